Context: an optimization exercise on an open-source flow, tuned for small area. The choices shown serve that exercise and are no tape-out recipe. Only simulation tests tie the RTL to the original design; equivalence was not proved. Order is by start time. A run may have started before the one above it ended, and the first run may already hold edits. Some runs may be left out. An edit can pass the tests and still lose a function that they never use. Power figures rest on the tool's default switching activity, not on a simulated workload.

$ cat run.sh
#!/bin/bash
# synth_recipe.tcl (not shown) runs the flow's synth.tcl, then flattens the netlist and writes it again
# the make line also repeats each setting of config.mk as NAME=value (left out here)
make -C /OpenROAD-flow-scripts/flow DESIGN_CONFIG=/design/flow/config.mk WORK_HOME=/design/flow/orfs CLKGATE_MAP_FILE= SYNTH_SCRIPT=/design/flow/synth_recipe.tcl finish
$ cat design.v
package qar_timer_pkg;
  localparam logic [5:0] REG_CTRL     = 6'h00;
  localparam logic [5:0] REG_PRESCALE = 6'h01;
  localparam logic [5:0] REG_COUNT    = 6'h02;
  localparam logic [5:0] REG_TOP      = 6'h03;
  localparam logic [5:0] REG_STATUS   = 6'h04;
  localparam logic [5:0] REG_IRQ_EN   = 6'h05;
  localparam int CH_BASE       = 8;
  localparam int CH_STRIDE     = 4;
  localparam int CH_OFF_CTRL   = 0;
  localparam int CH_OFF_CMP    = 1;
  localparam int CH_OFF_PERIOD = 2;
  localparam int CH_OFF_CAP    = 3;
  localparam int CTRL_EN_BIT      = 0;
  localparam int CTRL_ONESHOT_BIT = 1;
  localparam int CTRL_CLR_BIT     = 2;
  localparam int ST_WRAP_BIT = 0;
  localparam int ST_EVT_BASE = 8;
  localparam int ST_OVR_BASE = 16;
  typedef enum logic [1:0] {
    MODE_OFF = 2'd0,
    MODE_CMP = 2'd1,
    MODE_CAP = 2'd2,
    MODE_PWM = 2'd3
  } ch_mode_t;
endpackage
import qar_timer_pkg::*;
module qar_timer_channel #(
  parameter int CNT_W  = 32,
  parameter int CH_IDX = 0
) (
  input  logic             clk,
  input  logic             rst,
  input  logic             bus_write,
  input  logic             bus_read,
  input  logic [5:0]       addr_word,
  input  logic [31:0]      wdata,
  input  logic [CNT_W-1:0] count,
  input  logic             tick,
  input  logic             capture_in,
  input  logic             evt_pending,
  output logic             evt,
  output logic             cap_ovr,
  output logic             pwm_out,
  output logic [31:0]      rdata
);
  localparam logic [5:0] A_CTRL   = CH_BASE + CH_STRIDE * CH_IDX + CH_OFF_CTRL;
  localparam logic [5:0] A_CMP    = CH_BASE + CH_STRIDE * CH_IDX + CH_OFF_CMP;
  localparam logic [5:0] A_PERIOD = CH_BASE + CH_STRIDE * CH_IDX + CH_OFF_PERIOD;
  localparam logic [5:0] A_CAP    = CH_BASE + CH_STRIDE * CH_IDX + CH_OFF_CAP;
  logic [1:0]       mode_reg;
  logic             auto_reload_reg;
  logic             cap_fall_reg;
  logic             pwm_inv_reg;
  logic [CNT_W-1:0] cmp_reg;
  logic [CNT_W-1:0] period_reg;
  logic [CNT_W-1:0] cap_reg;
  logic [1:0]       sync_reg;
  logic             dly_reg;
  logic             edge_reg;
  logic             pwm_reg;
  logic sel_ctrl, sel_cmp, sel_period, sel_cap;
  logic wr_ctrl, wr_cmp, wr_period;
  logic synced, edge_det, cmp_hit, cap_hit, reload;
  logic unused_wdata;
  assign sel_ctrl   = (addr_word == A_CTRL);
  assign sel_cmp    = (addr_word == A_CMP);
  assign sel_period = (addr_word == A_PERIOD);
  assign sel_cap    = (addr_word == A_CAP);
  assign wr_ctrl   = bus_write && sel_ctrl;
  assign wr_cmp    = bus_write && sel_cmp;
  assign wr_period = bus_write && sel_period;
  assign unused_wdata = ^wdata;
  assign synced   = sync_reg[1];
  assign edge_det = cap_fall_reg ? (dly_reg & ~synced) : (synced & ~dly_reg);
  assign cmp_hit = (mode_reg == MODE_CMP) && tick && (count == cmp_reg);
  assign cap_hit = (mode_reg == MODE_CAP) && edge_reg;
  assign reload  = cmp_hit && auto_reload_reg && (period_reg != '0);
  assign evt     = cmp_hit | cap_hit;
  assign cap_ovr = cap_hit & evt_pending;
  assign pwm_out = pwm_reg;
  always_ff @(posedge clk or posedge rst) begin
    if (rst) begin
      mode_reg        <= MODE_OFF;
      auto_reload_reg <= 1'b0;
      cap_fall_reg    <= 1'b0;
      pwm_inv_reg     <= 1'b0;
      cmp_reg         <= '0;
      period_reg      <= '0;
      cap_reg         <= '0;
      sync_reg        <= '0;
      dly_reg         <= 1'b0;
      edge_reg        <= 1'b0;
      pwm_reg         <= 1'b0;
    end else begin
      sync_reg <= {sync_reg[0], capture_in};
      dly_reg  <= synced;
      edge_reg <= edge_det;
      if (wr_ctrl) begin
        mode_reg        <= wdata[1:0];
        auto_reload_reg <= wdata[2];
        cap_fall_reg    <= wdata[3];
        pwm_inv_reg     <= wdata[4];
      end
      if (wr_cmp) begin
        cmp_reg <= wdata[CNT_W-1:0];
      end else if (reload) begin
        cmp_reg <= cmp_reg + period_reg;
      end
      if (wr_period) begin
        period_reg <= wdata[CNT_W-1:0];
      end
      if (cap_hit) begin
        cap_reg <= count;
      end
      pwm_reg <= (mode_reg == MODE_PWM) && ((count < cmp_reg) ^ pwm_inv_reg);
    end
  end
  always_comb begin
    rdata = '0;
    if (bus_read) begin
      if (sel_ctrl) begin
        rdata = {27'd0, pwm_inv_reg, cap_fall_reg, auto_reload_reg, mode_reg};
      end else if (sel_cmp) begin
        rdata = cmp_reg;
      end else if (sel_period) begin
        rdata = period_reg;
      end else if (sel_cap) begin
        rdata = cap_reg;
      end
    end
  end
endmodule
import qar_timer_pkg::*;
module qar_timer_mc #(
  parameter int CNT_W  = 32,
  parameter int NUM_CH = 8,
  parameter int PRE_W  = 16
) (
  input  logic              clk,
  input  logic              rst,
  input  logic              bus_write,
  input  logic              bus_read,
  input  logic [5:0]        addr_word,
  input  logic [31:0]       wdata,
  output logic [31:0]       rdata,
  input  logic [NUM_CH-1:0] capture_in,
  output logic [NUM_CH-1:0] pwm_out,
  output logic              irq
);
  logic              en_reg;
  logic              oneshot_reg;
  logic [PRE_W-1:0]  prescale_reg;
  logic [PRE_W-1:0]  pre_cnt_reg;
  logic [CNT_W-1:0]  count_reg;
  logic [CNT_W-1:0]  top_reg;
  logic              wrap_reg;
  logic [NUM_CH-1:0] evt_reg;
  logic [NUM_CH-1:0] ovr_reg;
  logic              irq_wrap_en_reg;
  logic [NUM_CH-1:0] irq_evt_en_reg;
  logic [NUM_CH-1:0] irq_ovr_en_reg;
  logic wr_ctrl, wr_prescale, wr_count, wr_top, wr_status, wr_irq_en;
  logic clr, tick, at_top, ctr_step;
  logic [CNT_W-1:0]  top_eff;
  logic [NUM_CH-1:0] ch_evt, ch_ovr, evt_clr, ovr_clr;
  logic              wrap_clr;
  logic [31:0]       ch_rdata [NUM_CH];
  logic [31:0]       status_word, irq_en_word, rdata_mux;
  assign wr_ctrl     = bus_write && (addr_word == REG_CTRL);
  assign wr_prescale = bus_write && (addr_word == REG_PRESCALE);
  assign wr_count    = bus_write && (addr_word == REG_COUNT);
  assign wr_top      = bus_write && (addr_word == REG_TOP);
  assign wr_status   = bus_write && (addr_word == REG_STATUS);
  assign wr_irq_en   = bus_write && (addr_word == REG_IRQ_EN);
  assign clr     = wr_ctrl && wdata[CTRL_CLR_BIT];
  assign top_eff = (top_reg == '0) ? '1 : top_reg;
  assign tick    = en_reg && (pre_cnt_reg == prescale_reg);
  assign at_top  = (count_reg == top_eff);
  assign ctr_step = tick && !clr && !wr_count;
  assign wrap_clr = wr_status && wdata[ST_WRAP_BIT];
  assign evt_clr  = wr_status ? wdata[ST_EVT_BASE +: NUM_CH] : '0;
  assign ovr_clr  = wr_status ? wdata[ST_OVR_BASE +: NUM_CH] : '0;
  always_ff @(posedge clk or posedge rst) begin
    if (rst) begin
      en_reg          <= 1'b0;
      oneshot_reg     <= 1'b0;
      prescale_reg    <= '0;
      pre_cnt_reg     <= '0;
      count_reg       <= '0;
      top_reg         <= '0;
      wrap_reg        <= 1'b0;
      evt_reg         <= '0;
      ovr_reg         <= '0;
      irq_wrap_en_reg <= 1'b0;
      irq_evt_en_reg  <= '0;
      irq_ovr_en_reg  <= '0;
    end else begin
      if (wr_ctrl) begin
        en_reg      <= wdata[CTRL_EN_BIT];
        oneshot_reg <= wdata[CTRL_ONESHOT_BIT];
      end else if (ctr_step && at_top && oneshot_reg) begin
        en_reg <= 1'b0;
      end
      if (wr_prescale) prescale_reg <= wdata[PRE_W-1:0];
      if (wr_top)      top_reg      <= wdata[CNT_W-1:0];
      if (!en_reg || clr || tick) begin
        pre_cnt_reg <= '0;
      end else begin
        pre_cnt_reg <= pre_cnt_reg + PRE_W'(1);
      end
      if (wr_count) begin
        count_reg <= wdata[CNT_W-1:0];
      end else if (clr) begin
        count_reg <= '0;
      end else if (tick) begin
        count_reg <= at_top ? '0 : count_reg + CNT_W'(1);
      end
      wrap_reg <= (wrap_reg & ~wrap_clr) | (ctr_step & at_top);
      evt_reg  <= (evt_reg & ~evt_clr) | ch_evt;
      ovr_reg  <= (ovr_reg & ~ovr_clr) | ch_ovr;
      if (wr_irq_en) begin
        irq_wrap_en_reg <= wdata[ST_WRAP_BIT];
        irq_evt_en_reg  <= wdata[ST_EVT_BASE +: NUM_CH];
        irq_ovr_en_reg  <= wdata[ST_OVR_BASE +: NUM_CH];
      end
    end
  end
  assign irq = (wrap_reg & irq_wrap_en_reg) |
               (|(evt_reg & irq_evt_en_reg)) |
               (|(ovr_reg & irq_ovr_en_reg));
  for (genvar gi = 0; gi < NUM_CH; gi++) begin : g_ch
    qar_timer_channel #(
      .CNT_W  (CNT_W),
      .CH_IDX (gi)
    ) u_ch (
      .clk         (clk),
      .rst         (rst),
      .bus_write   (bus_write),
      .bus_read    (bus_read),
      .addr_word   (addr_word),
      .wdata       (wdata),
      .count       (count_reg),
      .tick        (tick),
      .capture_in  (capture_in[gi]),
      .evt_pending (evt_reg[gi]),
      .evt         (ch_evt[gi]),
      .cap_ovr     (ch_ovr[gi]),
      .pwm_out     (pwm_out[gi]),
      .rdata       (ch_rdata[gi])
    );
  end
  always_comb begin
    status_word                           = '0;
    status_word[ST_WRAP_BIT]              = wrap_reg;
    status_word[ST_EVT_BASE +: NUM_CH]    = evt_reg;
    status_word[ST_OVR_BASE +: NUM_CH]    = ovr_reg;
    irq_en_word                           = '0;
    irq_en_word[ST_WRAP_BIT]              = irq_wrap_en_reg;
    irq_en_word[ST_EVT_BASE +: NUM_CH]    = irq_evt_en_reg;
    irq_en_word[ST_OVR_BASE +: NUM_CH]    = irq_ovr_en_reg;
  end
  always_comb begin
    rdata_mux = '0;
    if (bus_read) begin
      case (addr_word)
        REG_CTRL:     rdata_mux = {30'd0, oneshot_reg, en_reg};
        REG_PRESCALE: rdata_mux = prescale_reg;
        REG_COUNT:    rdata_mux = count_reg;
        REG_TOP:      rdata_mux = top_reg;
        REG_STATUS:   rdata_mux = status_word;
        REG_IRQ_EN:   rdata_mux = irq_en_word;
        default:      rdata_mux = '0;
      endcase
    end
    for (int i = 0; i < NUM_CH; i++) begin
      rdata_mux = rdata_mux | ch_rdata[i];
    end
  end
  assign rdata = rdata_mux;
endmodule
$ cat constraint.sdc
create_clock -name core_clock -period 15.0 [get_ports {clk}]
set_input_delay 3.0000 -clock core_clock [delete_from_list [all_inputs] [get_ports {clk}]]
set_output_delay 3.0000 -clock core_clock [all_outputs]
set_load 0.01 [all_outputs]
$ cat config.mk
export PLATFORM = sky130hd
export DESIGN_NAME = qar_timer_mc
export DESIGN_NICKNAME = qar_timer_mc
export VERILOG_FILES = /design/flow/design.v
export SDC_FILE = /design/flow/constraint.sdc
export NUM_CORES = 4
export LEC_CHECK = 0
export CAP_MARGIN = 20
export CORE_MARGIN = 2
export CORE_UTILIZATION = 40
export SLEW_MARGIN = 20
==> results.txt, run 1 <==
Seq/Total Area, Yosys=37.3%; Least-Margin Pin Slew=1160 ps; WL final=289000 µm; Synth Flop Type=dfrtp_1; Synth-to-Final Area Change=11.5%; Final period util=69.0%; Hold EP=g_ch[0].u_ch.sync_reg[1]$_DFF_PP0_; CP required=12000 ps; min cycle time layout=10360 ps; Crit Path Class=in -> out; Synth Register Bits=980; unrepaired setup endpoints after global routing=no; Final Max Slew Viols=0; Slew HR=22.2%; Leak=35.4 nW; Worst R2R Path Depth=11; buffers added on ports=90; Sw Ratio=37.5%; share of layout cells above drive strength 1=15.0%; total track usage=33.6%; Multi-input gate area=0.0385 mm²; routed len/inst=31.4 µm; Nets=7475; Post-Syn Nets=7516; Post-Syn Instances=6952; Worst R2R Setup Slack=9940 ps; htree depth=3; Max Cap Viol=0; Gate power share=30.9%; startpoint types=input pin; clock-pin transition on the worst setup and hold timing paths=60 ps; antenna violations before repair=19; hold depth=0; total congestion overflow=0; register area=0.0245 mm²; RR Endpoint=g_ch[7].u_ch.cmp_reg[27]$_DFFE_PP0P_; final hold violation count=0; Layout Cells excl Fill=9184; Int Power=5.95 mW; Worst VDD drop=0.101 mV; Clock Skew=46.5 ps; IO Count=91; outcome=complete, no violations; Distinct cells, synth=81; Die X=409 µm; Die Area=0.168 mm²; clk sinks=980; Synth Warn #=10; CP Data Arrival Time=7360 ps; GP Congestion=1.03; vias=59300; vias in the first global route=56000; Max Freq=96.6 MHz; Synth Area per Inst=9.45 µm²; sequential share of power=37.1%; Setup crit end kind=output pin; Clk Latency, worst-skew pair=790 ps; row count=148; placed cell count=8968; CTS Buf Count=114; # hold bufs at CTS=0; Min Hold Slack=327 ps; routed vias/inst=6.45; Clock power frac=32.0%; synthesized area=0.0657 mm²; Net Sw Power=3.57 mW; Routed Antenna Nets=0; startpoint of the worst hold path=g_ch[0].u_ch.sync_reg[0]$_DFF_PP0_; Root Buffer=clkbuf_16; Critical R2R Launch=count_reg[25]$_DFFE_PP0P_; Final setup viols=0; first-pass GRT wire length=411000 µm; Min-Delay Path Class=reg -> reg; # Post-CTS Setup Buffers=0; CORE AREA=0.163 mm²; Pwr Total=9.52 mW; Initial Utilization=40.3%; P per Cell Area=130 mW/mm²; HPWL after DPL=208000 µm; # resized after CTS=0; DR iter-0 viols=7962; largest net degree at the start of global routing=171; CTS tree=built; worst-case clock buffer depth=3; drt pass-1 iters=7; Post-synth EDFFs=0; asr flop ratio synth=100%; CP max FO=24; Chip Height=409 µm; Residual DRC=0; fill count=15600
-- per-stage QoR --
stage	setup slack (ps)	utilization (%)	instance area [µm²]	setup TNS, ps
floorplan	-1500	-	65700	-1468520
global placement	4770	42.4	69200	0
detailed placement	4820	42.5	69200	0
CTS	4820	44.9	73200	0
global route	4690	45.0	73300	0
finish	4640	45.0	73300	0
-- worst max-delay path by stage --
stage                      start                        to  slack [ps]
floorplan                    rst  count_reg[0]$_DFFE_PP0P_       -1500
global placement    addr_word[1]                 rdata[14]        4770
detailed placement  addr_word[3]                 rdata[19]        4820
CTS                 addr_word[3]                 rdata[19]        4820
global route        addr_word[1]                 rdata[14]        4690
finish              addr_word[1]                 rdata[14]        4640
-- placed cells by master (no fill, tap or decap), types with 58 or more instances in the layout --
cell,count
nand2b_1,67
a21o_1,222
mux2i_1,232
nand4_1,121
xnor2_1,152
a31oi_1,102
nor4_1,108
a22oi_1,136
nor2b_1,58
inv_1,355
nor2_1,417
clkbuf_16,116
clkdlybuf4s50_1,82
o21ai_0,441
mux2_2,611
nand2_1,500
dfrtp_1,980
nand3_1,92
xor2_1,86
buf_4,157
a21oi_1,462
nor3_1,96
o21a_1,72
a221oi_1,66
o22ai_1,88
a22o_1,66
ha_1,506
-- synth_stat cells, drive strengths merged (11+ instances only) --
cell type,instances,share of area (%)
nor3,98,0.75
nand3b,23,0.26
or4,14,0.17
xor2,86,1.1
xnor2,152,2.0
o21ai,447,3.4
nand4,121,1.2
a211oi,32,0.37
a31oi,102,0.97
a22o,66,0.88
mux2,611,10
o21bai,31,0.35
or3,27,0.26
nor2b,59,0.56
buf,90,0.63
a21o,222,2.5
mux2i,232,3.5
nor3b,39,0.45
a2111oi,14,0.19
o22ai,88,0.84
and4,11,0.15
nand4b,11,0.15
nor4,110,1.0
or2,16,0.15
a221oi,66,0.88
inv,357,2.0
nand3,97,0.74
nand2b,67,0.64
a21oi,462,3.5
nor2,447,2.6
o21a,72,0.82
a22oi,136,1.6
and2,15,0.14
and3,53,0.50
dfrtp,980,37
a222oi,32,0.49
ha,506,9.6
nand2,503,2.9
clkbuf,322,1.8
o211ai,18,0.21
-- cell type report --
type	count	share of cell area (%)
clock inverter	56	1.07
tap	2175	3.71
inverter	358	1.84
sequential	980	33.5
clock buffer	152	4.41
timing repair buffer	255	3.01
multi-input combinational	5202	52.5
antenna	6	0.0205
-- power groups by stage --
stage | combinational [mW] | clock [mW] | sequential, mW
2_1_floorplan | 2.14 | 0 | 3.21
3_3_place_gp | 2.81 | 0 | 3.54
3_5_place_dp | 2.86 | 0 | 3.54
4_1_cts | 2.88 | 3.06 | 3.49
5_1_grt | 3.23 | 3.17 | 3.53
6_report | 2.94 | 3.04 | 3.54
-- layer usage --
layer / track usage [%] / wire, µm / share of wire [%]
met1: 45.8 / 118000 / 41
met2: 49.5 / 121000 / 42
met3: 8.22 / 31600 / 11
met5: 0.374 / 152 / 0.053
met4: 16.9 / 18000 / 6.2
-- logic make-up (layout without fill, tap and decap cells) --
| group | count (synthesis) | in the layout | synth area share, % |
|---|---|---|---|
| flops | 980 | 980 | 37.3 |
| compound gates | 1883 | 1883 | 18.3 |
| mux | 846 | 846 | 14.1 |
| simple gates | 1721 | 1721 | 12.7 |
| other cells | 0 | 6 | 0 |
| xor+xnor | 238 | 238 | 3.17 |
| buf+inv | 770 | 821 | 4.51 |
| fa+ha+maj | 514 | 514 | 9.88 |
-- critical path, stage by stage --
cell	delay, ps
buf_2	80
buf_4	290
clkinv_2	120
nand2_2	440
buf_4	440
nor2_4	190
a222oi_1	370
nand3_1	170
a2111oi_1	980
a41oi_1	580
clkdlybuf4s50_1	640
==> run 2, diff against run 1 <==
==> design.v (replaced) <==
package qar_timer_pkg;
  localparam logic [5:0] REG_CTRL     = 6'h00;
  localparam logic [5:0] REG_PRESCALE = 6'h01;
  localparam logic [5:0] REG_COUNT    = 6'h02;
  localparam logic [5:0] REG_TOP      = 6'h03;
  localparam logic [5:0] REG_STATUS   = 6'h04;
  localparam logic [5:0] REG_IRQ_EN   = 6'h05;
  localparam int CH_BASE       = 8;
  localparam int CH_STRIDE     = 4;
  localparam int CH_OFF_CTRL   = 0;
  localparam int CH_OFF_CMP    = 1;
  localparam int CH_OFF_PERIOD = 2;
  localparam int CH_OFF_CAP    = 3;
  localparam int CTRL_EN_BIT      = 0;
  localparam int CTRL_ONESHOT_BIT = 1;
  localparam int CTRL_CLR_BIT     = 2;
  localparam int ST_WRAP_BIT = 0;
  localparam int ST_EVT_BASE = 8;
  localparam int ST_OVR_BASE = 16;
  typedef enum logic [1:0] {
    MODE_OFF = 2'd0,
    MODE_CMP = 2'd1,
    MODE_CAP = 2'd2,
    MODE_PWM = 2'd3
  } ch_mode_t;
endpackage
import qar_timer_pkg::*;
module qar_timer_channel #(
  parameter int CNT_W = 32
) (
  input  logic             clk,
  input  logic             rst,
  input  logic             alive,
  input  logic             wr_ctrl,
  input  logic             wr_cmp,
  input  logic             wr_period,
  input  logic [31:0]      wdata,
  input  logic [CNT_W-1:0] count,
  input  logic             tick,
  input  logic             capture_in,
  input  logic             evt_pending,
  output logic             evt,
  output logic             cap_ovr,
  output logic             pwm_out,
  output logic [4:0]       ctrl_q,
  output logic [CNT_W-1:0] cmp_q,
  output logic [CNT_W-1:0] period_q,
  output logic [CNT_W-1:0] cap_q
);
  logic [1:0]       mode_reg;
  logic             auto_reload_reg;
  logic             cap_fall_reg;
  logic             pwm_inv_reg;
  logic [CNT_W-1:0] cmp_reg;
  logic [CNT_W-1:0] period_reg;
  logic [CNT_W-1:0] cap_reg;
  logic [1:0]       sync_reg;
  logic             dly_reg;
  logic             edge_reg;
  logic             pwm_reg;
  logic synced, edge_det, cmp_hit, cap_hit, reload;
  logic [CNT_W-1:0] bit_eq;
  logic [CNT_W:0]   lt_chain;
  logic             cnt_eq, cnt_lt;
  assign bit_eq      = ~(count ^ cmp_reg);
  assign lt_chain[0] = 1'b0;
  for (genvar b = 0; b < CNT_W; b++) begin : g_lt
    assign lt_chain[b+1] = bit_eq[b] ? lt_chain[b] : cmp_reg[b];
  end
  assign cnt_eq = &bit_eq;
  assign cnt_lt = lt_chain[CNT_W];
  logic [CNT_W-1:0] sum;
  logic [CNT_W:0]   carry;
  assign carry[0] = 1'b0;
  for (genvar b = 0; b < CNT_W; b++) begin : g_add
    assign sum[b]     = cmp_reg[b] ^ period_reg[b] ^ carry[b];
    assign carry[b+1] = (cmp_reg[b] & period_reg[b]) | (carry[b] & (cmp_reg[b] ^ period_reg[b]));
  end
  assign synced   = sync_reg[1];
  assign edge_det = cap_fall_reg ? (dly_reg & ~synced) : (synced & ~dly_reg);
  assign cmp_hit = (mode_reg == MODE_CMP) && tick && cnt_eq;
  assign cap_hit = (mode_reg == MODE_CAP) && edge_reg;
  assign reload  = cmp_hit && auto_reload_reg;
  assign evt     = cmp_hit | cap_hit;
  assign cap_ovr = cap_hit & evt_pending;
  assign pwm_out = pwm_reg;
  assign ctrl_q   = {pwm_inv_reg, cap_fall_reg, auto_reload_reg, mode_reg};
  assign cmp_q    = cmp_reg;
  assign period_q = period_reg;
  assign cap_q    = cap_reg;
  always_ff @(posedge clk or posedge rst) begin
    if (rst) begin
      mode_reg <= MODE_OFF;
      sync_reg <= '0;
      dly_reg  <= 1'b0;
      edge_reg <= 1'b0;
      pwm_reg  <= 1'b0;
    end else begin
      sync_reg <= {sync_reg[0], capture_in};
      dly_reg  <= synced;
      edge_reg <= edge_det;
      if (wr_ctrl) mode_reg <= wdata[1:0];
      pwm_reg  <= (mode_reg == MODE_PWM) && (cnt_lt ^ pwm_inv_reg);
    end
  end
  logic keep_ctrl, keep_cmp, keep_period, keep_cap;
  assign keep_ctrl   = alive & ~wr_ctrl;
  assign keep_cmp    = alive & ~wr_cmp;
  assign keep_period = alive & ~wr_period;
  assign keep_cap    = alive & ~cap_hit;
  logic take_sum, keep_old;
  assign take_sum = keep_cmp & reload;
  assign keep_old = keep_cmp & ~reload;
  always_ff @(posedge clk) begin
    {pwm_inv_reg, cap_fall_reg, auto_reload_reg} <=
        ({3{wr_ctrl}} & wdata[4:2]) |
        ({3{keep_ctrl}} & {pwm_inv_reg, cap_fall_reg, auto_reload_reg});
    cmp_reg    <= ({CNT_W{wr_cmp}} & wdata[CNT_W-1:0]) | ({CNT_W{take_sum}} & sum) |
                  ({CNT_W{keep_old}} & cmp_reg);
    period_reg <= ({CNT_W{wr_period}} & wdata[CNT_W-1:0]) | ({CNT_W{keep_period}} & period_reg);
    cap_reg    <= ({CNT_W{cap_hit}} & count) | ({CNT_W{keep_cap}} & cap_reg);
  end
endmodule
import qar_timer_pkg::*;
module qar_timer_mc #(
  parameter int CNT_W  = 32,
  parameter int NUM_CH = 8,
  parameter int PRE_W  = 16
) (
  input  logic              clk,
  input  logic              rst,
  input  logic              bus_write,
  input  logic              bus_read,
  input  logic [5:0]        addr_word,
  input  logic [31:0]       wdata,
  output logic [31:0]       rdata,
  input  logic [NUM_CH-1:0] capture_in,
  output logic [NUM_CH-1:0] pwm_out,
  output logic              irq
);
  logic              en_reg;
  logic              oneshot_reg;
  logic [PRE_W-1:0]  prescale_reg;
  logic [PRE_W-1:0]  pre_cnt_reg;
  logic [CNT_W-1:0]  count_reg;
  logic [CNT_W-1:0]  top_reg;
  logic              wrap_reg;
  logic [NUM_CH-1:0] evt_reg;
  logic [NUM_CH-1:0] ovr_reg;
  logic              irq_wrap_en_reg;
  logic              alive_reg;
  logic [NUM_CH-1:0] irq_evt_en_reg;
  logic [NUM_CH-1:0] irq_ovr_en_reg;
  logic       glb;
  logic [5:0] gsel;
  logic [NUM_CH-1:0] chsel;
  logic [3:0] osel;
  assign glb = (addr_word[5:3] == 3'd0);
  for (genvar g = 0; g < 6; g++) begin : g_gsel
    assign gsel[g] = glb && (addr_word[2:0] == g);
  end
  for (genvar i = 0; i < NUM_CH; i++) begin : g_chsel
    assign chsel[i] = (addr_word[5:2] == 4'(i + 2));
  end
  for (genvar k = 0; k < 4; k++) begin : g_osel
    assign osel[k] = (addr_word[1:0] == k);
  end
  logic wr_ctrl, wr_prescale, wr_count, wr_top, wr_status, wr_irq_en;
  assign wr_ctrl     = bus_write && gsel[REG_CTRL];
  assign wr_prescale = bus_write && gsel[REG_PRESCALE];
  assign wr_count    = bus_write && gsel[REG_COUNT];
  assign wr_top      = bus_write && gsel[REG_TOP];
  assign wr_status   = bus_write && gsel[REG_STATUS];
  assign wr_irq_en   = bus_write && gsel[REG_IRQ_EN];
  logic clr, tick, top_zero, at_top, ctr_step, wrap_set, zero_cnt;
  logic [CNT_W-1:0] count_inc;
  logic [CNT_W:0]   cinc;
  logic [PRE_W-1:0] pre_inc;
  logic [PRE_W:0]   pinc;
  assign clr      = wr_ctrl && wdata[CTRL_CLR_BIT];
  assign tick     = en_reg && (pre_cnt_reg == prescale_reg);
  assign top_zero = ~|top_reg;
  assign at_top   = top_zero ? (&count_reg) : (count_reg == top_reg);
  assign ctr_step = tick && !clr && !wr_count;
  assign wrap_set = ctr_step && at_top;
  assign zero_cnt = clr || (tick && at_top) || !alive_reg;
  assign cinc[0] = tick;
  for (genvar b = 0; b < CNT_W; b++) begin : g_cinc
    assign count_inc[b] = count_reg[b] ^ cinc[b];
    assign cinc[b+1]    = count_reg[b] & cinc[b];
  end
  assign pinc[0] = 1'b1;
  for (genvar b = 0; b < PRE_W; b++) begin : g_pinc
    assign pre_inc[b] = pre_cnt_reg[b] ^ pinc[b];
    assign pinc[b+1]  = pre_cnt_reg[b] & pinc[b];
  end
  logic [NUM_CH-1:0] ch_evt, ch_ovr;
  logic [4:0]        ch_ctrl   [NUM_CH];
  logic [CNT_W-1:0]  ch_cmp    [NUM_CH];
  logic [CNT_W-1:0]  ch_period [NUM_CH];
  logic [CNT_W-1:0]  ch_cap    [NUM_CH];
  for (genvar gi = 0; gi < NUM_CH; gi++) begin : g_ch
    qar_timer_channel #(
      .CNT_W (CNT_W)
    ) u_ch (
      .clk         (clk),
      .rst         (rst),
      .alive       (alive_reg),
      .wr_ctrl     (bus_write && chsel[gi] && osel[CH_OFF_CTRL]),
      .wr_cmp      (bus_write && chsel[gi] && osel[CH_OFF_CMP]),
      .wr_period   (bus_write && chsel[gi] && osel[CH_OFF_PERIOD]),
      .wdata       (wdata),
      .count       (count_reg),
      .tick        (tick),
      .capture_in  (capture_in[gi]),
      .evt_pending (evt_reg[gi]),
      .evt         (ch_evt[gi]),
      .cap_ovr     (ch_ovr[gi]),
      .pwm_out     (pwm_out[gi]),
      .ctrl_q      (ch_ctrl[gi]),
      .cmp_q       (ch_cmp[gi]),
      .period_q    (ch_period[gi]),
      .cap_q       (ch_cap[gi])
    );
  end
  always_ff @(posedge clk or posedge rst) begin
    if (rst) begin
      alive_reg   <= 1'b0;
      en_reg      <= 1'b0;
      oneshot_reg <= 1'b0;
      pre_cnt_reg <= '0;
    end else begin
      alive_reg <= 1'b1;
      if (wr_ctrl) begin
        en_reg      <= wdata[CTRL_EN_BIT];
        oneshot_reg <= wdata[CTRL_ONESHOT_BIT];
      end else if (wrap_set && oneshot_reg) begin
        en_reg <= 1'b0;
      end
      pre_cnt_reg <= (!en_reg || clr || tick) ? '0 : pre_inc;
    end
  end
  logic keep_prescale, keep_top, keep_irq_en, keep_count;
  assign keep_prescale = alive_reg & ~wr_prescale;
  assign keep_top      = alive_reg & ~wr_top;
  assign keep_irq_en   = alive_reg & ~wr_irq_en;
  assign keep_count    = ~wr_count & ~zero_cnt;
  always_ff @(posedge clk) begin
    prescale_reg <= ({PRE_W{wr_prescale}} & wdata[PRE_W-1:0]) |
                    ({PRE_W{keep_prescale}} & prescale_reg);
    top_reg      <= ({CNT_W{wr_top}} & wdata[CNT_W-1:0]) |
                    ({CNT_W{keep_top}} & top_reg);
    count_reg    <= ({CNT_W{wr_count}} & wdata[CNT_W-1:0]) |
                    ({CNT_W{keep_count}} & count_inc);
    wrap_reg <= (wrap_reg & alive_reg & ~(wr_status & wdata[ST_WRAP_BIT])) | wrap_set;
    evt_reg  <= (evt_reg & {NUM_CH{alive_reg}} &
                 ~({NUM_CH{wr_status}} & wdata[ST_EVT_BASE +: NUM_CH])) | ch_evt;
    ovr_reg  <= (ovr_reg & {NUM_CH{alive_reg}} &
                 ~({NUM_CH{wr_status}} & wdata[ST_OVR_BASE +: NUM_CH])) | ch_ovr;
    {irq_ovr_en_reg, irq_evt_en_reg, irq_wrap_en_reg} <=
        ({(2*NUM_CH+1){wr_irq_en}} &
         {wdata[ST_OVR_BASE +: NUM_CH], wdata[ST_EVT_BASE +: NUM_CH], wdata[ST_WRAP_BIT]}) |
        ({(2*NUM_CH+1){keep_irq_en}} & {irq_ovr_en_reg, irq_evt_en_reg, irq_wrap_en_reg});
  end
  assign irq = alive_reg & (
               (wrap_reg & irq_wrap_en_reg) |
               (|(evt_reg & irq_evt_en_reg)) |
               (|(ovr_reg & irq_ovr_en_reg)));
  logic [31:0] status_word, irq_en_word;
  always_comb begin
    status_word                        = '0;
    status_word[ST_WRAP_BIT]           = wrap_reg;
    status_word[ST_EVT_BASE +: NUM_CH] = evt_reg;
    status_word[ST_OVR_BASE +: NUM_CH] = ovr_reg;
    irq_en_word                        = '0;
    irq_en_word[ST_WRAP_BIT]           = irq_wrap_en_reg;
    irq_en_word[ST_EVT_BASE +: NUM_CH] = irq_evt_en_reg;
    irq_en_word[ST_OVR_BASE +: NUM_CH] = irq_ovr_en_reg;
  end
  always_comb begin
    rdata = ({32{gsel[REG_CTRL]}}     & {30'd0, oneshot_reg, en_reg}) |
            ({32{gsel[REG_PRESCALE]}} & {{(32-PRE_W){1'b0}}, prescale_reg}) |
            ({32{gsel[REG_COUNT]}}    & count_reg) |
            ({32{gsel[REG_TOP]}}      & top_reg) |
            ({32{gsel[REG_STATUS]}}   & status_word) |
            ({32{gsel[REG_IRQ_EN]}}   & irq_en_word);
    for (int i = 0; i < NUM_CH; i++) begin
      rdata = rdata |
              ({32{chsel[i] & osel[CH_OFF_CTRL]}}   & {27'd0, ch_ctrl[i]}) |
              ({32{chsel[i] & osel[CH_OFF_CMP]}}    & ch_cmp[i]) |
              ({32{chsel[i] & osel[CH_OFF_PERIOD]}} & ch_period[i]) |
              ({32{chsel[i] & osel[CH_OFF_CAP]}}    & ch_cap[i]);
    end
    rdata = rdata & {32{bus_read & alive_reg}};
  end
endmodule
--- a/config.mk
+++ b/config.mk
@@ -6,4 +6,5 @@
 export NUM_CORES = 4
 export LEC_CHECK = 0
+export ABC_AREA = 1
 export CAP_MARGIN = 20
 export CORE_MARGIN = 2
==> run 2 against run 1 <==
- sequential share of layout area increased by 1.9 points
- highest routed layer unchanged
- cell count decreased by 16%
- setup slack got worse by 2800 ps
- synthesized cell count decreased by 14%
- wire length decreased by 15%
- sequential power decreased by 25%
- global-route usage increased by 4.3 points
- design area decreased by 23%
- via count decreased by 17%
- hold slack improved by 19 ps
- first-iteration DRC count decreased by 7.4%
- critical path depth increased by 25
==> results.txt, run 2 <==
P per Cell Area=107 mW/mm²; Post-Syn Nets=6362; CP max FO=4; clock-pin transition on the worst setup and hold timing paths=60 ps; mux contribution to synthesized area=0%; final hold violation count=0; # resized after CTS=0; Max Freq=76.0 MHz; total track usage=37.9%; share of layout cells above drive strength 1=7.74%; sequential share of power=44.2%; buffers added on ports=90; vias=49400; fill count=12200; Synth Area per Inst=8.31 µm²; Clock power frac=48.8%; Initial Utilization=40.4%; startpoint types=flop; IO Count=91; total congestion overflow=0; Leak=18.8 nW; antenna violations before repair=18; outcome=complete, no violations; Distinct cells, synth=63; Clk Latency, worst-skew pair=740 ps; row count=129; Pwr Total=6.03 mW; CP required=15610 ps; placed cell count=7513; Yosys top cell by area=dfxtp_1; Post-synth EDFFs=0; Slew HR=19.5%; Net Sw Power=1.56 mW; Least-Margin Pin Slew=1210 ps; Synth Warn #=6; Die Area=0.128 mm²; Synth Flop Type=dfxtp_1; synthesized area=0.0500 mm²; Max Cap Viol=0; adder-cell area share of the yosys netlist=11.1%; drt pass-1 iters=6; most frequent cells in the layout=inv_1, dfxtp_1, nand2_1; Layout Cells excl Fill=7726; unrepaired setup endpoints after global routing=no; CORE AREA=0.124 mm²; GP Congestion=1.10; clk sinks=981; hold depth=0; Worst VDD drop=0.0901 mV; Setup crit end kind=flop; xor/xnor share of the synthesized area=0.824%; Critical path origin=g_ch[0].u_ch.cmp_reg[0]$_DFF_P_; Seq/Total Area, Yosys=40.0%; most common cell in the netlist=inv_1; most common cell after layout, fill and taps aside=inv_1; HPWL after DPL=185000 µm; startpoint of the worst hold path=g_ch[2].u_ch.sync_reg[0]$_DFF_PP0_; Gate power share=7.0%; largest net degree at the start of global routing=89; final worst setup slack=1840 ps; worst-case clock buffer depth=3; Post-Syn Instances=6011; WL final=247000 µm; Synth-to-Final Area Change=13.2%; Root Buffer=clkbuf_16; cell repeated most along the worst path=fa_1; Synth Register Bits=981; Min-Delay Path Class=reg -> reg; Post-synth top cells=inv_1, dfxtp_1, nand2_1; routed vias/inst=6.39; Critical R2R Launch=g_ch[0].u_ch.cmp_reg[0]$_DFF_P_; Die X=357 µm; Worst R2R Path Depth=36; DR iter-0 viols=7375; Synth top area share=36.3%; Routed Antenna Nets=0; CTS Buf Count=113; Int Power=4.48 mW; cell with the largest stage delay on the worst path=fa_1; Largest stage delay, worst path=470 ps; htree depth=3; min cycle time layout=13160 ps; Sw Ratio=25.8%; first-pass GRT wire length=346000 µm; CTS tree=built; compound-cell area share of the yosys netlist=23.9%; combinational family with the most area after synthesis=compound AO/OA/AOI/OAI gates; Setup TNS=0 ps; synth top area cells=dfxtp_1, o22ai_1, fa_1, inv_1, nand2_1; Crit Path Class=reg -> reg; Final Max Slew Viols=0; CP Data Arrival Time=13770 ps; Residual DRC=0; simple logic cell fraction of the synthesized area=12.4%; Nets=6343; setup slack at placement=1950 ps; routed len/inst=31.9 µm; vias in the first global route=46700; asr flop ratio synth=7.65%; # Post-CTS Setup Buffers=0; Clock Skew=47.9 ps; # hold bufs at CTS=0; Final period util=87.8%; Final setup viols=0; Chip Height=357 µm
## run 2: area by class of cell
class / instances / area, µm² / area share (%)
inverters: 1094 / 4120 / 7.27
well taps: 1637 / 2050 / 3.62
repair buffers: 273 / 2300 / 4.06
flip-flops and latches: 981 / 20000 / 35.4
multi-input cells: 3529 / 24200 / 42.8
clock inverters: 35 / 482 / 0.851
diodes: 3 / 7.51 / 0.0133
clock buffers: 174 / 3420 / 6.04
## run 2: cell families after synthesis
kind of cell,after synthesis
simple gates,1435
buf+inv,1501
flops,981
compound gates,1745
xor+xnor,47
fa+ha+maj,301
other cells,1
## run 2: layer usage
metal	wire length (µm)	global-route usage, %
met1	93900	49.9
met5	36	0
met2	103000	55.8
met3	32200	10.2
met4	17900	22.2
## run 2: final timing paths
check	endpoint	slack, ps
max	g_ch[0].u_ch.cmp_reg[30]$_DFF_P_	1840
min	g_ch[2].u_ch.sync_reg[1]$_DFF_PP0_	350
max reg2reg	g_ch[0].u_ch.cmp_reg[30]$_DFF_P_	1840
min reg2reg	g_ch[2].u_ch.sync_reg[1]$_DFF_PP0_	350
max in group asynchronous	g_ch[2].u_ch.mode_reg[0]$_DFFE_PP0P_	11370
min in group asynchronous	g_ch[5].u_ch.dly_reg$_DFF_PP0_	2590
## run 2: per-stage QoR
step / cell area (µm²) / utilization [%] / hold WS (ps)
2_1_floorplan: 50000 / - / 331
3_3_place_gp: 52600 / 42.5 / 331
6_report: 56600 / 45.7 / 347
5_1_grt: 56600 / 45.7 / 355
4_1_cts: 56600 / 45.7 / 349
3_5_place_dp: 52700 / 42.5 / 335
## run 2: power groups by stage
stage | clock (mW) | combinational, mW | sequential [mW]
floorplan | 0 | 0.208 | 2.71
global placement | 0 | 0.400 | 2.72
detailed placement | 0 | 0.402 | 2.72
CTS | 2.95 | 0.403 | 2.66
global route | 3.05 | 0.430 | 2.67
finish | 2.95 | 0.422 | 2.67
## run 2: critical path, delay by kind of cell (launching register included)
kind            cells  cell delay (ps)
fa+ha+maj          31            12110
compound gates      1              280
simple gates        1               50
buf+inv             3              220
flops               1              390
==> run 3, diff against run 2 <==
==> design.v (replaced) <==
package qar_timer_pkg;
  localparam logic [5:0] REG_CTRL     = 6'h00;
  localparam logic [5:0] REG_PRESCALE = 6'h01;
  localparam logic [5:0] REG_COUNT    = 6'h02;
  localparam logic [5:0] REG_TOP      = 6'h03;
  localparam logic [5:0] REG_STATUS   = 6'h04;
  localparam logic [5:0] REG_IRQ_EN   = 6'h05;
  localparam int CH_BASE       = 8;
  localparam int CH_STRIDE     = 4;
  localparam int CH_OFF_CTRL   = 0;
  localparam int CH_OFF_CMP    = 1;
  localparam int CH_OFF_PERIOD = 2;
  localparam int CH_OFF_CAP    = 3;
  localparam int CTRL_EN_BIT      = 0;
  localparam int CTRL_ONESHOT_BIT = 1;
  localparam int CTRL_CLR_BIT     = 2;
  localparam int ST_WRAP_BIT = 0;
  localparam int ST_EVT_BASE = 8;
  localparam int ST_OVR_BASE = 16;
  typedef enum logic [1:0] {
    MODE_OFF = 2'd0,
    MODE_CMP = 2'd1,
    MODE_CAP = 2'd2,
    MODE_PWM = 2'd3
  } ch_mode_t;
endpackage
module qar_timer_add #(
  parameter int W = 32
) (
  input  logic [W-1:0] a,
  input  logic [W-1:0] b,
  output logic [W-1:0] s
);
  logic [W:0] c;
  assign c[0] = 1'b0;
  for (genvar i = 0; i < W; i++) begin : g_bit
    assign s[i]   = a[i] ^ b[i] ^ c[i];
    assign c[i+1] = (a[i] & b[i]) | (c[i] & (a[i] ^ b[i]));
  end
endmodule
module qar_timer_inc #(
  parameter int W = 32
) (
  input  logic [W-1:0] a,
  input  logic         ci,
  output logic [W-1:0] s
);
  logic [W:0] c;
  assign c[0] = ci;
  for (genvar i = 0; i < W; i++) begin : g_bit
    assign s[i]   = a[i] ^ c[i];
    assign c[i+1] = a[i] & c[i];
  end
endmodule
import qar_timer_pkg::*;
module qar_timer_mc #(
  parameter int CNT_W  = 32,
  parameter int NUM_CH = 8,
  parameter int PRE_W  = 16
) (
  input  logic              clk,
  input  logic              rst,
  input  logic              bus_write,
  input  logic              bus_read,
  input  logic [5:0]        addr_word,
  input  logic [31:0]       wdata,
  output logic [31:0]       rdata,
  input  logic [NUM_CH-1:0] capture_in,
  output logic [NUM_CH-1:0] pwm_out,
  output logic              irq
);
  logic              alive_reg;
  logic              en_reg;
  logic              oneshot_reg;
  logic [PRE_W-1:0]  prescale_reg;
  logic [PRE_W-1:0]  pre_cnt_reg;
  logic [CNT_W-1:0]  count_reg;
  logic [CNT_W-1:0]  top_reg;
  logic              wrap_reg;
  logic [NUM_CH-1:0] evt_reg;
  logic [NUM_CH-1:0] ovr_reg;
  logic              irq_wrap_en_reg;
  logic [NUM_CH-1:0] irq_evt_en_reg;
  logic [NUM_CH-1:0] irq_ovr_en_reg;
  logic              glb;
  logic [5:0]        gsel;
  logic [NUM_CH-1:0] chsel;
  logic [3:0]        osel;
  assign glb = (addr_word[5:3] == 3'd0);
  for (genvar g = 0; g < 6; g++) begin : g_gsel
    assign gsel[g] = glb && (addr_word[2:0] == g);
  end
  for (genvar i = 0; i < NUM_CH; i++) begin : g_chsel
    assign chsel[i] = (addr_word[5:2] == 4'(i + 2));
  end
  for (genvar k = 0; k < 4; k++) begin : g_osel
    assign osel[k] = (addr_word[1:0] == k);
  end
  logic wr_ctrl, wr_prescale, wr_count, wr_top, wr_status, wr_irq_en;
  assign wr_ctrl     = bus_write && gsel[REG_CTRL];
  assign wr_prescale = bus_write && gsel[REG_PRESCALE];
  assign wr_count    = bus_write && gsel[REG_COUNT];
  assign wr_top      = bus_write && gsel[REG_TOP];
  assign wr_status   = bus_write && gsel[REG_STATUS];
  assign wr_irq_en   = bus_write && gsel[REG_IRQ_EN];
  logic             clr, tick, top_zero, at_top, wrap_set, zero_cnt;
  logic [CNT_W-1:0] count_inc;
  logic [PRE_W-1:0] pre_inc;
  assign clr      = wr_ctrl && wdata[CTRL_CLR_BIT];
  assign tick     = en_reg && (pre_cnt_reg == prescale_reg);
  assign top_zero = ~|top_reg;
  assign at_top   = top_zero ? (&count_reg) : (count_reg == top_reg);
  assign wrap_set = tick && !clr && !wr_count && at_top;
  assign zero_cnt = clr || (tick && at_top) || !alive_reg;
  qar_timer_inc #(.W(CNT_W)) u_count_inc (.a(count_reg), .ci(tick), .s(count_inc));
  qar_timer_inc #(.W(PRE_W)) u_pre_inc (.a(pre_cnt_reg), .ci(1'b1), .s(pre_inc));
  logic [NUM_CH-1:0] ch_evt, ch_ovr;
  logic [4:0]        ch_ctrl   [NUM_CH];
  logic [CNT_W-1:0]  ch_cmp    [NUM_CH];
  logic [CNT_W-1:0]  ch_period [NUM_CH];
  logic [CNT_W-1:0]  ch_cap    [NUM_CH];
  for (genvar gi = 0; gi < NUM_CH; gi++) begin : g_ch
    logic [1:0]       mode_reg;
    logic             auto_reload_reg;
    logic             cap_fall_reg;
    logic             pwm_inv_reg;
    logic [CNT_W-1:0] cmp_reg;
    logic [CNT_W-1:0] period_reg;
    logic [CNT_W-1:0] cap_reg;
    logic [1:0]       sync_reg;
    logic             dly_reg;
    logic             edge_reg;
    logic             pwm_reg;
    logic wr_chctrl, wr_cmp, wr_period;
    logic synced, edge_det, cmp_hit, cap_hit, reload;
    assign wr_chctrl = bus_write && chsel[gi] && osel[CH_OFF_CTRL];
    assign wr_cmp    = bus_write && chsel[gi] && osel[CH_OFF_CMP];
    assign wr_period = bus_write && chsel[gi] && osel[CH_OFF_PERIOD];
    logic [CNT_W-1:0] bit_eq;
    logic [CNT_W:0]   lt_chain;
    logic             cnt_eq, cnt_lt;
    assign bit_eq      = ~(count_reg ^ cmp_reg);
    assign lt_chain[0] = 1'b0;
    for (genvar b = 0; b < CNT_W; b++) begin : g_lt
      assign lt_chain[b+1] = bit_eq[b] ? lt_chain[b] : cmp_reg[b];
    end
    assign cnt_eq = &bit_eq;
    assign cnt_lt = lt_chain[CNT_W];
    logic [CNT_W-1:0] sum;
    qar_timer_add #(.W(CNT_W)) u_reload_add (.a(cmp_reg), .b(period_reg), .s(sum));
    assign synced   = sync_reg[1];
    assign edge_det = cap_fall_reg ? (dly_reg & ~synced) : (synced & ~dly_reg);
    assign cmp_hit = (mode_reg == MODE_CMP) && tick && cnt_eq;
    assign cap_hit = (mode_reg == MODE_CAP) && edge_reg;
    assign reload  = cmp_hit && auto_reload_reg;
    assign ch_evt[gi]  = cmp_hit | cap_hit;
    assign ch_ovr[gi]  = cap_hit & evt_reg[gi];
    assign pwm_out[gi] = pwm_reg;
    assign ch_ctrl[gi]   = {pwm_inv_reg, cap_fall_reg, auto_reload_reg, mode_reg};
    assign ch_cmp[gi]    = cmp_reg;
    assign ch_period[gi] = period_reg;
    assign ch_cap[gi]    = cap_reg;
    always_ff @(posedge clk or posedge rst) begin
      if (rst) begin
        mode_reg <= MODE_OFF;
        sync_reg <= '0;
        dly_reg  <= 1'b0;
        edge_reg <= 1'b0;
        pwm_reg  <= 1'b0;
      end else begin
        sync_reg <= {sync_reg[0], capture_in[gi]};
        dly_reg  <= synced;
        edge_reg <= edge_det;
        if (wr_chctrl) mode_reg <= wdata[1:0];
        pwm_reg  <= (mode_reg == MODE_PWM) && (cnt_lt ^ pwm_inv_reg);
      end
    end
    logic keep_ctrl, take_sum, keep_cmp, keep_period, keep_cap;
    assign keep_ctrl   = alive_reg & ~wr_chctrl;
    assign take_sum    = alive_reg & ~wr_cmp & reload;
    assign keep_cmp    = alive_reg & ~wr_cmp & ~reload;
    assign keep_period = alive_reg & ~wr_period;
    assign keep_cap    = alive_reg & ~cap_hit;
    always_ff @(posedge clk) begin
      {pwm_inv_reg, cap_fall_reg, auto_reload_reg} <=
          ({3{wr_chctrl}} & wdata[4:2]) |
          ({3{keep_ctrl}} & {pwm_inv_reg, cap_fall_reg, auto_reload_reg});
      cmp_reg    <= ({CNT_W{wr_cmp}} & wdata[CNT_W-1:0]) | ({CNT_W{take_sum}} & sum) |
                    ({CNT_W{keep_cmp}} & cmp_reg);
      period_reg <= ({CNT_W{wr_period}} & wdata[CNT_W-1:0]) |
                    ({CNT_W{keep_period}} & period_reg);
      cap_reg    <= ({CNT_W{cap_hit}} & count_reg) | ({CNT_W{keep_cap}} & cap_reg);
    end
  end
  always_ff @(posedge clk or posedge rst) begin
    if (rst) begin
      alive_reg   <= 1'b0;
      en_reg      <= 1'b0;
      oneshot_reg <= 1'b0;
      pre_cnt_reg <= '0;
    end else begin
      alive_reg <= 1'b1;
      if (wr_ctrl) begin
        en_reg      <= wdata[CTRL_EN_BIT];
        oneshot_reg <= wdata[CTRL_ONESHOT_BIT];
      end else if (wrap_set && oneshot_reg) begin
        en_reg <= 1'b0;
      end
      pre_cnt_reg <= (!en_reg || clr || tick) ? '0 : pre_inc;
    end
  end
  logic keep_prescale, keep_top, keep_irq_en, keep_count;
  assign keep_prescale = alive_reg & ~wr_prescale;
  assign keep_top      = alive_reg & ~wr_top;
  assign keep_irq_en   = alive_reg & ~wr_irq_en;
  assign keep_count    = ~wr_count & ~zero_cnt;
  always_ff @(posedge clk) begin
    prescale_reg <= ({PRE_W{wr_prescale}} & wdata[PRE_W-1:0]) |
                    ({PRE_W{keep_prescale}} & prescale_reg);
    top_reg      <= ({CNT_W{wr_top}} & wdata[CNT_W-1:0]) |
                    ({CNT_W{keep_top}} & top_reg);
    count_reg    <= ({CNT_W{wr_count}} & wdata[CNT_W-1:0]) |
                    ({CNT_W{keep_count}} & count_inc);
    wrap_reg <= (wrap_reg & alive_reg & ~(wr_status & wdata[ST_WRAP_BIT])) | wrap_set;
    evt_reg  <= (evt_reg & {NUM_CH{alive_reg}} &
                 ~({NUM_CH{wr_status}} & wdata[ST_EVT_BASE +: NUM_CH])) | ch_evt;
    ovr_reg  <= (ovr_reg & {NUM_CH{alive_reg}} &
                 ~({NUM_CH{wr_status}} & wdata[ST_OVR_BASE +: NUM_CH])) | ch_ovr;
    {irq_ovr_en_reg, irq_evt_en_reg, irq_wrap_en_reg} <=
        ({(2*NUM_CH+1){wr_irq_en}} &
         {wdata[ST_OVR_BASE +: NUM_CH], wdata[ST_EVT_BASE +: NUM_CH], wdata[ST_WRAP_BIT]}) |
        ({(2*NUM_CH+1){keep_irq_en}} & {irq_ovr_en_reg, irq_evt_en_reg, irq_wrap_en_reg});
  end
  assign irq = alive_reg & (
               (wrap_reg & irq_wrap_en_reg) |
               (|(evt_reg & irq_evt_en_reg)) |
               (|(ovr_reg & irq_ovr_en_reg)));
  logic [31:0] status_word, irq_en_word;
  always_comb begin
    status_word                        = '0;
    status_word[ST_WRAP_BIT]           = wrap_reg;
    status_word[ST_EVT_BASE +: NUM_CH] = evt_reg;
    status_word[ST_OVR_BASE +: NUM_CH] = ovr_reg;
    irq_en_word                        = '0;
    irq_en_word[ST_WRAP_BIT]           = irq_wrap_en_reg;
    irq_en_word[ST_EVT_BASE +: NUM_CH] = irq_evt_en_reg;
    irq_en_word[ST_OVR_BASE +: NUM_CH] = irq_ovr_en_reg;
  end
  always_comb begin
    rdata = ({32{gsel[REG_CTRL]}}     & {30'd0, oneshot_reg, en_reg}) |
            ({32{gsel[REG_PRESCALE]}} & {{(32-PRE_W){1'b0}}, prescale_reg}) |
            ({32{gsel[REG_COUNT]}}    & count_reg) |
            ({32{gsel[REG_TOP]}}      & top_reg) |
            ({32{gsel[REG_STATUS]}}   & status_word) |
            ({32{gsel[REG_IRQ_EN]}}   & irq_en_word);
    for (int i = 0; i < NUM_CH; i++) begin
      rdata = rdata |
              ({32{chsel[i] & osel[CH_OFF_CTRL]}}   & {27'd0, ch_ctrl[i]}) |
              ({32{chsel[i] & osel[CH_OFF_CMP]}}    & ch_cmp[i]) |
              ({32{chsel[i] & osel[CH_OFF_PERIOD]}} & ch_period[i]) |
              ({32{chsel[i] & osel[CH_OFF_CAP]}}    & ch_cap[i]);
    end
    rdata = rdata & {32{bus_read & alive_reg}};
  end
endmodule
==> flow/run.sh (new file) <==
#!/bin/bash
# Layout flow: the standard flow (standard.sh: standard synthesis, then
# ORFS floorplan to finish), with two changes to how the layout is built:
#  - clock tree: clkbuf_8 buffers, sink clusters of up to 14 flops within
#    80 um, and no dummy loads (fewer, smaller clock buffers);
#  - port buffers: every input and output port still gets its own buffer,
#    using buf_1 cells.
# Each tool's full output goes to standard.log in this folder.
set -uo pipefail
export CTS_ARGS="-sink_clustering_enable -repair_clock_nets -dont_use_dummy_load -buf_list sky130_fd_sc_hd__clkbuf_8 -sink_clustering_size 14 -sink_clustering_max_diameter 80"
export BUFFER_PORTS_ARGS="-buffer_cell sky130_fd_sc_hd__buf_1"
bash standard.sh > standard.log 2>&1
status=$?
cp -r orfs/logs standard_logs 2>/dev/null || true
exit $status
==> standard.sh (new file) <==
#!/bin/bash
# synth_recipe.tcl (not shown) runs the flow's synth.tcl, then flattens the netlist and writes it again
# the make line also repeats each setting of config.mk as NAME=value (left out here)
make -C /OpenROAD-flow-scripts/flow DESIGN_CONFIG=/design/flow/config.mk WORK_HOME=/design/flow/orfs CLKGATE_MAP_FILE= SYNTH_SCRIPT=/design/flow/synth_recipe.tcl "${@:-finish}"
removed: run.sh
==> run 3 against run 2 <==
- clock power fell by 51%
- clock-buffer cell count decreased by 93
- sequential power about the same
- die area hardly changed
- critical path type unchanged
- critical endpoint is now g_ch[1].cmp_reg[31]$_DFF_P_
- largest cell class unchanged
- largest power group is now sequential cells
==> results.txt, run 3 <==
Critical R2R Launch=g_ch[1].cmp_reg[1]$_DFF_P_; placed cell count=7574; Max Freq=76.7 MHz; Initial Utilization=40.3%; sequential share of power=58.8%; share of layout cells above drive strength 1=6.56%; Slew HR=14.3%; row count=129; Worst VDD drop=0.0613 mV; Max Cap Viol=0; Net Sw Power=1.33 mW; synth top area cells=dfxtp_1, o22ai_1, fa_1, inv_1, nand2_1; Clk Latency, worst-skew pair=830 ps; largest net degree at the start of global routing=58; Synth Register Bits=981; Int Power=3.20 mW; Synth-to-Final Area Change=6.81%; Routed Antenna Nets=0; CP max FO=4; Synth Area per Inst=8.25 µm²; GP Congestion=1.09; Final Max Slew Viols=0; antenna violations before repair=10; WL final=243000 µm; family with the most delay on the worst path=adder cells; vias in the first global route=45100; Residual DRC=0; clk sinks=981; Post-synth top cells=inv_1, nand2_1, dfxtp_1; Leak=17.5 nW; Post-DP Area=0.0522 mm²; Setup TNS=0 ps; Distinct cells, synth=56; outcome=complete, no violations; Clock power frac=32.2%; Gate power share=9.0%; cell repeated most along the worst path=fa_1; Synth Warn #=5; Root Buffer=clkbuf_8; unrepaired setup endpoints after global routing=no; CORE AREA=0.124 mm²; Synth top area share=36.3%; worst-case clock buffer depth=3; total track usage=37.3%; # resized after CTS=0; Post-Syn Instances=6051; synthesized area=0.0499 mm²; buffers added on ports=90; routed len/inst=31.7 µm; # Post-CTS Setup Buffers=0; CP Data Arrival Time=13650 ps; Chip Height=357 µm; Min-Delay Path Class=reg -> reg; startpoint types=flop; drt pass-1 iters=8; first-pass GRT wire length=338000 µm; CP required=15610 ps; Synth Flop Type=dfxtp_1; Least-Margin Pin Slew=1290 ps; Sw Ratio=29.3%; IO Count=91; Final setup viols=0; Design Area, Final=0.0533 mm²; Bufs and invs on worst path=3; vias=47800; Yosys top cell by area=dfxtp_1; final worst setup slack=1960 ps; Critical path origin=g_ch[1].cmp_reg[1]$_DFF_P_; asr flop ratio synth=7.65%; routed vias/inst=6.24; HPWL after DPL=185000 µm; CTS tree=built; DR iter-0 viols=6419; htree depth=3; most common cell in the netlist=inv_1; Die X=357 µm; clock-pin transition on the worst setup and hold timing paths=100 ps; final hold violation count=0; Post-synth EDFFs=0; Die Area=0.128 mm²; CTS Buf Count=81; min cycle time layout=13040 ps; Layout Cells excl Fill=7662; most common cell after layout, fill and taps aside=inv_1; Setup crit end kind=flop; P per Cell Area=84.9 mW/mm²; Seq/Total Area, Yosys=40.1%; cell with the largest stage delay on the worst path=fa_1; startpoint of the worst hold path=g_ch[6].sync_reg[0]$_DFF_PP0_; total congestion overflow=0; Post-Syn Nets=6402; setup slack at placement=2080 ps; Crit Path Class=reg -> reg; Largest stage delay, worst path=460 ps; Nets=6372; # hold bufs at CTS=0; most frequent cells in the layout=inv_1, nand2_1, dfxtp_1; Final period util=86.9%; Clock Skew=60.1 ps
==> run 3: cell count changes after synthesis, sizes merged, moves of 14 or more <==
cell,change
a21oi,+14
nand2,+67
a221o,-29
a221oi,-19
o22ai,+17
nor4,-20
a2111oi,-15
o21ai,-21
inv,+37
o221ai,+39
==> run 3: final cells by class <==
type,instances,area (µm²)
well taps,1637,2050
multi-input cells,3544,24100
flip-flops and latches,981,20000
fillers,12700,70500
clock buffers,81,1110
inverters,1133,4260
diodes,6,15.0
repair buffers,280,1780
==> run 3: stage by stage <==
step                      util (%)  total power, mW  hold WS [ps]
final                         43.1             4.53           351
after global placement        42.1             3.11           335
after global routing          43.1             4.63           357
after detailed placement      42.2             3.11           335
after CTS                     43.1             4.51           353
after floorplan                  -             2.92           331
==> run 3: worst reg2reg max path, delay by kind of cell, from the launching register on <==
family                   cells  cell delay [ps]
AO/OA/AOI/OAI                1              140
adder cells (fa/ha/maj)     30            11870
flip-flops                   1              390
XOR/XNOR                     1              180
buffers and inverters        3              250
==> run 3: final timing paths <==
path                       slack [ps]                              end  cells past startpoint
setup / recovery                 1960      g_ch[1].cmp_reg[31]$_DFF_P_                     35
hold / removal                    350    g_ch[6].sync_reg[1]$_DFF_PP0_                      0
setup reg to reg                 1960      g_ch[1].cmp_reg[31]$_DFF_P_                     35
hold reg to reg                   350    g_ch[6].sync_reg[1]$_DFF_PP0_                      0
max in group asynchronous       11800  g_ch[0].mode_reg[0]$_DFFE_PP0P_                      3
min in group asynchronous        2120  g_ch[6].mode_reg[0]$_DFFE_PP0P_                      2
==> run 3: routing by layer <==
layer / share of wire [%] / up-vias / global-route usage, %
li1: - / 20800 / -
met1: 39 / 23400 / 49.3
met3: 13 / 608 / 10.6
met4: 7.1 / 10 / 21.6
met2: 41 / 3068 / 54.2
met5: 0.041 / - / 0
==> run 3: kinds of logic (layout without fill, tap and decap cells) <==
kind of cell,count (synthesis),after routing,synth area share [%]
DFF,981,981,40.1
buffers and inverters,1526,1494,11.8
adders and majority gates,301,301,11.1
other,1,7,0.00751
AOI/OAI and AO/OA,1726,1726,23.6
xor gates and xnor gates,47,47,0.824
and+or+nand+nor,1469,1469,12.5
==> run 3: power groups by stage <==
| stage | combinational (mW) | sequential, mW | clock, mW |
|---|---|---|---|
| after detailed placement | 0.390 | 2.72 | 0 |
| final | 0.408 | 2.66 | 1.46 |
| after global placement | 0.388 | 2.72 | 0 |
| after global routing | 0.419 | 2.67 | 1.54 |
| after CTS | 0.391 | 2.66 | 1.46 |
| after floorplan | 0.207 | 2.71 | 0 |
==> run 4, diff against run 3 <==
==> flow/run.sh (replaced) <==
#!/bin/bash
# Layout flow: the standard flow (standard.sh: standard synthesis, then
# ORFS floorplan to finish), with these changes to how the layout is built:
#  - clock tree: clkbuf_8 buffers, sink clusters of up to 14 flops within
#    80 um, and no dummy loads (fewer, smaller clock buffers);
#  - port buffers: every input and output port still gets its own buffer,
#    using buf_1 cells;
#  - after global routing, repair_timing -recover_power 100 downsizes
#    gates off the critical paths.
# Each tool's full output goes to standard.log in this folder.
set -uo pipefail
here=$(pwd)
export CTS_ARGS="-sink_clustering_enable -repair_clock_nets -dont_use_dummy_load -buf_list sky130_fd_sc_hd__clkbuf_8 -sink_clustering_size 14 -sink_clustering_max_diameter 80"
export BUFFER_PORTS_ARGS="-buffer_cell sky130_fd_sc_hd__buf_1"
export PRE_GLOBAL_PLACE_TCL="$here/flow/pre_global_place.tcl"
export RECOVER_POWER=100
bash standard.sh > standard.log 2>&1
status=$?
cp -r orfs/logs standard_logs 2>/dev/null || true
exit $status
==> flow/pre_global_place.tcl (new file) <==
# Hook sourced by ORFS global_place.tcl before placement: drop the buffers
# that synthesis inserted, as the timing-driven placement would; the repair
# steps that follow re-buffer only the nets that need it.
remove_buffers
--- a/config.mk
+++ b/config.mk
@@ -10,3 +10,4 @@
 export CORE_MARGIN = 2
 export CORE_UTILIZATION = 40
+export GPL_TIMING_DRIVEN = 0
 export SLEW_MARGIN = 20
==> run 4 against run 3 <==
- the layout now fails its checks (max-capacitance violations, max-slew violations)
- area after synthesis unchanged
- critical endpoint is now g_ch[2].cmp_reg[31]$_DFF_P_
- synthesized cell count unchanged
- largest power group unchanged
- clock power about the same
- via count down 0.66%
- setup slack worse by 300 ps
- utilization down 0.61 points
- hold slack about the same
- first-iteration DRC count down 6.1%
- clock-buffer cell count unchanged
- global-route usage up 0.15 points
- sequential power about the same
==> results.txt, run 4 <==
startpoint types=flop; CP required=15670 ps; Yosys top cell by area=dfxtp_1; GP Congestion=1.04; clock-pin transition on the worst setup and hold timing paths=100 ps; Residual DRC=0; # Post-CTS Setup Buffers=0; Worst R2R Setup Slack=1660 ps; final worst setup slack=1660 ps; sequential share of power=58.9%; clk sinks=981; Post-synth EDFFs=0; Post-DP Area=0.0519 mm²; Int Power=3.20 mW; vias in the first global route=44700; buffers added on ports=90; total congestion overflow=0; final hold violation count=0; synthesized area=0.0499 mm²; CTS tree=built; total track usage=37.4%; Clk Latency, worst-skew pair=870 ps; register area=0.0200 mm²; DR iter-0 viols=6030; Clock power frac=32.2%; Die X=357 µm; Synth Area per Inst=8.25 µm²; vias=47500; Pwr Total=4.53 mW; Critical path origin=g_ch[2].cmp_reg[0]$_DFF_P_; Sw Ratio=29.4%; CTS Buf Count=81; routed len/inst=32.4 µm; most common cell in the netlist=inv_1; Crit Path Class=reg -> reg; Setup crit end kind=flop; Least-Margin Pin Slew=3240 ps; Gate power share=8.9%; first-pass GRT wire length=338000 µm; P per Cell Area=86.1 mW/mm²; Post-synth top cells=inv_1, nand2_1, dfxtp_1; asr flop ratio synth=7.65%; Largest stage delay, worst path=450 ps; Distinct cells, synth=56; routed vias/inst=6.31; worst-case clock buffer depth=3; CORE AREA=0.124 mm²; CP max FO=3; Die Area=0.128 mm²; # hold bufs at CTS=0; Final setup viols=0; unrepaired setup endpoints after global routing=no; Multi-input gate area=0.0241 mm²; Min-Delay Path Class=reg -> reg; Final period util=88.9%; met1 Track Usage GR=49.6%; drt pass-1 iters=6; startpoint of the worst hold path=g_ch[6].sync_reg[0]$_DFF_PP0_; Design Area, Final=0.0526 mm²; row count=129; Post-Syn Nets=6402; Initial Utilization=40.3%; most common cell after layout, fill and taps aside=inv_1; Worst VDD drop=0.0832 mV; Leak=16.9 nW; Worst R2R Path Depth=36; Slew HR=-116%; Min Hold Slack=351 ps; antenna violations before repair=7; most frequent cells in the layout=inv_1, nand2_1, dfxtp_1; cell repeated most along the worst path=fa_1; # resized after CTS=0; Synth-to-Final Area Change=5.29%; Seq/Total Area, Yosys=40.1%; GRT met2 Usage=56.0%; CP Data Arrival Time=14010 ps; setup slack at placement=1830 ps; WL final=244000 µm; min cycle time layout=13340 ps; Synth Warn #=5; IO Count=91; Chip Height=357 µm; Final Max Slew Viols=623; Synth Flop Type=dfxtp_1; Root Buffer=clkbuf_8; capture point of the worst path=g_ch[2].cmp_reg[31]$_DFF_P_; Routed Antenna Nets=0; RR Endpoint=g_ch[2].cmp_reg[31]$_DFF_P_; Net Sw Power=1.33 mW; share of layout cells above drive strength 1=3.86%; HPWL after DPL=186000 µm; outcome=complete, but fails checks; Synth top area share=36.3%; cell with the largest stage delay on the worst path=fa_1; synth top area cells=dfxtp_1, o22ai_1, fa_1, inv_1, nand2_1; Synth Register Bits=981; largest net degree at the start of global routing=57; met3 Use GR=8.68%; Clock Skew=54.2 ps; Nets=6233; htree depth=3; Max Cap Viol=28; Critical R2R Launch=g_ch[2].cmp_reg[0]$_DFF_P_; fill count=12700; Max Freq=74.9 MHz; layout check fault list=max-capacitance violations, max-slew violations; Post-Syn Instances=6051; Most Used Layer, Global Route=met2
[run 4: changes by cell type in the layout (fill, tap and decap cells not counted), sizes merged]
| cell | before | now |
|---|---|---|
| diode | 6 | 10 |
| clkdlybuf4s25 | 0 | 1 |
| clkbuf | 82 | 98 |
| inv | 1097 | 1095 |
| buf | 279 | 123 |
| clkinvlp | 0 | 3 |
| clkinv | 36 | 35 |
[run 4: cells by family after synthesis]
logic type      synth area share [%]
simple gates                    12.5
fa+ha+maj                       11.1
compound gates                  23.6
flops                           40.1
xor+xnor                       0.824
other cells                  0.00751
buf+inv                         11.8
[run 4: worst max-delay path: cells and delay by family, from the launching register on]
family / cells / cell delay, ps
xor gates and xnor gates: 1 / 210
DFF: 1 / 400
buffers and inverters: 3 / 210
AOI/OAI and AO/OA: 1 / 120
adders and majority gates: 31 / 12220
[run 4: layout make-up]
cell class / instances / share of cell area (%)
Sequential cell: 981 / 38.1
Antenna cell: 10 / 0.0476
Multi-Input combinational cell: 3544 / 45.8
Tap cell: 1637 / 3.90
Timing Repair Buffer: 141 / 1.98
Inverter: 1133 / 8.10
Clock buffer: 81 / 2.12
[run 4: routing by layer]
metal	up-vias	part of all wire [%]
met3	577	11
met2	2869	43
li1	20500	-
met5	-	0.018
met1	23600	40
met4	6	6.8
[run 4: how the worst min path moves through the flow]
stage | endpoint | slack [ps] | depth (start not counted)
floorplan | g_ch[0].sync_reg[1]$_DFF_PP0_ | 330 | 0
global placement | g_ch[5].sync_reg[1]$_DFF_PP0_ | 340 | 0
detailed placement | g_ch[3].sync_reg[1]$_DFF_PP0_ | 330 | 0
CTS | g_ch[6].sync_reg[1]$_DFF_PP0_ | 350 | 0
global route | g_ch[4].sync_reg[1]$_DFF_PP0_ | 360 | 0
finish | g_ch[6].sync_reg[1]$_DFF_PP0_ | 350 | 0
[run 4: stage by stage]
step / setup TNS, ps / util, % / cells
2_1_floorplan: 0 / - / 6051
3_3_place_gp: -46360 / 40.9 / 7385
3_5_place_dp: 0 / 41.9 / 7432
4_1_cts: 0 / 42.8 / 7513
5_1_grt: 0 / 42.5 / 7518
6_report: 0 / 42.5 / 7527
[run 4: power by group through the flow]
| stage | clock, mW | combinational [mW] | sequential, mW |
|---|---|---|---|
| CTS | 1.46 | 0.395 | 2.67 |
| floorplan | 0 | 0.207 | 2.71 |
| global route | 1.54 | 0.415 | 2.67 |
| finish | 1.46 | 0.402 | 2.67 |
| global placement | 0 | 0.364 | 2.74 |
| detailed placement | 0 | 0.394 | 2.73 |
==> run 5, diff against run 4 <==
==> flow/run.sh (replaced) <==
#!/bin/bash
# Layout flow: the standard flow (standard.sh: standard synthesis, then
# ORFS floorplan to finish), with these changes to how the layout is built:
#  - clock tree: clkbuf_8 buffers, sink clusters of up to 12 flops within
#    60 um, and no dummy loads (fewer, smaller clock buffers);
#  - port buffers: every input and output port still gets its own buffer,
#    using buf_1 cells;
set -uo pipefail
here=$(pwd)
export CTS_ARGS="-sink_clustering_enable -repair_clock_nets -dont_use_dummy_load -buf_list sky130_fd_sc_hd__clkbuf_8 -sink_clustering_size 12 -sink_clustering_max_diameter 60"
export BUFFER_PORTS_ARGS="-buffer_cell sky130_fd_sc_hd__buf_1"
export PRE_GLOBAL_PLACE_TCL="$here/flow/pre_global_place.tcl"
bash standard.sh > standard.log 2>&1
status=$?
cp -r orfs/logs standard_logs 2>/dev/null || true
exit $status
==> run 5 against run 4 <==
- the run now finishes clean
- largest cell class unchanged
- wire length down 0.13%
- design area increased by 1.6%
- non-clock buffer count fell by 1
- sequential power hardly changed
- critical endpoint is now g_ch[1].cmp_reg[31]$_DFF_P_
==> results.txt, run 5 <==
row count=129; cell with the largest stage delay on the worst path=fa_1; HPWL after DPL=186000 µm; Root Buffer=clkbuf_8; most common cell in the netlist=inv_1; Setup crit end kind=flop; GRT met2 Usage=55.6%; total track usage=37.4%; Routed Antenna Nets=0; Slew HR=11.8%; Clk Latency, worst-skew pair=870 ps; Chip Height=357 µm; Synth top area share=36.3%; DR iter-0 viols=6080; Final setup viols=0; Die X=357 µm; Min-Delay Path Class=reg -> reg; Crit Path Class=reg -> reg; Worst VDD drop=0.0661 mV; Most Used Layer, Global Route=met2; Post-Syn Nets=6402; cell repeated most along the worst path=fa_1; family with the most delay on the worst path=adder cells; CORE AREA=0.124 mm²; buffers added on ports=90; min cycle time layout=13350 ps; Distinct cells, synth=56; synth top area cells=dfxtp_1, o22ai_1, fa_1, inv_1, nand2_1; Post-synth top cells=inv_1, nand2_1, dfxtp_1; startpoint types=flop; P per Cell Area=87.8 mW/mm²; Seq/Total Area, Yosys=40.1%; Final period util=89.0%; first-pass GRT wire length=338000 µm; met1 Track Usage GR=49.1%; Nets=6256; clk sinks=981; htree depth=3; Critical R2R Launch=g_ch[1].cmp_reg[1]$_DFF_P_; met3 Use GR=9.18%; Synth Register Bits=981; Synth Warn #=5; IO Count=91; Max Cap Viol=0; Post-Syn Instances=6051; most common cell after layout, fill and taps aside=inv_1; routed vias/inst=6.32; largest net degree at the start of global routing=57; Final Max Slew Viols=0; synthesized area=0.0499 mm²; total congestion overflow=0; CTS Buf Count=105; Post-synth EDFFs=0; final hold violation count=0; Least-Margin Pin Slew=1290 ps; Synth Area per Inst=8.25 µm²; drt pass-1 iters=6; Min Hold Slack=336 ps; vias in the first global route=44900; CP Data Arrival Time=14020 ps; startpoint of the worst hold path=g_ch[4].sync_reg[0]$_DFF_PP0_; Leak=17.3 nW; WL final=243000 µm; clock-pin transition on the worst setup and hold timing paths=100 ps; CP required=15670 ps; CTS tree=built; outcome=complete, no violations; routed len/inst=32.2 µm; # hold bufs at CTS=0; Residual DRC=0; GP Congestion=1.04; # resized after CTS=0; worst-case clock buffer depth=3; Bufs and invs on worst path=3; # Post-CTS Setup Buffers=0; Largest stage delay, worst path=500 ps; share of layout cells above drive strength 1=5.90%; Initial Utilization=40.3%; asr flop ratio synth=7.65%; final worst setup slack=1650 ps; Clock Skew=72.8 ps; Critical path origin=g_ch[1].cmp_reg[1]$_DFF_P_; setup slack at placement=1830 ps; antenna violations before repair=8; Die Area=0.128 mm²; CP max FO=4; Worst R2R Setup Slack=1650 ps; Max Freq=74.9 MHz; Synth Flop Type=dfxtp_1; most frequent cells in the layout=inv_1, nand2_1, dfxtp_1; unrepaired setup endpoints after global routing=no; Yosys top cell by area=dfxtp_1; Synth-to-Final Area Change=6.95%; vias=47800
[run 5: area by class of cell]
cell class,count,area (µm²)
clock buffers,105,1450
flip-flops and latches,981,20000
repair buffers,140,1260
diodes,13,32.5
multi-input cells,3544,24300
inverters,1133,4260
fillers,12600,70400
well taps,1637,2050
[run 5: per-stage QoR]
stage / util (%) / cell area [µm²] / TNS, ps / total power, mW / cells
after floorplan: - / 49900 / 0 / 2.92 / 6051
after global placement: 40.9 / 50700 / -46360 / 3.10 / 7385
after detailed placement: 41.9 / 51900 / 0 / 3.12 / 7432
after CTS: 43.1 / 53300 / 0 / 4.68 / 7537
after global routing: 43.1 / 53400 / 0 / 4.80 / 7542
final: 43.1 / 53400 / 0 / 4.69 / 7553
[run 5: worst paths after layout]
path,to,depth (start not counted)
worst max-delay path,g_ch[1].cmp_reg[31]$_DFF_P_,35
worst min-delay path,g_ch[4].sync_reg[1]$_DFF_PP0_,0
worst max register to register,g_ch[1].cmp_reg[31]$_DFF_P_,35
worst min register to register,g_ch[4].sync_reg[1]$_DFF_PP0_,0
min in group asynchronous,g_ch[7].sync_reg[1]$_DFF_PP0_,2
max in group asynchronous,g_ch[0].dly_reg$_DFF_PP0_,3
[run 5: layer usage]
| layer | wire length [µm] | up-vias |
|---|---|---|
| met4 | 16600 | 8 |
| met2 | 103000 | 2853 |
| met3 | 26100 | 595 |
| li1 | - | 20600 |
| met1 | 97100 | 23700 |
| met5 | 59 | - |
[run 5: cells by family (layout without fill, tap and decap cells)]
logic type / Yosys count / in the layout / share of synthesized area (%)
adders and majority gates: 301 / 301 / 11.1
other: 1 / 14 / 0.00751
xor gates and xnor gates: 47 / 47 / 0.824
AOI/OAI and AO/OA: 1726 / 1726 / 23.6
DFF: 981 / 981 / 40.1
and+or+nand+nor: 1469 / 1469 / 12.5
buffers and inverters: 1526 / 1378 / 11.8
[run 5: power by group]
group	internal (mW)	total, mW	switching (mW)	leakage (nW)
registers	2.64	2.67	0.0350	8.27
logic	0.0832	0.411	0.328	8.26
clock network	0.618	1.61	0.992	0.755
total	3.34	4.69	1.36	17.3
==> run 6, diff against run 5 <==
--- a/design.v
+++ b/design.v
@@ -145,5 +145,5 @@
       assign lt_chain[b+1] = bit_eq[b] ? lt_chain[b] : cmp_reg[b];
     end
-    assign cnt_eq = &bit_eq;
+    assign cnt_eq = (count_reg == cmp_reg);
     assign cnt_lt = lt_chain[CNT_W];
     logic [CNT_W-1:0] sum;
==> run 6 against run 5 <==
- cell count is 1.5% lower
- combinational power hardly changed
- area after synthesis is 1.5% lower
- hold slack better by 11 ps
- via count is 0.42% lower
- synthesized cell count is 1.9% lower
- register-to-register slack worse by 20 ps
- first-iteration DRC count is 21% higher
- clock power hardly changed
- critical path depth stayed put
- largest power group unchanged
==> results.txt, run 6 <==
outcome=complete, no violations; HPWL after DPL=177000 µm; Post-synth top cells=inv_1, dfxtp_1, nand2_1; final hold violation count=0; Residual DRC=0; vias=47600; unrepaired setup endpoints after global routing=no; fill count=12200; Final setup viols=0; Synth Register Bits=981; Slew HR=8.71%; routed len/inst=31.8 µm; min cycle time layout=13360 ps; simple logic cell fraction of the synthesized area=11.8%; compound-cell area share of the yosys netlist=23.8%; Crit Path Class=reg -> reg; GP Congestion=1.05; synthesized area=0.0492 mm²; Leak=16.9 nW; CTS Buf Count=107; Post-Syn Instances=5937; Post-Syn Nets=6288; Setup crit end kind=flop; WL final=237000 µm; CP max FO=4; Die X=355 µm; Post-synth EDFFs=0; most common cell after layout, fill and taps aside=inv_1; Nets=6161; DR iter-0 viols=7346; CP required=15640 ps; P per Cell Area=88.8 mW/mm²; most frequent cells in the layout=inv_1, dfxtp_1, o22ai_1; cell repeated most along the worst path=fa_1; Synth-to-Final Area Change=7.90%; Chip Height=355 µm; Min Hold Slack=347 ps; Final period util=89.1%; worst-case clock buffer depth=3; Yosys top cell by area=dfxtp_1; Initial Utilization=40.4%; vias in the first global route=44100; combinational family with the most area after synthesis=compound AO/OA/AOI/OAI gates; IO Count=91; startpoint types=flop; Layout Cells excl Fill=7441; Clock Skew=69.7 ps; Synth Area per Inst=8.29 µm²; adder-cell area share of the yosys netlist=11.3%; Root Buffer=clkbuf_8; Synth Flop Type=dfxtp_1; CP Data Arrival Time=14000 ps; share of layout cells above drive strength 1=5.53%; clk sinks=981; Largest stage delay, worst path=490 ps; buffers added on ports=90; htree depth=3; Final Max Slew Viols=0; Post-Route Utilization=43.6%; largest net degree at the start of global routing=50; total track usage=36.6%; # resized after CTS=0; placed cell count=7322; Pwr Total=4.72 mW; Synth top area share=36.9%; CORE AREA=0.122 mm²; final worst setup slack=1640 ps; # Post-CTS Setup Buffers=0; cell with the largest stage delay on the worst path=fa_1; asr flop ratio synth=7.65%; setup slack at placement=1780 ps; routed vias/inst=6.39; Seq/Total Area, Yosys=40.7%; xor/xnor share of the synthesized area=0.819%; Clk Latency, worst-skew pair=860 ps; Distinct cells, synth=48; Routed Antenna Nets=0; Least-Margin Pin Slew=1360 ps; total congestion overflow=0; Max Freq=74.8 MHz; CTS tree=built; clock-pin transition on the worst setup and hold timing paths=90 ps; drt pass-1 iters=8; Die Area=0.126 mm²; Synth Warn #=5; synth top area cells=dfxtp_1, o22ai_1, fa_1, inv_1, nand2_1; antenna violations before repair=14; Worst VDD drop=0.0560 mV; mux contribution to synthesized area=0%; row count=128; # hold bufs at CTS=0; Min-Delay Path Class=reg -> reg; most common cell in the netlist=inv_1; first-pass GRT wire length=332000 µm; Max Cap Viol=0
run 6: metal layers:
metal  GRT usage, %  vias to the layer above  routed length (µm)
met5              0                        -                  21
met2           52.9                     3233               98300
met1           50.3                    23400               95800
met4           19.5                        4               14200
met3           8.87                      554               28600
li1               -                    20400                   -
run 6: area by class of cell:
| class | count | area (µm²) | area share (%) |
|---|---|---|---|
| tap | 1625 | 2030 | 3.83 |
| antenna | 8 | 20.0 | 0.0377 |
| multi-input combinational | 3466 | 23900 | 45.0 |
| timing repair buffer | 170 | 1610 | 3.03 |
| inverter | 1084 | 4080 | 7.68 |
| sequential | 981 | 20000 | 37.7 |
| clock buffer | 107 | 1470 | 2.77 |
run 6: metrics by stage:
stage | instance area (µm²) | setup TNS (ps)
3_3_place_gp | 49900 | -36000
5_1_grt | 53100 | 0
4_1_cts | 53000 | 0
3_5_place_dp | 51500 | 0
2_1_floorplan | 49200 | 0
6_report | 53100 | 0
run 6: where the power goes:
group | switching (mW) | internal (mW) | total (mW)
clock | 1.01 | 0.629 | 1.64
sequential | 0.0343 | 2.63 | 2.67
combinational | 0.324 | 0.0853 | 0.409
total | 1.37 | 3.35 | 4.72
run 6: kinds of logic after synthesis:
kind of cell	after synthesis
AO/OA/AOI/OAI	1743
AND/OR/NAND/NOR	1375
flip-flops	981
adder cells (fa/ha/maj)	301
other	1
XOR/XNOR	46
buffers and inverters	1490
run 6: path summary, 6_finish.rpt:
path | depth (start not counted) | to | startpoint | slack (ps)
max in group asynchronous | 3 | g_ch[7].mode_reg[0]$_DFFE_PP0P_ | rst | 12250
hold / removal | 0 | g_ch[6].sync_reg[1]$_DFF_PP0_ | g_ch[6].sync_reg[0]$_DFF_PP0_ | 350
setup / recovery | 35 | g_ch[1].cmp_reg[31]$_DFF_P_ | g_ch[1].cmp_reg[1]$_DFF_P_ | 1640
setup reg to reg | 35 | g_ch[1].cmp_reg[31]$_DFF_P_ | g_ch[1].cmp_reg[1]$_DFF_P_ | 1640
min in group asynchronous | 2 | g_ch[0].sync_reg[1]$_DFF_PP0_ | rst | 2130
hold reg to reg | 0 | g_ch[6].sync_reg[1]$_DFF_PP0_ | g_ch[6].sync_reg[0]$_DFF_PP0_ | 350
run 6: critical path, delay by kind of cell (launching register included):
family                     cells  cell delay (ps)
AOI/OAI and AO/OA              1              130
DFF                            1              370
adders and majority gates     30            12080
xor gates and xnor gates       1              180
buffers and inverters          3              390
==> run 7, diff against run 6 <==
==> flow/run.sh (replaced) <==
#!/bin/bash
# Layout flow: the standard flow (standard.sh: standard synthesis, then
# ORFS floorplan to finish), with these changes to how the layout is built:
#  - clock tree: clkbuf_8 buffers, sink clusters of up to 13 flops within
#    65 um, and no dummy loads (fewer, smaller clock buffers);
#  - port buffers: every input and output port still gets its own buffer,
#    using buf_1 cells;
#  - repair_design (pre_resize.tcl hook) leaves out buf_8/12/16, so
#    high-fanout nets get smaller buffers.
# Each tool's full output goes to standard.log in this folder.
set -uo pipefail
here=$(pwd)
export CTS_ARGS="-sink_clustering_enable -repair_clock_nets -dont_use_dummy_load -buf_list sky130_fd_sc_hd__clkbuf_8 -sink_clustering_size 13 -sink_clustering_max_diameter 65"
export BUFFER_PORTS_ARGS="-buffer_cell sky130_fd_sc_hd__buf_1"
export PRE_GLOBAL_PLACE_TCL="$here/flow/pre_global_place.tcl"
export PRE_RESIZE_TCL="$here/flow/pre_resize.tcl"
bash standard.sh > standard.log 2>&1
status=$?
cp -r orfs/logs standard_logs 2>/dev/null || true
exit $status
==> flow/pre_resize.tcl (new file) <==
# Hook sourced by ORFS resize.tcl before repair_design: leave the three
# largest plain buffers out, so high-fanout nets get smaller buffers.
set_dont_use {sky130_fd_sc_hd__buf_16 sky130_fd_sc_hd__buf_12 sky130_fd_sc_hd__buf_8}
==> run 7 against run 6 <==
- combinational power fell by 1%
- highest routed layer unchanged
- still clean
- clock-buffer cell count fell by 14
- first-iteration DRC count fell by 6.6%
- clock skew fell by 1.2 ps
- die area did not move
==> results.txt, run 7 <==
Final Max Slew Viols=0; clock-pin transition on the worst setup and hold timing paths=90 ps; first-pass GRT wire length=330000 µm; Die X=355 µm; unrepaired setup endpoints after global routing=no; Max Cap Viol=0; Setup TNS=0 ps; Post-synth EDFFs=0; Min-Delay Path Class=reg -> reg; CTS Buf Count=93; total track usage=36.4%; Seq/Total Area, Yosys=40.7%; Initial Utilization=40.4%; vias in the first global route=43900; most common cell after layout, fill and taps aside=inv_1; Yosys top cell by area=dfxtp_1; cell with the largest stage delay on the worst path=fa_1; setup slack at placement=1790 ps; outcome=complete, no violations; Synth Register Bits=981; antenna violations before repair=8; Gate power share=8.8%; Final setup viols=0; GP Congestion=1.05; Chip Height=355 µm; Synth Area per Inst=8.29 µm²; IO Count=91; cell repeated most along the worst path=fa_1; row count=128; routed vias/inst=6.36; share of layout cells above drive strength 1=5.28%; vias=47200; Synth-to-Final Area Change=6.89%; Synth top area share=36.9%; Clock Skew=68.6 ps; sequential share of power=58.1%; Largest stage delay, worst path=490 ps; Max Freq=74.8 MHz; Routed Antenna Nets=0; CP max FO=4; Synth Flop Type=dfxtp_1; clk sinks=981; worst-case clock buffer depth=3; WL final=236000 µm; total congestion overflow=0; asr flop ratio synth=7.65%; Distinct cells, synth=48; buffers added on ports=90; most frequent cells in the layout=inv_1, dfxtp_1, o22ai_1; Root Buffer=clkbuf_8; Setup crit end kind=flop; largest net degree at the start of global routing=51; routed len/inst=31.8 µm; Net Sw Power=1.33 mW; startpoint types=flop; Leak=16.8 nW; synthesized area=0.0492 mm²; final worst setup slack=1640 ps; Die Area=0.126 mm²; # resized after CTS=0; min cycle time layout=13360 ps; CP Data Arrival Time=13970 ps; HPWL after DPL=177000 µm; synth top area cells=dfxtp_1, o22ai_1, fa_1, inv_1, nand2_1; P per Cell Area=87.4 mW/mm²; Final period util=89.1%; Post-DP Area=0.0513 mm²; Post-Syn Instances=5937; Post-Syn Nets=6288; most common cell in the netlist=inv_1; drt pass-1 iters=8; Worst VDD drop=0.0538 mV; Slew HR=11.0%; fill count=12200; Nets=6144; Sw Ratio=28.9%; Design Area, Final=0.0526 mm²; Least-Margin Pin Slew=1340 ps; CP required=15610 ps; htree depth=3; Synth Warn #=5; DR iter-0 viols=6859; # Post-CTS Setup Buffers=0; CORE AREA=0.122 mm²; Clk Latency, worst-skew pair=830 ps; # hold bufs at CTS=0; Int Power=3.27 mW; Crit Path Class=reg -> reg; Residual DRC=0; Post-synth top cells=inv_1, dfxtp_1, nand2_1; CTS tree=built; Clock power frac=33.1%; final hold violation count=0
run 7: cell counts after synthesis:
Identical to the previous run, type by type.
run 7: final timing paths:
kind	start	to	slack [ps]	cells after the start
min in group asynchronous	rst	g_ch[1].sync_reg[1]$_DFF_PP0_	2170	2
max in group asynchronous	rst	g_ch[5].mode_reg[1]$_DFFE_PP0P_	12060	3
worst min register to register	g_ch[6].sync_reg[0]$_DFF_PP0_	g_ch[6].sync_reg[1]$_DFF_PP0_	350	0
worst max-delay path	g_ch[1].cmp_reg[1]$_DFF_P_	g_ch[1].cmp_reg[31]$_DFF_P_	1640	35
worst min-delay path	g_ch[6].sync_reg[0]$_DFF_PP0_	g_ch[6].sync_reg[1]$_DFF_PP0_	350	0
worst max register to register	g_ch[1].cmp_reg[1]$_DFF_P_	g_ch[1].cmp_reg[31]$_DFF_P_	1640	35
run 7: cells by family (layout without fill, tap and decap cells):
group | count (synthesis) | count (layout) | share of synthesized area, %
AO/OA/AOI/OAI | 1743 | 1743 | 23.8
buffers and inverters | 1490 | 1344 | 11.6
AND/OR/NAND/NOR | 1375 | 1375 | 11.8
flip-flops | 981 | 981 | 40.7
adder cells (fa/ha/maj) | 301 | 301 | 11.3
XOR/XNOR | 46 | 46 | 0.819
other | 1 | 2 | 0.00762
run 7: cell type report:
type	instances	area, µm²	area share, %
Antenna cell	1	2.50	0.00476
Clock buffer	93	1280	2.43
Inverter	1084	4080	7.75
Multi-Input combinational cell	3466	23900	45.4
Sequential cell	981	20000	38.1
Tap cell	1625	2030	3.87
Timing Repair Buffer	167	1320	2.50
run 7: critical path: cells and delay by family (launching register included):
family          cells  cell delay (ps)
compound gates      1              140
xor+xnor            1              190
fa+ha+maj          30            12130
buf+inv             3              370
flops               1              360
run 7: metal layers:
metal | share of wire, % | global-route usage (%)
met5 | 0.0068 | 0
met4 | 6.4 | 20.4
met3 | 12 | 9.19
met2 | 41 | 52.2
met1 | 41 | 49.9
run 7: power groups by stage:
stage                     combinational [mW]  sequential, mW  clock, mW
final                                  0.405            2.67       1.52
after global routing                   0.417            2.67       1.62
after CTS                              0.383            2.67       1.53
after detailed placement               0.382            2.73          0
after global placement                 0.350            2.74          0
after floorplan                        0.202            2.71          0
run 7: through the flow:
stage	utilization, %	std cells	hold slack [ps]	total power, mW
after detailed placement	42.1	7322	338	3.11
after global routing	43.2	7417	367	4.70
final	43.2	7417	349	4.60
after global placement	41.0	7246	333	3.09
after floorplan	-	5937	331	2.91
after CTS	43.1	7415	354	4.58
==> run 8, diff against run 7 <==
--- a/config.mk
+++ b/config.mk
@@ -7,7 +7,7 @@
 export LEC_CHECK = 0
 export ABC_AREA = 1
-export CAP_MARGIN = 20
+export CAP_MARGIN = 10
 export CORE_MARGIN = 2
 export CORE_UTILIZATION = 40
 export GPL_TIMING_DRIVEN = 0
-export SLEW_MARGIN = 20
+export SLEW_MARGIN = 10
==> run 8 against run 7 <==
- die area is the same
- wire length decreased by 0.28%
- hold slack worse by 20 ps
- clock-buffer cell count unchanged
- global-route usage down 0.16 points
- total power about the same
- critical path type unchanged
==> results.txt, run 8 <==
share of layout cells above drive strength 1=4.59%; Min-Delay Path Class=reg -> reg; CORE AREA=0.122 mm²; Post-synth top cells=inv_1, dfxtp_1, nand2_1; Distinct cells, synth=48; outcome=complete, no violations; Die X=355 µm; Clock Skew=85.4 ps; cell with the largest stage delay on the worst path=fa_1; Gate power share=8.7%; Initial Utilization=40.4%; Synth Warn #=5; synthesized area=0.0492 mm²; Crit Path Class=reg -> reg; most common cell in the netlist=inv_1; most frequent cells in the layout=inv_1, dfxtp_1, o22ai_1; asr flop ratio synth=7.65%; Largest stage delay, worst path=490 ps; worst-case clock buffer depth=3; Slew HR=5.56%; min cycle time layout=13360 ps; CP required=15630 ps; vias in the first global route=43400; first-pass GRT wire length=328000 µm; Routed Antenna Nets=0; total congestion overflow=0; P per Cell Area=87.8 mW/mm²; Post-Route Utilization=43.0%; most common cell after layout, fill and taps aside=inv_1; total track usage=36.3%; Clock power frac=33.2%; Post-Syn Instances=5937; Synth Register Bits=981; Least-Margin Pin Slew=1380 ps; vias=47100; Max Cap Viol=0; final hold violation count=0; Nets=6130; Bufs and invs on worst path=3; CTS Buf Count=93; Chip Height=355 µm; CTS tree=built; cell repeated most along the worst path=fa_1; Worst VDD drop=0.0689 mV; Die Area=0.126 mm²; Post-synth EDFFs=0; routed len/inst=31.8 µm; Leak=16.6 nW; Final period util=89.1%; top layer in use=met5; fill count=12200; drt pass-1 iters=8; DR iter-0 viols=7261; row count=128; setup slack at placement=1780 ps; Int Power=3.27 mW; Synth Area per Inst=8.29 µm²; met1 WL=96100 µm; Net Sw Power=1.33 mW; Final Max Slew Viols=0; Setup crit end kind=flop; CP Data Arrival Time=13990 ps; Seq/Total Area, Yosys=40.7%; buffers added on ports=90; Clk Latency, worst-skew pair=820 ps; # resized after CTS=0; IO Count=91; Post-Syn Nets=6288; # hold bufs at CTS=0; Yosys top cell by area=dfxtp_1; Sw Ratio=28.9%; WL final=235000 µm; largest net degree at the start of global routing=64; Root Buffer=clkbuf_8; clk sinks=981; antenna violations before repair=10; Synth top area share=36.9%; routed vias/inst=6.36; metal3 WL=27100 µm; family with the most delay on the worst path=adder cells; HPWL after DPL=175000 µm; Residual DRC=0; synth top area cells=dfxtp_1, o22ai_1, fa_1, inv_1, nand2_1; # Post-CTS Setup Buffers=0; htree depth=3; CP max FO=4; sequential share of power=58.1%; Final setup viols=0; Synth Flop Type=dfxtp_1; GP Congestion=1.05; startpoint types=flop; unrepaired setup endpoints after global routing=no; Synth-to-Final Area Change=6.38%; Max Freq=74.9 MHz; met2 WL=96100 µm; final worst setup slack=1640 ps; clock-pin transition on the worst setup and hold timing paths=100 ps
==> run 8: cell count changes in the layout (fill, tap and decap cells not counted), sizes merged, moves of 2 or more <==
cell           delta
inv               -2
clkinv            +2
clkdlybuf4s15     +3
bufbuf            -5
buf              -13
==> run 8: final cells by class <==
type                    instances  area (µm²)  share of cell area [%]
multi-input cells            3466       23800                    45.5
flip-flops and latches        981       20000                    38.2
inverters                    1084        4080                    7.78
well taps                    1625        2030                    3.88
clock buffers                  93        1280                    2.44
repair buffers                153        1130                    2.16
diodes                          2        5.00                 0.00956
==> run 8: cell families (layout without fill, tap and decap cells) <==
| kind of cell | Yosys count | count (layout) | share of synthesized area (%) |
|---|---|---|---|
| compound gates | 1743 | 1743 | 23.8 |
| buf+inv | 1490 | 1330 | 11.6 |
| simple gates | 1375 | 1375 | 11.8 |
| flops | 981 | 981 | 40.7 |
| fa+ha+maj | 301 | 301 | 11.3 |
| xor+xnor | 46 | 46 | 0.819 |
| other cells | 1 | 3 | 0.00762 |
==> run 8: layer usage <==
layer  vias up  track usage (%)
met5         -                0
met4         4             21.3
met3       568             8.86
met2      3154             51.5
met1     23100             49.8
li1      20300                -
==> run 8: power by group through the flow <==
stage          clock (mW)  sequential [mW]  combinational (mW)
2_1_floorplan           0             2.71               0.202
3_3_place_gp            0             2.74               0.350
3_5_place_dp            0             2.73               0.375
4_1_cts              1.52             2.67               0.376
5_1_grt              1.61             2.67               0.410
6_report             1.53             2.67               0.398
==> run 8: path summary, 6_finish.rpt <==
check	to	depth (start not counted)	start	slack, ps
worst min-delay path	g_ch[6].sync_reg[1]$_DFF_PP0_	0	g_ch[6].sync_reg[0]$_DFF_PP0_	330
worst min register to register	g_ch[6].sync_reg[1]$_DFF_PP0_	0	g_ch[6].sync_reg[0]$_DFF_PP0_	330
worst max register to register	g_ch[1].cmp_reg[31]$_DFF_P_	35	g_ch[1].cmp_reg[1]$_DFF_P_	1640
worst max-delay path	g_ch[1].cmp_reg[31]$_DFF_P_	35	g_ch[1].cmp_reg[1]$_DFF_P_	1640
min in group asynchronous	g_ch[2].sync_reg[1]$_DFF_PP0_	2	rst	2100
max in group asynchronous	g_ch[7].sync_reg[1]$_DFF_PP0_	3	rst	12120
==> run 8: through the flow <==
step | cell area [µm²] | instances | total power, mW | hold slack (ps) | setup TNS (ps)
finish | 52400 | 7404 | 4.59 | 329 | 0
detailed placement | 51000 | 7308 | 3.10 | 340 | 0
global route | 52400 | 7403 | 4.69 | 353 | 0
CTS | 52300 | 7401 | 4.57 | 338 | 0
global placement | 49900 | 7246 | 3.09 | 333 | -36000
floorplan | 49200 | 5937 | 2.91 | 331 | 0
==> run 9, diff against run 8 <==
--- a/flow/run.sh
+++ b/flow/run.sh
@@ -7,5 +7,7 @@
 #    using buf_1 cells;
 #  - repair_design (pre_resize.tcl hook) leaves out buf_8/12/16, so
-#    high-fanout nets get smaller buffers.
+#    high-fanout nets get smaller buffers;
+#  - synthesis: standard.sh's synthesis with only the final ABC mapping
+#    script changed (flow/synth_abc.tcl, flow/abc_area_map.script).
 # Each tool's full output goes to standard.log in this folder.
 set -uo pipefail
@@ -15,5 +17,7 @@
 export PRE_GLOBAL_PLACE_TCL="$here/flow/pre_global_place.tcl"
 export PRE_RESIZE_TCL="$here/flow/pre_resize.tcl"
-bash standard.sh > standard.log 2>&1
+export FLOW_SYNTH_TCL="$here/synth_recipe.tcl"
+export ABC_MAP_SCRIPT="$here/flow/abc_area_map.script"
+bash standard.sh SYNTH_SCRIPT="$here/flow/synth_abc.tcl" finish > standard.log 2>&1
 status=$?
 cp -r orfs/logs standard_logs 2>/dev/null || true
==> flow/abc_area_map.script (new file) <==
strash
dch -f
map -a
topo
stime -c
buffer -c
upsize -c
dnsize -c
==> flow/synth_abc.tcl (new file) <==
# Synthesis script: the standard flow's own synth_recipe.tcl (the standard synthesis),
# with one change: the final ABC technology mapping uses
# flow/abc_area_map.script (area-oriented "dch -f; map -a", then ABC's
# usual buffering and sizing) instead of ORFS's abc_area.script. Every
# step before ABC, including flip-flop mapping, is unchanged, so the
# registers, their names and cell types are the standard synthesis's.
proc abc {args} {
  set i [lsearch $args -script]
  if {$i >= 0} { lset args [expr {$i + 1}] $::env(ABC_MAP_SCRIPT) }
  yosys abc {*}$args
}
source $::env(FLOW_SYNTH_TCL)
==> run 9 against run 8 <==
- largest power group unchanged
- global-route usage grew 1.6 points
- sequential share of layout area up 0.13 points
- combinational power fell by 2%
- the layout now fails its checks (max-capacitance violations, max-slew violations)
==> results.txt, run 9 <==
Synth Flop Type=dfxtp_1; sequential share of power=58.3%; Seq/Total Area, Yosys=41.1%; Post-DP Area=0.0508 mm²; drt pass-1 iters=8; Net Sw Power=1.31 mW; routed len/inst=34.1 µm; unrepaired setup endpoints after global routing=no; GP Congestion=1.10; clk sinks=981; cell repeated most along the worst path=fa_1; Post-synth EDFFs=0; Chip Height=353 µm; Clock power frac=33.1%; Synth-to-Final Area Change=7.08%; Sw Ratio=28.6%; Synth Warn #=5; Clock Skew=62.7 ps; Crit Path Class=reg -> reg; startpoint types=flop; share of layout cells above drive strength 1=5.24%; clock-pin transition on the worst setup and hold timing paths=90 ps; outcome=complete, but fails checks; min cycle time layout=13640 ps; row count=128; register area=0.0200 mm²; synthesized area=0.0487 mm²; Post-Syn Nets=6013; Die X=353 µm; final hold violation count=0; Setup TNS=0 ps; CTS Buf Count=94; Post-synth top cells=dfxtp_1, inv_1, o22ai_1; CP max FO=4; Die Area=0.125 mm²; routed vias/inst=6.65; # resized after CTS=0; Post-Syn Instances=5662; Leak=16.0 nW; Int Power=3.27 mW; Pwr Total=4.58 mW; buffers added on ports=90; # Post-CTS Setup Buffers=0; Least-Margin Pin Slew=1460 ps; Gate power share=8.6%; DR iter-0 viols=6746; asr flop ratio synth=7.65%; Multi-input gate area=0.0243 mm²; Worst VDD drop=0.0601 mV; most common cell after layout, fill and taps aside=dfxtp_1; Worst R2R Setup Slack=1360 ps; Setup crit end kind=flop; Final Max Slew Viols=1; Largest stage delay, worst path=480 ps; Synth Register Bits=981; final worst setup slack=1360 ps; IO Count=91; Final setup viols=0; Nets=5833; fill count=12300; antenna violations before repair=13; Residual DRC=0; HPWL after DPL=181000 µm; htree depth=3; cell with the largest stage delay on the worst path=fa_1; most frequent cells in the layout=dfxtp_1, inv_1, o22ai_1; CP Data Arrival Time=14280 ps; Initial Utilization=40.1%; WL final=243000 µm; vias in the first global route=44400; Final period util=90.9%; Yosys top cell by area=dfxtp_1; setup slack at placement=1530 ps; Root Buffer=clkbuf_8; Routed Antenna Nets=0; Synth top area share=37.2%; Synth Area per Inst=8.61 µm²; total congestion overflow=0; CORE AREA=0.121 mm²; CTS tree=built; worst-case clock buffer depth=3; CP required=15650 ps; synth top area cells=dfxtp_1, fa_1, o22ai_1, o221ai_1, inv_1; Design Area, Final=0.0522 mm²; Min Hold Slack=344 ps; largest net degree at the start of global routing=68; vias=47300; Max Freq=73.3 MHz; family with the most delay on the worst path=adder cells; Distinct cells, synth=51; most common cell in the netlist=dfxtp_1; total track usage=37.8%; Slew HR=-0.106%; Min-Delay Path Class=reg -> reg; Clk Latency, worst-skew pair=810 ps; Bufs and invs on worst path=3; layout check fault list=max-capacitance violations, max-slew violations; Max Cap Viol=1; first-pass GRT wire length=338000 µm; # hold bufs at CTS=0; P per Cell Area=87.7 mW/mm²
[run 9: cell count changes after synthesis, moves of 26 or more]
cell and delta:
a2111oi_0 -33, a221oi_1 +54, nand3_1 +70, o21ai_0 +125, o22ai_1 -232, clkbuf_1 +50
a22oi_1 +33, inv_1 -225, nor2_1 +26, buf_2 -39, o221ai_1 +57, a21oi_1 +78
nand2_1 -282
[run 9: final timing paths]
check | cells after the start | from | to
hold / removal | 0 | g_ch[1].sync_reg[0]$_DFF_PP0_ | g_ch[1].sync_reg[1]$_DFF_PP0_
setup reg to reg | 36 | g_ch[6].cmp_reg[0]$_DFF_P_ | g_ch[6].cmp_reg[31]$_DFF_P_
min in group asynchronous | 2 | rst | g_ch[0].pwm_reg$_DFF_PP0_
hold reg to reg | 0 | g_ch[1].sync_reg[0]$_DFF_PP0_ | g_ch[1].sync_reg[1]$_DFF_PP0_
setup / recovery | 36 | g_ch[6].cmp_reg[0]$_DFF_P_ | g_ch[6].cmp_reg[31]$_DFF_P_
max in group asynchronous | 3 | rst | g_ch[6].mode_reg[0]$_DFFE_PP0P_
[run 9: final cells by class]
| type | count | share of cell area [%] |
|---|---|---|
| repair buffers | 159 | 2.60 |
| multi-input cells | 3404 | 46.5 |
| well taps | 1625 | 3.90 |
| clock buffers | 94 | 2.48 |
| diodes | 14 | 0.0671 |
| inverters | 842 | 6.07 |
| flip-flops and latches | 981 | 38.4 |
[run 9: metrics by stage]
step / instances / utilization [%]
6_report: 7119 / 43.0
5_1_grt: 7110 / 43.0
4_1_cts: 7102 / 42.9
3_5_place_dp: 7008 / 41.8
3_3_place_gp: 6942 / 40.7
2_1_floorplan: 5662 / -
[run 9: cells by family after synthesis]
group                      after synthesis  synth area share (%)
AOI/OAI and AO/OA                     1859                  26.0
buffers and inverters                 1277                  9.91
and+or+nand+nor                       1200                  10.8
DFF                                    981                  41.1
adders and majority gates              301                  11.4
xor gates and xnor gates                43                 0.773
other                                    1               0.00770
[run 9: routing by layer]
layer	global-route usage (%)	routed length (µm)	vias to the layer above
li1	-	-	19900
met1	49.3	93000	23500
met2	58.2	106000	3261
met3	8.17	27200	667
met4	21.4	16200	8
met5	0	57	-
[run 9: power by group through the flow]
stage | registers [mW] | logic (mW) | clock network, mW
2_1_floorplan | 2.71 | 0.194 | 0
3_3_place_gp | 2.74 | 0.338 | 0
3_5_place_dp | 2.73 | 0.373 | 0
4_1_cts | 2.67 | 0.374 | 1.52
5_1_grt | 2.67 | 0.399 | 1.61
6_report | 2.67 | 0.392 | 1.52
==> run 10, diff against run 9 <==
--- a/config.mk
+++ b/config.mk
@@ -7,7 +7,7 @@
 export LEC_CHECK = 0
 export ABC_AREA = 1
-export CAP_MARGIN = 10
+export CAP_MARGIN = 20
 export CORE_MARGIN = 2
 export CORE_UTILIZATION = 40
 export GPL_TIMING_DRIVEN = 0
-export SLEW_MARGIN = 10
+export SLEW_MARGIN = 20
==> run 10 against run 9 <==
- now clean on timing, DRC and antenna
- hold slack worse by 17 ps
- non-clock buffer count increased by 4
- wire length rose by 0.15%
- sequential power about the same
- area after synthesis did not move
- global-route usage shrank 0.10 points
- maximum frequency grew 0.50%
- setup slack gained 68 ps
- via count is 0.42% higher
- design area rose by 0.26%
- register-to-register slack better by 70 ps
- cell count unchanged
- largest power group unchanged
==> results.txt, run 10 <==
outcome=complete, no violations; Hold EP=g_ch[3].sync_reg[1]$_DFF_PP0_; synth top area cells=dfxtp_1, fa_1, o22ai_1, o221ai_1, inv_1; largest net degree at the start of global routing=64; CP Data Arrival Time=14230 ps; Chip Height=353 µm; Final Max Slew Viols=0; Clk Latency, worst-skew pair=820 ps; total track usage=37.7%; DR iter-0 viols=6918; Synth Area per Inst=8.61 µm²; routed len/inst=34.2 µm; metal3 WL=26300 µm; Critical R2R Launch=g_ch[6].cmp_reg[0]$_DFF_P_; Root Buffer=clkbuf_8; Crit Path Class=reg -> reg; buffers added on ports=90; setup slack at placement=1560 ps; Synth top area share=37.2%; Worst R2R Setup Slack=1430 ps; CORE AREA=0.121 mm²; Synth-to-Final Area Change=7.36%; Bufs and invs on worst path=3; asr flop ratio synth=7.65%; Post-Syn Nets=6013; first-pass GRT wire length=338000 µm; top layer in use=met5; Worst R2R Path Depth=36; htree depth=3; met1 WL=93200 µm; most common cell after layout, fill and taps aside=dfxtp_1; Distinct cells, synth=51; Pwr Total=4.61 mW; # resized after CTS=0; CP required=15670 ps; drt pass-1 iters=14; Setup crit end kind=flop; Routed Antenna Nets=0; # Post-CTS Setup Buffers=0; vias in the first global route=44600; Synth Flop Type=dfxtp_1; placed cell count=7013; CP max FO=4; Post-synth EDFFs=0; Least-Margin Pin Slew=1220 ps; family with the most delay on the worst path=adder cells; unrepaired setup endpoints after global routing=no; total congestion overflow=0; Residual DRC=0; Clock Skew=47.0 ps; startpoint types=flop; vias=47500; # hold bufs at CTS=0; final worst setup slack=1430 ps; Largest stage delay, worst path=480 ps; Die Area=0.125 mm²; synthesized area=0.0487 mm²; share of layout cells above drive strength 1=5.60%; CTS Buf Count=96; routed vias/inst=6.68; clk sinks=981; Synth Register Bits=981; Post-synth top cells=dfxtp_1, inv_1, o22ai_1; Synth Warn #=5; cell with the largest stage delay on the worst path=fa_1; met2 WL=108000 µm; clock-pin transition on the worst setup and hold timing paths=100 ps; Nets=5839; Layout Cells excl Fill=7119; WL final=243000 µm; Yosys top cell by area=dfxtp_1; fill count=12400; Min-Delay Path Class=reg -> reg; Slew HR=17.8%; IO Count=91; Seq/Total Area, Yosys=41.1%; GP Congestion=1.10; cell repeated most along the worst path=fa_1; Max Freq=73.7 MHz; RR Endpoint=g_ch[6].cmp_reg[31]$_DFF_P_; Die X=353 µm; worst-case clock buffer depth=3; Post-Route Utilization=43.1%; Final setup viols=0; antenna violations before repair=9; row count=128; Max Cap Viol=0; most common cell in the netlist=dfxtp_1; CTS tree=built; min cycle time layout=13570 ps; most frequent cells in the layout=dfxtp_1, inv_1, o22ai_1; Worst VDD drop=0.0668 mV; P per Cell Area=88.2 mW/mm²; HPWL after DPL=182000 µm; Final period util=90.5%; Post-Syn Instances=5662; Initial Utilization=40.1%; Setup TNS=0 ps; Leak=16.1 nW; startpoint of the worst hold path=g_ch[3].sync_reg[0]$_DFF_PP0_; final hold violation count=0; hold depth=0
[run 10: worst max path at each step]
stage / endpoint / depth (start not counted) / slack (ps) / startpoint
6_report: g_ch[6].cmp_reg[31]$_DFF_P_ / 36 / 1430 / g_ch[6].cmp_reg[0]$_DFF_P_
5_1_grt: g_ch[6].cmp_reg[31]$_DFF_P_ / 36 / 1190 / g_ch[6].cmp_reg[0]$_DFF_P_
4_1_cts: g_ch[6].cmp_reg[31]$_DFF_P_ / 36 / 1490 / g_ch[6].cmp_reg[0]$_DFF_P_
3_5_place_dp: g_ch[7].cmp_reg[31]$_DFF_P_ / 36 / 1560 / g_ch[7].cmp_reg[0]$_DFF_P_
3_3_place_gp: rdata[31] / 3 / -4400 / alive_reg$_DFF_PP0_
2_1_floorplan: g_ch[3].cmp_reg[31]$_DFF_P_ / 36 / 2840 / g_ch[3].cmp_reg[0]$_DFF_P_
[run 10: cell type report]
| class | instances | area, µm² | area share, % |
|---|---|---|---|
| clock buffer | 96 | 1320 | 2.53 |
| multi-input combinational | 3404 | 24300 | 46.5 |
| inverter | 842 | 3170 | 6.06 |
| antenna | 8 | 20.0 | 0.0383 |
| sequential | 981 | 20000 | 38.3 |
| tap | 1625 | 2030 | 3.89 |
| timing repair buffer | 163 | 1440 | 2.76 |
[run 10: power breakdown]
| part | switching, mW | internal (mW) |
|---|---|---|
| clock network | 0.977 | 0.568 |
| logic | 0.313 | 0.0814 |
| registers | 0.0376 | 2.63 |
| total | 1.33 | 3.28 |
[run 10: worst register-to-register path, delay by kind of cell, from the launching register on]
family,cells,cell delay [ps]
adders and majority gates,31,12540
DFF,1,420
AOI/OAI and AO/OA,1,130
buffers and inverters,3,190
xor gates and xnor gates,1,170
[run 10: kinds of logic after synthesis]
group	Yosys count	synth area share, %
DFF	981	41.1
AOI/OAI and AO/OA	1859	26.0
other	1	0.00770
buffers and inverters	1277	9.91
and+or+nand+nor	1200	10.8
xor gates and xnor gates	43	0.773
adders and majority gates	301	11.4
[run 10: routing by layer]
metal  track usage, %  up-vias
li1                 -    19900
met1             49.3    23700
met2             59.0     3244
met3             6.88      669
met4             21.1        2
met5                0        -
[run 10: stage by stage]
step | hold WS, ps | instance area [µm²]
after floorplan | 331 | 48700
after global placement | 333 | 49400
after detailed placement | 336 | 50900
after CTS | 336 | 52200
after global routing | 333 | 52300
final | 327 | 52300

-- re-timing with driven ports --
No port has a modelled driver above. Below, the same layouts with a new extraction and two added sets of constraints.
Step 1, drivers: a clkbuf_16 drives clk and a buf_2 each remaining input, both assumed.
Step 2 times the ports against the registers' clock, not the clock port: input delays grow and output delays shrink by t, the midpoint of the rising clock arrivals with the driver on.
Three values: ideal ports, drivers, drivers and shift; two values: the first two.
| run | t, ns | slack for setup (ns) | hold slack, ns | worst setup path after step 2 |
|---|---|---|---|---|
| run 1 | 0.853 | 4.645 / 4.617 / 4.617 | 0.327 / 0.327 / 0.327 | input to output |
| run 2 | 0.795 | 1.836 / 1.836 / 1.836 | 0.347 / 0.347 / 0.347 | register to register |
| run 3 | 0.869 | 1.958 / 1.958 / 1.958 | 0.351 / 0.351 / 0.351 | register to register |
| run 4 | 0.917 | 1.658 / 1.658 / 1.658 | 0.351 / 0.351 / 0.351 | register to register |
| run 5 | 0.907 | 1.655 / 1.655 / 1.655 | 0.336 / 0.336 / 0.336 | register to register |
| run 6 | 0.892 | 1.639 / 1.639 / 1.639 | 0.347 / 0.347 / 0.347 | register to register |
| run 7 | 0.867 | 1.639 / 1.639 / 1.639 | 0.349 / 0.349 / 0.349 | register to register |
| run 8 | 0.847 | 1.641 / 1.641 / 1.641 | 0.329 / 0.329 / 0.329 | register to register |
| run 9 | 0.855 | 1.365 / 1.365 / 1.365 | 0.344 / 0.344 / 0.344 | register to register |
| run 10 | 0.865 | 1.432 / 1.432 / 1.432 | 0.327 / 0.327 / 0.327 | register to register |
For run 1, which loses most, drivers alone change the setup slack by -0.028 ns; drivers and shift together by -0.028 ns.
